Source: an optimization exercise on an open RTL-to-GDS flow (aim: small area). Production flows keep margins and buffers that such runs may drop.
Where RTL was checked, it was by simulation tests only, not by an equivalence proof against the original.
Runs are listed by start time; runs that overlapped did not see each other's results, and the first one shown may already differ from the original design.
Not every run is shown, and edits may drop behaviour that the tests do not exercise.
Only the layout flow was run in runs 3 to 6; the RTL was not checked for function there.
Power figures rest on the tool's default switching activity, not on a simulated workload.

[design/flow/config.mk]
export PLATFORM = sky130hd
export DESIGN_NAME = rename_top
export DESIGN_NICKNAME = rename_top
export VERILOG_FILES = /design/flow/design.v
export SDC_FILE = /design/flow/constraint.sdc
export NUM_CORES = 4
export LEC_CHECK = 0
export CAP_MARGIN = 20
export CORE_MARGIN = 2
export CORE_UTILIZATION = 40
export SLEW_MARGIN = 20
[design/flow/constraint.sdc]
create_clock -name core_clock -period 5.0 [get_ports {clk}]
set_input_delay 1.0000 -clock core_clock [delete_from_list [all_inputs] [get_ports {clk}]]
set_output_delay 1.0000 -clock core_clock [all_outputs]
set_load 0.01 [all_outputs]
[design/flow/run.sh]
#!/bin/bash
# synth_recipe.tcl (not shown) runs the flow's synth.tcl, then flattens the netlist and writes it again
# the make line also repeats each setting of config.mk as NAME=value (left out here)
make -C /OpenROAD-flow-scripts/flow DESIGN_CONFIG=/design/flow/config.mk WORK_HOME=/design/flow/orfs CLKGATE_MAP_FILE= SYNTH_SCRIPT=/design/flow/synth_recipe.tcl finish
[design/flow/design.v]
package rename_cfg_pkg;
    localparam int ARCH_REGS = 32;
    localparam int PREG_NUM  = 48;
    localparam int FREE_NUM  = PREG_NUM - ARCH_REGS;
    localparam int ROB_SIZE  = 8;
    typedef logic [4:0]  areg_t;
    typedef logic [5:0]  preg_t;
    typedef logic [2:0]  rob_idx_t;
    typedef logic [3:0]  rob_cnt_t;
    typedef logic [4:0]  free_cnt_t;
    typedef logic [31:0] data_t;
    typedef logic [31:0] pc_t;
endpackage
package rename_msg_pkg;
    typedef struct packed {
        logic  valid;
        logic [31:0]  pc;
        logic [4:0] rd;
        logic [4:0] rs1;
        logic [4:0] rs2;
    } dec_uop_t;
    typedef struct packed {
        logic     valid;
        logic [31:0]     pc;
        logic [4:0]    rd;
        logic     has_dest;
        logic [5:0]    rd_preg;
        logic [5:0]    old_preg;
        logic [5:0]    rs1_preg;
        logic     rs1_valid;
        logic [5:0]    rs2_preg;
        logic     rs2_valid;
        logic [2:0] rob_idx;
    } ren_uop_t;
    typedef struct packed {
        logic [31:0]  pc;
        logic [4:0] rd;
        logic  has_dest;
        logic [5:0] new_preg;
        logic [5:0] old_preg;
    } rob_entry_t;
    typedef struct packed {
        logic     valid;
        logic [2:0] rob_idx;
        logic [31:0]   value;
        logic     exception;
    } wb_t;
    typedef struct packed {
        logic     valid;
        logic [2:0] rob_idx;
        logic [31:0]     pc;
        logic [4:0]    rd;
        logic     has_dest;
        logic [5:0]    new_preg;
        logic [5:0]    old_preg;
        logic [31:0]   value;
        logic     exception;
    } commit_t;
endpackage
`timescale 1ns/1ps
module map_table
(
    input  logic  clk,
    input  logic  rst_n,
    input  logic  flush,
    input  rename_cfg_pkg::areg_t rs1,
    input  rename_cfg_pkg::areg_t rs2,
    output rename_cfg_pkg::preg_t rs1_preg,
    output rename_cfg_pkg::preg_t rs2_preg,
    input  rename_cfg_pkg::areg_t rd,
    output rename_cfg_pkg::preg_t old_preg,
    input  logic  wr_en,
    input  rename_cfg_pkg::areg_t wr_rd,
    input  rename_cfg_pkg::preg_t wr_preg
);
    rename_cfg_pkg::preg_t map_q [rename_cfg_pkg::ARCH_REGS];
    assign rs1_preg = map_q[rs1];
    assign rs2_preg = map_q[rs2];
    assign old_preg = map_q[rd];
    always_ff @(posedge clk or negedge rst_n) begin
        if (!rst_n) begin
            for (int i = 0; i < rename_cfg_pkg::ARCH_REGS; i++) begin
                map_q[i] <= rename_cfg_pkg::preg_t'(i);
            end
        end else if (flush) begin
            for (int i = 0; i < rename_cfg_pkg::ARCH_REGS; i++) begin
                map_q[i] <= rename_cfg_pkg::preg_t'(i);
            end
        end else if (wr_en) begin
            map_q[wr_rd] <= wr_preg;
        end
    end
endmodule
`timescale 1ns/1ps
module free_list
(
    input  logic  clk,
    input  logic  rst_n,
    input  logic  flush,
    input  logic  pop,
    output rename_cfg_pkg::preg_t head_preg,
    output logic  empty,
    input  logic  push,
    input  rename_cfg_pkg::preg_t push_preg
);
    rename_cfg_pkg::preg_t     slot_q [rename_cfg_pkg::FREE_NUM];
    logic [$clog2(rename_cfg_pkg::FREE_NUM)-1:0] head;
    logic [$clog2(rename_cfg_pkg::FREE_NUM)-1:0] tail;
    rename_cfg_pkg::free_cnt_t count;
    logic      do_pop;
    logic      do_push;
    localparam int PTR_W = $clog2(rename_cfg_pkg::FREE_NUM);
    localparam logic [PTR_W-1:0] PTR_LAST = PTR_W'(rename_cfg_pkg::FREE_NUM - 1);
    logic [PTR_W-1:0] head_nxt;
    logic [PTR_W-1:0] tail_nxt;
    assign head_nxt = (head == PTR_LAST) ? '0 : head + 1'b1;
    assign tail_nxt = (tail == PTR_LAST) ? '0 : tail + 1'b1;
    assign empty     = (count == '0);
    assign head_preg = slot_q[head];
    assign do_pop  = pop && !empty;
    assign do_push = push && (count != rename_cfg_pkg::free_cnt_t'(rename_cfg_pkg::FREE_NUM));
    always_ff @(posedge clk or negedge rst_n) begin
        if (!rst_n) begin
            for (int i = 0; i < rename_cfg_pkg::FREE_NUM; i++) begin
                slot_q[i] <= rename_cfg_pkg::preg_t'(rename_cfg_pkg::ARCH_REGS + i);
            end
            head  <= '0;
            tail  <= '0;
            count <= rename_cfg_pkg::free_cnt_t'(rename_cfg_pkg::FREE_NUM);
        end else if (flush) begin
            for (int i = 0; i < rename_cfg_pkg::FREE_NUM; i++) begin
                slot_q[i] <= rename_cfg_pkg::preg_t'(rename_cfg_pkg::ARCH_REGS + i);
            end
            head  <= '0;
            tail  <= '0;
            count <= rename_cfg_pkg::free_cnt_t'(rename_cfg_pkg::FREE_NUM);
        end else begin
            if (do_pop) begin
                head <= head_nxt;
            end
            if (do_push) begin
                slot_q[tail] <= push_preg;
                tail         <= tail_nxt;
            end
            count <= count + rename_cfg_pkg::free_cnt_t'(do_push) - rename_cfg_pkg::free_cnt_t'(do_pop);
        end
    end
endmodule
`timescale 1ns/1ps
module rob
(
    input  logic       clk,
    input  logic       rst_n,
    input  logic       flush,
    input  logic       alloc,
    input  rename_msg_pkg::rob_entry_t alloc_entry,
    output rename_cfg_pkg::rob_idx_t   tail_idx,
    output logic       full,
    input  rename_msg_pkg::wb_t        wb,
    output rename_msg_pkg::commit_t    commit,
    output logic       empty
);
    logic [49:0] entry_q [rename_cfg_pkg::ROB_SIZE];
    rename_cfg_pkg::data_t      value_q [rename_cfg_pkg::ROB_SIZE];
    logic       exc_q   [rename_cfg_pkg::ROB_SIZE];
    logic [rename_cfg_pkg::ROB_SIZE-1:0] done_q;
    rename_cfg_pkg::rob_idx_t   head;
    rename_cfg_pkg::rob_idx_t   tail;
    rename_cfg_pkg::rob_cnt_t   count;
    logic       do_alloc;
    logic       do_commit;
    rename_cfg_pkg::rob_idx_t head_nxt;
    rename_cfg_pkg::rob_idx_t tail_nxt;
    assign head_nxt = (head == rename_cfg_pkg::rob_idx_t'(rename_cfg_pkg::ROB_SIZE - 1)) ? '0 : head + 1'b1;
    assign tail_nxt = (tail == rename_cfg_pkg::rob_idx_t'(rename_cfg_pkg::ROB_SIZE - 1)) ? '0 : tail + 1'b1;
    rename_msg_pkg::rob_entry_t head_entry;
    assign head_entry = entry_q[head];
    assign empty    = (count == '0);
    assign full     = (count == rename_cfg_pkg::rob_cnt_t'(rename_cfg_pkg::ROB_SIZE));
    assign tail_idx = tail;
    assign do_alloc  = alloc && !full && !flush;
    assign do_commit = !empty && done_q[head] && !flush;
    always_ff @(posedge clk) begin
        if (do_alloc) begin
            entry_q[tail] <= alloc_entry;
        end
        if (wb.valid && !flush) begin
            value_q[wb.rob_idx] <= wb.value;
            exc_q[wb.rob_idx]   <= wb.exception;
        end
    end
    always_ff @(posedge clk or negedge rst_n) begin
        if (!rst_n) begin
            head   <= '0;
            tail   <= '0;
            count  <= '0;
            done_q <= '0;
            commit <= '0;
        end else if (flush) begin
            head         <= '0;
            tail         <= '0;
            count        <= '0;
            done_q       <= '0;
            commit.valid <= 1'b0;
        end else begin
            commit.valid <= 1'b0;
            if (do_commit) begin
                commit.valid     <= 1'b1;
                commit.rob_idx   <= head;
                commit.pc        <= head_entry.pc;
                commit.rd        <= head_entry.rd;
                commit.has_dest  <= head_entry.has_dest;
                commit.new_preg  <= head_entry.new_preg;
                commit.old_preg  <= head_entry.old_preg;
                commit.value     <= value_q[head];
                commit.exception <= exc_q[head];
                done_q[head] <= 1'b0;
                head         <= head_nxt;
            end
            if (wb.valid) begin
                done_q[wb.rob_idx] <= 1'b1;
            end
            if (do_alloc) begin
                done_q[tail] <= 1'b0;
                tail         <= tail_nxt;
            end
            count <= count + rename_cfg_pkg::rob_cnt_t'(do_alloc) - rename_cfg_pkg::rob_cnt_t'(do_commit);
        end
    end
endmodule
`timescale 1ns/1ps
module rename_stage
(
    input  logic       clk,
    input  logic       rst_n,
    input  logic       flush,
    input  rename_msg_pkg::dec_uop_t   in,
    output rename_msg_pkg::ren_uop_t   out,
    output logic       stall,
    output rename_cfg_pkg::areg_t      rs1,
    output rename_cfg_pkg::areg_t      rs2,
    output rename_cfg_pkg::areg_t      rd,
    input  rename_cfg_pkg::preg_t      rs1_preg,
    input  rename_cfg_pkg::preg_t      rs2_preg,
    input  rename_cfg_pkg::preg_t      old_preg,
    output logic       map_wr,
    input  rename_cfg_pkg::preg_t      free_head,
    input  logic       free_empty,
    output logic       pop,
    output logic       rob_alloc,
    output rename_msg_pkg::rob_entry_t rob_entry,
    input  rename_cfg_pkg::rob_idx_t   rob_tail,
    input  logic       rob_full
);
    logic     has_dest;
    logic     accept;
    rename_cfg_pkg::preg_t    new_preg;
    rename_msg_pkg::ren_uop_t next_uop;
    assign has_dest = (in.rd != '0);
    assign stall  = in.valid && (rob_full || (has_dest && free_empty));
    assign accept = in.valid && !stall && !flush;
    assign rs1 = in.rs1;
    assign rs2 = in.rs2;
    assign rd  = in.rd;
    assign new_preg = has_dest ? free_head : '0;
    assign pop       = accept && has_dest;
    assign map_wr    = accept && has_dest;
    assign rob_alloc = accept;
    assign rob_entry.pc       = in.pc;
    assign rob_entry.rd       = in.rd;
    assign rob_entry.has_dest = has_dest;
    assign rob_entry.new_preg = new_preg;
    assign rob_entry.old_preg = old_preg;
    always_comb begin
        next_uop           = '0;
        next_uop.valid     = 1'b1;
        next_uop.pc        = in.pc;
        next_uop.rd        = in.rd;
        next_uop.has_dest  = has_dest;
        next_uop.rd_preg   = new_preg;
        next_uop.old_preg  = old_preg;
        next_uop.rs1_preg  = rs1_preg;
        next_uop.rs1_valid = (in.rs1 != '0);
        next_uop.rs2_preg  = rs2_preg;
        next_uop.rs2_valid = (in.rs2 != '0);
        next_uop.rob_idx   = rob_tail;
    end
    always_ff @(posedge clk or negedge rst_n) begin
        if (!rst_n) begin
            out <= '0;
        end else if (flush) begin
            out.valid <= 1'b0;
        end else if (accept) begin
            out <= next_uop;
        end else begin
            out.valid <= 1'b0;
        end
    end
endmodule
`timescale 1ns/1ps
module rename_core
(
    input  logic     clk,
    input  logic     rst_n,
    input  logic     flush,
    input  rename_msg_pkg::dec_uop_t in,
    output rename_msg_pkg::ren_uop_t out,
    output logic     stall,
    input  rename_msg_pkg::wb_t      wb,
    output rename_msg_pkg::commit_t  commit,
    output logic     rob_empty
);
    rename_cfg_pkg::areg_t      lkp_rs1;
    rename_cfg_pkg::areg_t      lkp_rs2;
    rename_cfg_pkg::areg_t      lkp_rd;
    rename_cfg_pkg::preg_t      rs1_preg;
    rename_cfg_pkg::preg_t      rs2_preg;
    rename_cfg_pkg::preg_t      old_preg;
    logic       map_wr;
    rename_cfg_pkg::preg_t      free_head;
    logic       free_empty;
    logic       pop;
    logic       rob_alloc;
    rename_msg_pkg::rob_entry_t rob_entry;
    rename_cfg_pkg::rob_idx_t   rob_tail;
    logic       rob_full;
    rename_stage u_stage (
        .clk        (clk),
        .rst_n      (rst_n),
        .flush      (flush),
        .in         (in),
        .out        (out),
        .stall      (stall),
        .rs1        (lkp_rs1),
        .rs2        (lkp_rs2),
        .rd         (lkp_rd),
        .rs1_preg   (rs1_preg),
        .rs2_preg   (rs2_preg),
        .old_preg   (old_preg),
        .map_wr     (map_wr),
        .free_head  (free_head),
        .free_empty (free_empty),
        .pop        (pop),
        .rob_alloc  (rob_alloc),
        .rob_entry  (rob_entry),
        .rob_tail   (rob_tail),
        .rob_full   (rob_full)
    );
    map_table u_map (
        .clk      (clk),
        .rst_n    (rst_n),
        .flush    (flush),
        .rs1      (lkp_rs1),
        .rs2      (lkp_rs2),
        .rs1_preg (rs1_preg),
        .rs2_preg (rs2_preg),
        .rd       (lkp_rd),
        .old_preg (old_preg),
        .wr_en    (map_wr),
        .wr_rd    (lkp_rd),
        .wr_preg  (free_head)
    );
    free_list u_free (
        .clk       (clk),
        .rst_n     (rst_n),
        .flush     (flush),
        .pop       (pop),
        .head_preg (free_head),
        .empty     (free_empty),
        .push      (commit.valid && commit.has_dest),
        .push_preg (commit.old_preg)
    );
    rob u_rob (
        .clk         (clk),
        .rst_n       (rst_n),
        .flush       (flush),
        .alloc       (rob_alloc),
        .alloc_entry (rob_entry),
        .tail_idx    (rob_tail),
        .full        (rob_full),
        .wb          (wb),
        .commit      (commit),
        .empty       (rob_empty)
    );
endmodule
`timescale 1ns/1ps
module rename_top
(
    input  logic        clk,
    input  logic        rst_n,
    input  logic        flush,
    input  logic        in_valid,
    input  logic [31:0] in_pc,
    input  logic [4:0]  in_rd,
    input  logic [4:0]  in_rs1,
    input  logic [4:0]  in_rs2,
    output logic        out_valid,
    output logic [31:0] out_pc,
    output logic [4:0]  out_rd,
    output logic        out_has_dest,
    output logic [5:0]  out_rd_preg,
    output logic [5:0]  out_old_preg,
    output logic [5:0]  out_rs1_preg,
    output logic        out_rs1_valid,
    output logic [5:0]  out_rs2_preg,
    output logic        out_rs2_valid,
    output logic [2:0]  out_rob_idx,
    output logic        stall,
    input  logic        wb_valid,
    input  logic [2:0]  wb_rob_idx,
    input  logic [31:0] wb_value,
    input  logic        wb_exception,
    output logic        commit_valid,
    output logic [2:0]  commit_rob_idx,
    output logic [31:0] commit_pc,
    output logic [4:0]  commit_rd,
    output logic        commit_has_dest,
    output logic [5:0]  commit_new_preg,
    output logic [5:0]  commit_old_preg,
    output logic [31:0] commit_value,
    output logic        commit_exception,
    output logic        rob_empty
);
    rename_msg_pkg::dec_uop_t in;
    rename_msg_pkg::ren_uop_t out;
    rename_msg_pkg::wb_t      wb;
    rename_msg_pkg::commit_t  commit;
    assign in.valid = in_valid;
    assign in.pc    = in_pc;
    assign in.rd    = in_rd;
    assign in.rs1   = in_rs1;
    assign in.rs2   = in_rs2;
    assign wb.valid     = wb_valid;
    assign wb.rob_idx   = wb_rob_idx;
    assign wb.value     = wb_value;
    assign wb.exception = wb_exception;
    rename_core u_core (
        .clk       (clk),
        .rst_n     (rst_n),
        .flush     (flush),
        .in        (in),
        .out       (out),
        .stall     (stall),
        .wb        (wb),
        .commit    (commit),
        .rob_empty (rob_empty)
    );
    assign out_valid     = out.valid;
    assign out_pc        = out.pc;
    assign out_rd        = out.rd;
    assign out_has_dest  = out.has_dest;
    assign out_rd_preg   = out.rd_preg;
    assign out_old_preg  = out.old_preg;
    assign out_rs1_preg  = out.rs1_preg;
    assign out_rs1_valid = out.rs1_valid;
    assign out_rs2_preg  = out.rs2_preg;
    assign out_rs2_valid = out.rs2_valid;
    assign out_rob_idx   = out.rob_idx;
    assign commit_valid     = commit.valid;
    assign commit_rob_idx   = commit.rob_idx;
    assign commit_pc        = commit.pc;
    assign commit_rd        = commit.rd;
    assign commit_has_dest  = commit.has_dest;
    assign commit_new_preg  = commit.new_preg;
    assign commit_old_preg  = commit.old_preg;
    assign commit_value     = commit.value;
    assign commit_exception = commit.exception;
endmodule
==> results.tsv, run 1 <==
metric	value	unit
hp-class	in -> async	
cp_data_arrival_time	3.02	ns
clockRootBuffer	sky130_fd_sc_hd__clkbuf_16	
crit_path_top_delay_cell	sky130_fd_sc_hd__clkdlybuf4s50_1	
placementRows	131	
layout.area.seq	32000	um2
die_y	361	um
biggest_area_contributors_in_the_synthesized_netlist	sky130_fd_sc_hd__edfxtp_1 (39%), sky130_fd_sc_hd__dfrtp_1 (17%), sky130_fd_sc_hd__mux4_2 (7.5%)	
fmax	249	MHz
fin_util	0.465	
worst_ir_drop_vdd	355	uV
cp_num_buf_inv	2	
synth_warnings	6	
hpwl	127000	um
unrepaired_setup_endpoints_after_global_routing	no	
floorplan.core_area	127000	um2
timing.clock.skew	0.0326	ns
clk_latency	0.74	ns
sequential_to_total_area_share_from_yosys_stat	0.626	
clkSlewWorstSetupHoldPaths	0.06	ns
grt_use_total	0.291	
final_layout_size_suffix_gt1_frac	0.169	
synth_fa_ha_area_frac	0.00911	
average_wire_length_per_cell_after_detail_routing	32.9	um
ffs_latches_synth	1138	
n_fill_cell	11322	
critical_path_cell_by_cell	inv_1 -> ha_1 -> nor4b_2 -> o21ai_2 -> a21boi_0 -> clkdlybuf4s50_1	
final-hold-violation-count	0	
timing.reg2reg.setup_slack	1.42	ns
setup_viol_count_final	0	
cts_num_sinks	1138	
cts-buffers-inserted	117	
layout.cells.most_common_list	sky130_fd_sc_hd__edfxtp_1 (664), sky130_fd_sc_hd__dfrtp_1 (342), sky130_fd_sc_hd__nand2_1 (338), sky130_fd_sc_hd__o21ai_0 (316), sky130_fd_sc_hd__nand3_1 (271)	
detailroute.via_count	36327	
timing.critical_path.required	4.00	ns
place_worst_setup_slack	0.744	ns
dominant_register_cell_in_the_synthesized_netlist	sky130_fd_sc_hd__edfxtp_1	
path_max_fanout	4	
worst_pin_slew	1.08	ns
synth_compound_gate_area_share	0.103	
comb_power_share	0.146	
drv_slew	0	
setup.worst_path.end_class	output port	
grt_start_max_net_pins	173	
postRouteAntennaNets	0	
net_sw_power	6.41	mW
multi_input_comb_area	17600	um2
area.growth.synth_to_final	15.7	%
post_synth_net_total	4056	
grt_pass1_vias	34729	
combinational_family_with_the_most_area_after_synthesis	multiplexers	
finalWorstSetupSlack	0.977	ns
timing.critical_path.from	u_core.u_free.count[2]$_DFF_PN0_	
startpoint_type	flip-flop	
grt_first_pass_wirelength	271000	um
synthesis.instances	3932	
final_common_cell	sky130_fd_sc_hd__edfxtp_1	
post_dp_cell_area	55200	um2
h-tree-depth	3	
synth_top_area_share	0.390	
cap_violations	0	
post_synth_instance_area	51100	um2
postLayoutCellArea	59100	um2
floorplan.initialDensity	0.402	
rr_startpoint	u_core.u_free.head[0]$_DFFE_PN0P_	
cts.repair.resized	0	
io_buffer_count	244	
cts_hold_buf	0	
detail_route.first_pass.iterations	6	
synth-edff-count	664	
layout.nets	4204	
synth.area.mux_share	0.119	
worst_path_dominant_cell_family	buffers and inverters	
design.portCount	245	
slew-limit-headroom	0.279	
leakagePower	20.6	nW
place.gp.congestion	1.02	
gr-total-overflow	0	
detail_route.vias_per_cell	6.20	
cts_buffer_depth	3	
p_int	17.1	mW
clock_power_share	0.375	
critPathMaxStageDelay	0.72	ns
critPathKind	reg -> out	
drc	0	
power-per-cell-area	397	nW/um2
totalNegativeSetupSlack	0	ns
p_sw_frac	0.273	
run_status	no timing/DRC/antenna violations	
post-synth-top-area-cell	sky130_fd_sc_hd__edfxtp_1	
synth_area_per_cell	13.0	um2
final_min_period_over_clock_period	0.805	
die_w	361	um
detailedRoute.firstIterationViolations	4303	
grt_antenna_before_repair	23	
synthSimpleGateAreaFrac	0.108	
postCtsSetupBuffers	0	
total_power	23.5	mW
synth-async-reset-ratio	0.417	
synth_xor_xnor_area_share	0.00206	
fp.dieArea	131000	um2
cts_tree	done	
pwr-share-seq	0.479	
min_period	4.02	ns
drt-total-wl	193000	um
number_of_distinct_library_cells_after_synthesis	99	
## synth_stat cells (all sizes together) (13+ instances only)
cell type / instances
edfxtp: 664
dfrtp: 345
nand2: 341
o21ai: 332
nand3: 274
nor2: 230
a21oi: 217
buf: 182
mux4: 171
mux2i: 169
clkbuf: 142
dfstp: 129
a22oi: 52
nor2b: 48
nor3: 46
mux2: 45
nand4: 45
inv: 42
ha: 34
a22o: 32
a31oi: 27
nor4: 21
a32o: 20
nand2b: 20
and3: 18
a211oi: 17
nand3b: 17
a32oi: 16
or3: 16
o21a: 13
## registers in the layout, summed over array words and instances (netlist names)
name,count
u_core.u_rob.exc_q,8
u_core.u_free.slot_q,96
u_core.u_free.head,4
u_core.u_rob.value_q,256
u_core.u_rob.count,4
u_core.u_rob.done_q,8
u_core.u_rob.commit,87
u_core.u_rob.tail,3
u_core.u_map.map_q,192
u_core.u_stage.out,68
u_core.u_rob.head,3
u_core.u_rob.entry_q,400
u_core.u_free.tail,4
u_core.u_free.count,5
## power groups by stage
stage / combinational (mW) / sequential (mW) / clock (mW)
global route: 3.69 / 11.3 / 9.33
CTS: 3.45 / 11.2 / 8.95
floorplan: 1.44 / 11.3 / 0
finish: 3.44 / 11.3 / 8.80
detailed placement: 3.43 / 11.4 / 0
global placement: 3.42 / 11.4 / 0
## layer usage
| layer | vias to the layer above | part of all wire | GRT usage |
|---|---|---|---|
| met1 | 18769 | 0.42 | 0.405 |
| met3 | 477 | 0.082 | 0.0599 |
| li1 | 15205 | - | - |
| met4 | 18 | 0.063 | 0.166 |
| met2 | 1858 | 0.43 | 0.424 |
| met5 | - | 0.0013 | 0.00666 |
## final timing paths
path                                                    endpoint  cells past startpoint
max                                                        stall                      6
min                           u_core.u_rob.commit[6]$_DFFE_PN0P_                      1
max reg2reg                 u_core.u_rob.entry_q[1][8]$_DFFE_PP_                      7
min reg2reg                   u_core.u_stage.out[58]$_DFFE_PN0P_                      2
max in group asynchronous  u_core.u_map.map_q[28][0]$_DFFE_PN0P_                      2
min in group core_clock       u_core.u_stage.out[58]$_DFFE_PN0P_                      2
## through the flow
step,std cells,hold slack (ns)
global placement,5623,0.458
CTS,5847,0.184
floorplan,3932,0.443
finish,5861,0.196
global route,5850,0.212
detailed placement,5623,0.462
## cell families (layout without fill, tap and decap cells)
family / count (synthesis) / count (layout)
compound gates: 852 / 852
xor+xnor: 12 / 12
fa+ha+maj: 36 / 36
buf+inv: 367 / 620
flops: 1138 / 1138
mux: 385 / 385
other cells: 0 / 14
simple gates: 1142 / 1142
## worst reg2reg max path: stages (launching register included)
cell	delay, ns
sky130_fd_sc_hd__dfrtp_1	0.44
sky130_fd_sc_hd__ha_1	0.47
sky130_fd_sc_hd__buf_4	0.31
sky130_fd_sc_hd__a222oi_1	0.53
sky130_fd_sc_hd__a2bb2oi_1	0.20
sky130_fd_sc_hd__mux2i_1	0.14
sky130_fd_sc_hd__o31ai_4	0.78
sky130_fd_sc_hd__nor2_1	0.36
## layout make-up
cell class	count	area share
tap	1662	0.0352
antenna	14	0.000593
inverter	43	0.00277
timing repair buffer	353	0.0573
clock inverter	71	0.0118
sequential	1138	0.541
multi-input combinational	2427	0.298
clock buffer	153	0.0541
==> inputs of run 2 (changes only) <==
==> design/flow/design.v (replaced) <==
package rename_cfg_pkg;
    localparam int ARCH_REGS = 32;
    localparam int PREG_NUM  = 48;
    localparam int FREE_NUM  = PREG_NUM - ARCH_REGS;
    localparam int ROB_SIZE  = 8;
    typedef logic [4:0]  areg_t;
    typedef logic [5:0]  preg_t;
    typedef logic [2:0]  rob_idx_t;
    typedef logic [3:0]  rob_cnt_t;
    typedef logic [4:0]  free_cnt_t;
    typedef logic [31:0] data_t;
    typedef logic [31:0] pc_t;
endpackage
package rename_msg_pkg;
    typedef struct packed {
        logic  valid;
        logic [31:0]  pc;
        logic [4:0] rd;
        logic [4:0] rs1;
        logic [4:0] rs2;
    } dec_uop_t;
    typedef struct packed {
        logic     valid;
        logic [31:0]     pc;
        logic [4:0]    rd;
        logic     has_dest;
        logic [5:0]    rd_preg;
        logic [5:0]    old_preg;
        logic [5:0]    rs1_preg;
        logic     rs1_valid;
        logic [5:0]    rs2_preg;
        logic     rs2_valid;
        logic [2:0] rob_idx;
    } ren_uop_t;
    typedef struct packed {
        logic [31:0]  pc;
        logic [4:0] rd;
        logic  has_dest;
        logic [5:0] new_preg;
        logic [5:0] old_preg;
    } rob_entry_t;
    typedef struct packed {
        logic     valid;
        logic [2:0] rob_idx;
        logic [31:0]   value;
        logic     exception;
    } wb_t;
    typedef struct packed {
        logic     valid;
        logic [2:0] rob_idx;
        logic [31:0]     pc;
        logic [4:0]    rd;
        logic     has_dest;
        logic [5:0]    new_preg;
        logic [5:0]    old_preg;
        logic [31:0]   value;
        logic     exception;
    } commit_t;
endpackage
`timescale 1ns/1ps
module rename_top
(
    input  logic        clk,
    input  logic        rst_n,
    input  logic        flush,
    input  logic        in_valid,
    input  logic [31:0] in_pc,
    input  logic [4:0]  in_rd,
    input  logic [4:0]  in_rs1,
    input  logic [4:0]  in_rs2,
    output logic        out_valid,
    output logic [31:0] out_pc,
    output logic [4:0]  out_rd,
    output logic        out_has_dest,
    output logic [5:0]  out_rd_preg,
    output logic [5:0]  out_old_preg,
    output logic [5:0]  out_rs1_preg,
    output logic        out_rs1_valid,
    output logic [5:0]  out_rs2_preg,
    output logic        out_rs2_valid,
    output logic [2:0]  out_rob_idx,
    output logic        stall,
    input  logic        wb_valid,
    input  logic [2:0]  wb_rob_idx,
    input  logic [31:0] wb_value,
    input  logic        wb_exception,
    output logic        commit_valid,
    output logic [2:0]  commit_rob_idx,
    output logic [31:0] commit_pc,
    output logic [4:0]  commit_rd,
    output logic        commit_has_dest,
    output logic [5:0]  commit_new_preg,
    output logic [5:0]  commit_old_preg,
    output logic [31:0] commit_value,
    output logic        commit_exception,
    output logic        rob_empty
);
    logic [2:0] head;
    logic [2:0] tail;
    logic       full;
    logic [7:0] done_q;
    logic       empty;
    logic       accept;
    logic       has_dest;
    logic       alloc_dest;
    logic       do_commit;
    logic [2:0] head_nxt;
    logic [2:0] tail_nxt;
    assign has_dest   = (in_rd != 5'd0);
    assign empty      = (head == tail) && !full;
    assign stall      = in_valid && full;
    assign accept     = in_valid && !full && !flush;
    assign alloc_dest = accept && has_dest;
    assign do_commit  = !empty && done_q[head] && !flush;
    assign head_nxt   = head + 3'd1;
    assign tail_nxt   = tail + 3'd1;
    assign rob_empty  = empty;
    logic [5:0] fq [16];
    logic [3:0] alloc_cnt;    
    logic       fq_real;      
    logic [3:0] inflight;     
    logic [5:0] free_head;
    logic [5:0] new_preg;
    logic [5:0] old_preg;
    assign free_head = fq_real ? fq[0] : {2'b10, alloc_cnt};
    assign new_preg  = has_dest ? free_head : 6'd0;
    always_ff @(posedge clk) begin
        if (alloc_dest) begin
            for (int i = 0; i < 15; i++) begin
                fq[i] <= fq[i+1];
            end
            fq[15] <= old_preg;
        end
    end
    logic [5:0] map_q [1:31];
    logic [5:0] rs1_preg;
    logic [5:0] rs2_preg;
    assign rs1_preg = (in_rs1 == 5'd0) ? 6'd0 : map_q[in_rs1];
    assign rs2_preg = (in_rs2 == 5'd0) ? 6'd0 : map_q[in_rs2];
    assign old_preg = (in_rd  == 5'd0) ? 6'd0 : map_q[in_rd];
    always_ff @(posedge clk or negedge rst_n) begin
        if (!rst_n) begin
            for (int i = 1; i < 32; i++) begin
                map_q[i] <= 6'(i);
            end
        end else if (flush) begin
            for (int i = 1; i < 32; i++) begin
                map_q[i] <= 6'(i);
            end
        end else if (alloc_dest) begin
            map_q[in_rd] <= free_head;
        end
    end
    logic [31:0] pc_q   [8];
    logic [4:0]  rd_q   [8];
    logic [5:0]  np_q   [8];
    logic [31:0] val_q  [8];
    logic        exc_q  [8];
    always_ff @(posedge clk) begin
        if (!full) begin
            pc_q[tail] <= in_pc;
            rd_q[tail] <= in_rd;
            np_q[tail] <= new_preg;
        end
        if (wb_valid) begin
            val_q[wb_rob_idx] <= wb_value;
            exc_q[wb_rob_idx] <= wb_exception;
        end
    end
    logic       out_v;
    logic       com_v;
    always_ff @(posedge clk or negedge rst_n) begin
        if (!rst_n) begin
            head      <= '0;
            tail      <= '0;
            full      <= 1'b0;
            done_q    <= '0;
            out_v     <= 1'b0;
            com_v     <= 1'b0;
            alloc_cnt <= '0;
            fq_real   <= 1'b0;
            inflight  <= '0;
        end else if (flush) begin
            head      <= '0;
            tail      <= '0;
            full      <= 1'b0;
            done_q    <= '0;
            out_v     <= 1'b0;
            com_v     <= 1'b0;
            alloc_cnt <= '0;
            fq_real   <= 1'b0;
            inflight  <= '0;
        end else begin
            out_v <= accept;
            com_v <= do_commit;
            if (accept) begin
                tail <= tail_nxt;
            end
            if (do_commit) begin
                head <= head_nxt;
                full <= 1'b0;
            end else if (accept && (tail_nxt == head)) begin
                full <= 1'b1;
            end
            if (do_commit) begin
                done_q[head] <= 1'b0;
            end
            if (wb_valid) begin
                done_q[wb_rob_idx] <= 1'b1;
            end
            if (accept) begin
                done_q[tail] <= 1'b0;
            end
            if (alloc_dest) begin
                alloc_cnt <= alloc_cnt + 4'd1;
                if (alloc_cnt == 4'd15) begin
                    fq_real <= 1'b1;
                end
            end
            inflight <= inflight + 4'(alloc_dest) - 4'(com_v && commit_has_dest);
        end
    end
    logic [31:0] o_pc;
    logic [4:0]  o_rd;
    logic [5:0]  o_np;
    logic [5:0]  o_rs1;
    logic [5:0]  o_rs2;
    logic        o_rs1_v;
    logic        o_rs2_v;
    always_ff @(posedge clk) begin
        o_pc    <= in_pc;
        o_rd    <= in_rd;
        o_np    <= new_preg;
        o_rs1   <= rs1_preg;
        o_rs2   <= rs2_preg;
        o_rs1_v <= (in_rs1 != 5'd0);
        o_rs2_v <= (in_rs2 != 5'd0);
    end
    assign out_valid     = out_v;
    assign out_pc        = o_pc;
    assign out_rd        = o_rd;
    assign out_has_dest  = (o_rd != 5'd0);
    assign out_rd_preg   = o_np;
    assign out_old_preg  = out_has_dest ? fq[15] : 6'd0;
    assign out_rs1_preg  = o_rs1;
    assign out_rs1_valid = o_rs1_v;
    assign out_rs2_preg  = o_rs2;
    assign out_rs2_valid = o_rs2_v;
    assign out_rob_idx   = tail - 3'd1;
    logic [2:0] cidx;
    logic [5:0] c_old;
    assign cidx = head - 3'd1;
    always_comb begin
        case (inflight)
            4'd1:    c_old = fq[15];
            4'd2:    c_old = fq[14];
            4'd3:    c_old = fq[13];
            4'd4:    c_old = fq[12];
            4'd5:    c_old = fq[11];
            4'd6:    c_old = fq[10];
            4'd7:    c_old = fq[9];
            4'd8:    c_old = fq[8];
            default: c_old = fq[7];
        endcase
    end
    assign commit_valid     = com_v;
    assign commit_rob_idx   = cidx;
    assign commit_pc        = pc_q[cidx];
    assign commit_rd        = rd_q[cidx];
    assign commit_has_dest  = (rd_q[cidx] != 5'd0);
    assign commit_new_preg  = np_q[cidx];
    assign commit_old_preg  = commit_has_dest ? c_old : 6'd0;
    assign commit_value     = val_q[cidx];
    assign commit_exception = exc_q[cidx];
endmodule
==> results.tsv, run 2 <==
metric	value	unit
synth_warnings	3	
floorplan.core_area	105000	um2
final_common_cell	sky130_fd_sc_hd__edfxtp_1	
timing.clock.skew	0.0322	ns
final_min_period_over_clock_period	0.959	
cts_tree	done	
fmax	209	MHz
gr-total-overflow	0	
post_synth_net_total	3062	
synth.cells.most_frequent	sky130_fd_sc_hd__edfxtp_1 (704), sky130_fd_sc_hd__nor2_1 (207), sky130_fd_sc_hd__mux4_2 (156)	
synth-edff-count	704	
cts_num_sinks	973	
detail_route.first_pass.iterations	6	
hp-class	in -> async	
synth_area_per_cell	14.4	um2
worst_pin_slew	1.27	ns
setup_viol_count_final	0	
clk_latency	0.70	ns
clkSlewWorstSetupHoldPaths	0.06	ns
final_layout_size_suffix_gt1_frac	0.222	
power-per-cell-area	363	nW/um2
cap_violations	0	
number_of_distinct_library_cells_after_synthesis	81	
final-hold-violation-count	0	
grt_first_pass_wirelength	235000	um
n_fill_cell	8947	
run_status	no timing/DRC/antenna violations	
grt_pass1_vias	28863	
area.growth.synth_to_final	19.8	%
setup.worst_path.end_class	output port	
design.portCount	245	
critical_path_cell_by_cell	inv_1 -> ha_4 -> mux4_2 -> mux2_2 -> or4_4 -> nor2_4 -> buf_12 -> a21oi_1 -> clkdlybuf4s50_1	
detailroute.via_count	29240	
cp_data_arrival_time	3.79	ns
slew-limit-headroom	0.153	
grt_use_total	0.311	
path_max_fanout	12	
sequential_to_total_area_share_from_yosys_stat	0.652	
startpoint_type	flip-flop	
cts_buffer_depth	3	
multi_input_comb_area	14000	um2
fin_util	0.483	
yosysMostFrequentCell	sky130_fd_sc_hd__edfxtp_1	
drc	0	
synth_top_area_share	0.498	
dominant_register_cell_in_the_synthesized_netlist	sky130_fd_sc_hd__edfxtp_1	
timing.critical_path.required	4.00	ns
place.gp.congestion	1.02	
synthesis.instances	2953	
worst_ir_drop_vdd	250	uV
post-synth-top-area-cell	sky130_fd_sc_hd__edfxtp_1	
detail_route.vias_per_cell	6.18	
drv_slew	0	
min_period	4.79	ns
ffs_latches_synth	973	
fp.dieArea	109000	um2
average_wire_length_per_cell_after_detail_routing	36.0	um
cts-buffers-inserted	101	
clockRootBuffer	sky130_fd_sc_hd__clkbuf_16	
critPathMaxStageDelay	0.55	ns
layout.nets	3358	
synth-async-reset-ratio	0.218	
leakagePower	17.2	nW
unrepaired_setup_endpoints_after_global_routing	no	
totalNegativeSetupSlack	0	ns
top_regs	pc_q x256, val_q x256, map_q x186	
hpwl	119000	um
die_w	330	um
drt-total-wl	170000	um
floorplan.initialDensity	0.403	
io_buffer_count	244	
layout.area.seq	27700	um2
post_synth_instance_area	42500	um2
grt_antenna_before_repair	7	
postRouteAntennaNets	0	
die_y	330	um
grt_start_max_net_pins	102	
cts_hold_buf	0	
detailedRoute.firstIterationViolations	3191	
crit_path_top_delay_cell	sky130_fd_sc_hd__dfrtp_4	
layout.cells.most_common_list	sky130_fd_sc_hd__edfxtp_1 (704), sky130_fd_sc_hd__clkdlybuf4s50_1 (233), sky130_fd_sc_hd__nor2_1 (194), sky130_fd_sc_hd__mux4_2 (156), sky130_fd_sc_hd__buf_4 (153)	
biggest_area_contributors_in_the_synthesized_netlist	sky130_fd_sc_hd__edfxtp_1 (50%), sky130_fd_sc_hd__mux4_2 (8.3%), sky130_fd_sc_hd__dfrtp_1 (7.8%)	
critPathKind	reg -> out	
h-tree-depth	3	
placementRows	119	
[run 2: final timing paths]
check / from / slack (ns) / cells after the start / endpoint
setup / recovery: head[0]$_DFFE_PN0N_ / 0.21 / 9 / commit_old_preg[2]
hold / removal: rst_n / 0.33 / 1 / map_q[1][5]$_DFFE_PN0P_
setup reg to reg: head[0]$_DFFE_PN0N_ / 1.07 / 14 / inflight[2]$_DFF_PN0_
hold reg to reg: fq[4][1]$_DFFE_PP_ / 0.41 / 0 / fq[3][1]$_DFFE_PP_
max in group asynchronous: rst_n / 3.66 / 2 / map_q[28][4]$_DFFE_PN1P_
min in group core_clock: fq[4][1]$_DFFE_PP_ / 0.41 / 0 / fq[3][1]$_DFFE_PP_
[run 2: final cells by class]
type / count / share of cell area
diodes: 6 / 0.000295
clock buffers: 139 / 0.0557
clock inverters: 51 / 0.0131
inverters: 29 / 0.00214
multi-input cells: 1732 / 0.275
flip-flops and latches: 973 / 0.544
well taps: 1391 / 0.0342
repair buffers: 412 / 0.0754
[run 2: cell families (layout without fill, tap and decap cells)]
kind of cell	after synthesis	after routing	share of synthesized area
AOI/OAI and AO/OA	612	612	0.0971
buffers and inverters	248	631	0.0238
adders and majority gates	21	21	0.00637
DFF	973	973	0.652
xor gates and xnor gates	16	16	0.00330
muxes	327	327	0.126
and+or+nand+nor	756	756	0.0910
other	0	6	0
[run 2: critical path: cells and delay by family (launching register included)]
| family | cells | cell delay (ns) |
|---|---|---|
| mux | 2 | 0.61 |
| buf+inv | 3 | 0.79 |
| flops | 1 | 0.55 |
| fa+ha+maj | 1 | 0.39 |
| compound gates | 1 | 0.05 |
| simple gates | 2 | 0.69 |
[run 2: timing repair]
item / CTS / global route
pin swaps: 2 / 1
setup buffers: 2 / 2
setup endpoints to repair: 39 / 17
resized for setup: 2 / 0
[run 2: metrics by stage]
step	power [mW]	std cells	worst slack [ns]	hold WS (ns)	instance area, um2
4_1_cts	18.6	4725	0.0109	0.346	50800
2_1_floorplan	9.85	2953	0.452	0.400	42500
3_5_place_dp	10.7	4533	0.582	0.405	47300
6_report	18.5	4733	0.206	0.331	50900
5_1_grt	19.0	4727	0.000245	0.373	50900
3_3_place_gp	10.7	4532	0.610	0.401	47300
[run 2: metal layers]
layer | part of all wire | GRT usage | wire length, um
met2 | 0.45 | 0.474 | 76300
met1 | 0.41 | 0.420 | 69900
met4 | 0.068 | 0.186 | 11600
met3 | 0.074 | 0.0525 | 12600
met5 | 0.000076 | 0 | 13
[run 2: power breakdown]
| part | switching (mW) | internal [mW] |
|---|---|---|
| logic | 0.951 | 0.525 |
| registers | 0.125 | 8.96 |
| clock network | 3.23 | 4.66 |
==> inputs of run 3 (changes only) <==
--- a/design/flow/design.v
+++ b/design/flow/design.v
@@ -136,7 +136,14 @@
     logic [5:0] rs1_preg;
     logic [5:0] rs2_preg;
-    assign rs1_preg = (in_rs1 == 5'd0) ? 6'd0 : map_q[in_rs1];
-    assign rs2_preg = (in_rs2 == 5'd0) ? 6'd0 : map_q[in_rs2];
-    assign old_preg = (in_rd  == 5'd0) ? 6'd0 : map_q[in_rd];
+    always_comb begin
+        rs1_preg = '0;
+        rs2_preg = '0;
+        old_preg = '0;
+        for (int i = 1; i < 32; i++) begin
+            rs1_preg = rs1_preg | ({6{in_rs1 == 5'(i)}} & map_q[i]);
+            rs2_preg = rs2_preg | ({6{in_rs2 == 5'(i)}} & map_q[i]);
+            old_preg = old_preg | ({6{in_rd  == 5'(i)}} & map_q[i]);
+        end
+    end
     always_ff @(posedge clk or negedge rst_n) begin
         if (!rst_n) begin
@@ -264,12 +271,33 @@
         endcase
     end
+    logic [7:0]  csel;
+    logic [31:0] c_pc;
+    logic [4:0]  c_rd;
+    logic [5:0]  c_np;
+    logic [31:0] c_val;
+    logic        c_exc;
+    always_comb begin
+        c_pc  = '0;
+        c_rd  = '0;
+        c_np  = '0;
+        c_val = '0;
+        c_exc = 1'b0;
+        for (int i = 0; i < 8; i++) begin
+            csel[i] = (cidx == 3'(i));
+            c_pc  = c_pc  | ({32{csel[i]}} & pc_q[i]);
+            c_rd  = c_rd  | ({5{csel[i]}}  & rd_q[i]);
+            c_np  = c_np  | ({6{csel[i]}}  & np_q[i]);
+            c_val = c_val | ({32{csel[i]}} & val_q[i]);
+            c_exc = c_exc | (csel[i] & exc_q[i]);
+        end
+    end
     assign commit_valid     = com_v;
     assign commit_rob_idx   = cidx;
-    assign commit_pc        = pc_q[cidx];
-    assign commit_rd        = rd_q[cidx];
-    assign commit_has_dest  = (rd_q[cidx] != 5'd0);
-    assign commit_new_preg  = np_q[cidx];
+    assign commit_pc        = c_pc;
+    assign commit_rd        = c_rd;
+    assign commit_has_dest  = (c_rd != 5'd0);
+    assign commit_new_preg  = c_np;
     assign commit_old_preg  = commit_has_dest ? c_old : 6'd0;
-    assign commit_value     = val_q[cidx];
-    assign commit_exception = exc_q[cidx];
+    assign commit_value     = c_val;
+    assign commit_exception = c_exc;
 endmodule
--- a/design/flow/config.mk
+++ b/design/flow/config.mk
@@ -9,3 +9,4 @@
 export CORE_MARGIN = 2
 export CORE_UTILIZATION = 40
+export CTS_BUF_LIST = sky130_fd_sc_hd__clkbuf_4 sky130_fd_sc_hd__clkbuf_8
 export SLEW_MARGIN = 20
==> results.tsv, run 3 <==
metric	value	unit
run_status	no timing/DRC/antenna violations	
power-per-cell-area	362	nW/um2
hpwl	109000	um
timing.clock.skew	0.0478	ns
post-synth-top-area-cell	sky130_fd_sc_hd__edfxtp_1	
clk_latency	0.86	ns
final-hold-violation-count	0	
dominant_register_cell_in_the_synthesized_netlist	sky130_fd_sc_hd__edfxtp_1	
totalNegativeSetupSlack	0	ns
floorplan.core_area	103000	um2
gr-total-overflow	0	
cts_tree	done	
io_buffer_count	244	
finalWorstSetupSlack	0.174	ns
yosysMostFrequentCell	sky130_fd_sc_hd__edfxtp_1	
critPathKind	reg -> out	
die_y	326	um
fin_worst_hold_slack	0.379	ns
final_min_period_over_clock_period	0.965	
setup.worst_path.end_class	output port	
cp_data_arrival_time	3.83	ns
drv_slew	0	
synth_top_area_share	0.510	
number_of_distinct_library_cells_after_synthesis	92	
fp.dieArea	106000	um2
grt_start_max_net_pins	131	
floorplan.initialDensity	0.402	
place_worst_setup_slack	0.109	ns
synth-async-reset-ratio	0.218	
leakagePower	17.3	nW
grt_use_total	0.304	
place.gp.congestion	1.10	
synth_area_per_cell	12.8	um2
detailroute.via_count	31280	
setup_viol_count_final	0	
detail_route.vias_per_cell	6.18	
average_wire_length_per_cell_after_detail_routing	32.4	um
h-tree-depth	4	
post_synth_net_total	3348	
layoutNonFillerInstCount	5062	
postRouteAntennaNets	0	
grt_pass1_vias	29753	
unrepaired_setup_endpoints_after_global_routing	no	
synth-edff-count	704	
top_regs	pc_q x256, val_q x256, map_q x186	
clkSlewWorstSetupHoldPaths	0.06	ns
clockRootBuffer	sky130_fd_sc_hd__clkbuf_8	
sequential_to_total_area_share_from_yosys_stat	0.668	
postLayoutCellArea	49500	um2
design.portCount	245	
startpoint_type	flip-flop	
hp-class	reg -> reg	
synth.cells.most_frequent	sky130_fd_sc_hd__edfxtp_1 (704), sky130_fd_sc_hd__nand2_1 (336), sky130_fd_sc_hd__a22oi_1 (284)	
timing.critical_path.required	4.00	ns
biggest_area_contributors_in_the_synthesized_netlist	sky130_fd_sc_hd__edfxtp_1 (51%), sky130_fd_sc_hd__dfrtp_1 (8.0%), sky130_fd_sc_hd__a22oi_1 (5.1%)	
synth_warnings	3	
layout.cells.most_common_list	sky130_fd_sc_hd__edfxtp_1 (704), sky130_fd_sc_hd__nand2_1 (336), sky130_fd_sc_hd__a22oi_1 (284), sky130_fd_sc_hd__clkdlybuf4s50_1 (233), sky130_fd_sc_hd__clkbuf_8 (178)	
die_w	326	um
synthesis.instances	3237	
min_period	4.83	ns
cts-buffers-inserted	162	
worst_ir_drop_vdd	259	uV
area.growth.synth_to_final	19.6	%
grt_antenna_before_repair	12	
post_synth_instance_area	41400	um2
slew-limit-headroom	0.216	
placed_cells_incl_taps	4737	
cts_buffer_depth	3	
placementRows	118	
post_dp_cell_area	45800	um2
drt-total-wl	164000	um
final_common_cell	sky130_fd_sc_hd__edfxtp_1	
grt_first_pass_wirelength	230000	um
final_layout_size_suffix_gt1_frac	0.166	
detail_route.first_pass.iterations	9	
detailedRoute.firstIterationViolations	3861	
layout.nets	3641	
cap_violations	0	
worst_pin_slew	1.18	ns
path_max_fanout	27	
drc	0	
fmax	207	MHz
cts_num_sinks	973	
ffs_latches_synth	973	
run 3: final cells by class:
| class | instances | area [um2] |
|---|---|---|
| fill | 9209 | 53500 |
| inverter | 33 | 126 |
| clock inverter | 54 | 533 |
| multi-input combinational | 1981 | 12800 |
| antenna | 14 | 35.0 |
| clock buffer | 248 | 2980 |
| tap | 1380 | 1730 |
| timing repair buffer | 379 | 3620 |
| sequential | 973 | 27700 |
run 3: cell families (layout without fill, tap and decap cells):
kind of cell,count (synthesis),in the layout,synth area share
AND/OR/NAND/NOR,1000,1002,0.118
flip-flops,973,973,0.668
AO/OA/AOI/OAI,816,816,0.143
buffers and inverters,285,714,0.0285
multiplexers,125,125,0.0320
adder cells (fa/ha/maj),23,23,0.00713
XOR/XNOR,15,15,0.00335
other,0,14,0
run 3: timing repair:
item | 4_1_cts | 5_1_grt
gates resized for setup | 14 | 0
setup buffers | 5 | 1
hold endpoints to repair | 24 | 0
gates cloned | 2 | 0
endpoints found under the setup margin | 80 | 46
hold buffers | 1 | 0
pin swaps | 3 | 1
run 3: worst paths after layout:
path,depth (start not counted),slack (ns),from,to
hold / removal,0,0.38,fq[4][2]$_DFFE_PP_,fq[3][2]$_DFFE_PP_
hold reg to reg,0,0.38,fq[4][2]$_DFFE_PP_,fq[3][2]$_DFFE_PP_
setup / recovery,7,0.17,head[0]$_DFFE_PN0N_,commit_value[23]
min in group asynchronous,2,0.60,rst_n,map_q[17][1]$_DFFE_PN0P_
max in group asynchronous,3,3.25,rst_n,head[0]$_DFFE_PN0N_
setup reg to reg,16,1.30,head[0]$_DFFE_PN0N_,inflight[2]$_DFF_PN0_
run 3: routing by layer:
layer  track usage  routed length (um)
met1         0.412               66900
met2         0.444               71500
met3        0.0768               15400
met4         0.170                9990
met5             0                  37
run 3: where the power goes:
| group | internal [mW] | switching (mW) | total [mW] |
|---|---|---|---|
| registers | 8.96 | 0.121 | 9.08 |
| clock network | 4.21 | 3.33 | 7.54 |
| logic | 0.429 | 0.867 | 1.30 |
| total | 13.6 | 4.32 | 17.9 |
run 3: worst max-delay path, cell delays in order, from the launching register on:
cell and delay [ns]:
sky130_fd_sc_hd__dfrtp_2 0.40, sky130_fd_sc_hd__inv_1 0.15, sky130_fd_sc_hd__ha_2 0.77, sky130_fd_sc_hd__and2_4 0.52, sky130_fd_sc_hd__buf_4 0.29, sky130_fd_sc_hd__a22oi_1 0.09
sky130_fd_sc_hd__nand4_1 0.17, sky130_fd_sc_hd__clkdlybuf4s50_1 0.58
run 3: per-stage QoR:
stage                     power, mW  utilization
after floorplan                9.79            -
after global routing           18.5        0.480
after global placement         10.5        0.445
after detailed placement       10.5        0.445
after CTS                      18.1        0.480
final                          17.9        0.481
==> inputs of run 4 (changes only) <==
--- a/design/flow/config.mk
+++ b/design/flow/config.mk
@@ -9,4 +9,3 @@
 export CORE_MARGIN = 2
 export CORE_UTILIZATION = 40
-export CTS_BUF_LIST = sky130_fd_sc_hd__clkbuf_4 sky130_fd_sc_hd__clkbuf_8
 export SLEW_MARGIN = 20
==> results.tsv, run 4 <==
metric	value	unit
detail_route.vias_per_cell	6.23	
area.growth.synth_to_final	19.7	%
clock_power_share	0.434	
design.portCount	245	
pwr-share-seq	0.495	
floorplan.core_area	103000	um2
synth-async-reset-ratio	0.218	
synth_xor_xnor_area_share	0.00335	
final_min_period_over_clock_period	0.949	
fp.dieArea	106000	um2
detailroute.via_count	30827	
h-tree-depth	3	
layout.cells.most_common_list	sky130_fd_sc_hd__edfxtp_1 (704), sky130_fd_sc_hd__nand2_1 (336), sky130_fd_sc_hd__a22oi_1 (284), sky130_fd_sc_hd__clkdlybuf4s50_1 (234), sky130_fd_sc_hd__nand3_1 (172)	
average_wire_length_per_cell_after_detail_routing	32.9	um
postRouteAntennaNets	0	
hp-class	in -> async	
setup.worst_path.end_class	output port	
clockRootBuffer	sky130_fd_sc_hd__clkbuf_16	
synthesis.instances	3237	
combinational_family_with_the_most_area_after_synthesis	compound AO/OA/AOI/OAI gates	
slew-limit-headroom	0.200	
totalNegativeSetupSlack	0	ns
hpwl	109000	um
synth_compound_gate_area_share	0.143	
worst_pin_slew	1.20	ns
place_worst_setup_slack	0.109	ns
biggest_area_contributors_in_the_synthesized_netlist	sky130_fd_sc_hd__edfxtp_1 (51%), sky130_fd_sc_hd__dfrtp_1 (8.0%), sky130_fd_sc_hd__a22oi_1 (5.1%)	
grt_first_pass_wirelength	229000	um
number_of_distinct_library_cells_after_synthesis	92	
grt_use_total	0.301	
floorplan.initialDensity	0.402	
sequential_to_total_area_share_from_yosys_stat	0.668	
power-per-cell-area	369	nW/um2
detailedRoute.firstIterationViolations	3861	
p_int	14.1	mW
drv_slew	0	
finalWorstSetupSlack	0.257	ns
synthSimpleGateAreaFrac	0.118	
final-hold-violation-count	0	
placementRows	118	
final_common_cell	sky130_fd_sc_hd__edfxtp_1	
drc	0	
die_y	326	um
setup_viol_count_final	0	
cts-buffers-inserted	103	
cts_num_sinks	973	
timing.reg2reg.setup_slack	1.21	ns
ffs_latches_synth	973	
yosysMostFrequentCell	sky130_fd_sc_hd__edfxtp_1	
synth_area_per_cell	12.8	um2
cts_buffer_depth	3	
fin_worst_hold_slack	0.155	ns
p_sw_frac	0.233	
cap_violations	0	
post_synth_instance_area	41400	um2
top_regs	pc_q x256, val_q x256, map_q x186	
run_status	no timing/DRC/antenna violations	
leakagePower	17.2	nW
grt_antenna_before_repair	7	
drt-total-wl	163000	um
synth_warnings	3	
min_period	4.74	ns
detail_route.first_pass.iterations	8	
critPathKind	reg -> out	
cp_data_arrival_time	3.74	ns
dominant_register_cell_in_the_synthesized_netlist	sky130_fd_sc_hd__edfxtp_1	
clkSlewWorstSetupHoldPaths	0.06	ns
synth-edff-count	704	
timing.critical_path.required	4.00	ns
place.gp.congestion	1.10	
startpoint_type	flip-flop	
worst_ir_drop_vdd	328	uV
grt_start_max_net_pins	131	
synth_top_area_share	0.510	
synth.cells.most_frequent	sky130_fd_sc_hd__edfxtp_1 (704), sky130_fd_sc_hd__nand2_1 (336), sky130_fd_sc_hd__a22oi_1 (284)	
post-synth-top-area-cell	sky130_fd_sc_hd__edfxtp_1	
comb_power_share	0.071	
n_fill_cell	9126	
net_sw_power	4.27	mW
timing.clock.skew	0.0286	ns
fmax	211	MHz
synth_fa_ha_area_frac	0.00713	
post_synth_net_total	3348	
die_w	326	um
layout.nets	3581	
synth.area.mux_share	0.0320	
io_buffer_count	244	
clk_latency	0.71	ns
grt_pass1_vias	29374	
gr-total-overflow	0	
final_layout_size_suffix_gt1_frac	0.140	
unrepaired_setup_endpoints_after_global_routing	no	
cts_tree	done	
path_max_fanout	42	
-- run 4: cell counts after synthesis --
Identical to the previous run, type by type.
-- run 4: stage by stage --
step / instances / power (mW) / cell area, um2 / utilization
6_report: 4948 / 18.3 / 49600 / 0.481
5_1_grt: 4942 / 18.9 / 49600 / 0.481
4_1_cts: 4940 / 18.4 / 49600 / 0.481
3_5_place_dp: 4737 / 10.5 / 45800 / 0.445
3_3_place_gp: 4737 / 10.5 / 45800 / 0.445
2_1_floorplan: 3237 / 9.79 / 41400 / -
-- run 4: per-layer routing --
metal	up-vias	global-route usage	wire, um
met5	-	0	27
met4	4	0.161	10300
met3	440	0.0695	14900
met2	1778	0.445	71000
met1	15536	0.412	66500
li1	13069	-	-
-- run 4: cells by family (layout without fill, tap and decap cells) --
family	count (synthesis)	in the layout
xor+xnor	15	15
other cells	0	7
fa+ha+maj	23	23
buf+inv	285	607
flops	973	973
compound gates	816	816
simple gates	1000	1002
mux	125	125
-- run 4: worst paths after layout --
| path | from | to | cells past startpoint |
|---|---|---|---|
| min | rst_n | map_q[17][1]$_DFFE_PN0P_ | 1 |
| max reg2reg | head[0]$_DFFE_PN0N_ | inflight[2]$_DFF_PN0_ | 15 |
| max | head[0]$_DFFE_PN0N_ | commit_value[26] | 9 |
| min reg2reg | fq[6][4]$_DFFE_PP_ | fq[5][4]$_DFFE_PP_ | 0 |
| max in group asynchronous | rst_n | head[0]$_DFFE_PN0N_ | 2 |
| min in group core_clock | fq[6][4]$_DFFE_PP_ | fq[5][4]$_DFFE_PP_ | 0 |
-- run 4: area by class of cell --
type,instances,area [um2],share of cell area
Tap cell,1380,1730,0.0348
Clock buffer,160,3150,0.0634
Inverter,33,126,0.00255
Multi-Input combinational cell,1981,12800,0.259
Antenna cell,7,17.5,0.000353
Clock inverter,36,475,0.00958
Sequential cell,973,27700,0.558
Timing Repair Buffer,378,3600,0.0727
-- run 4: what timing repair did --
item,4_1_cts,5_1_grt
gates cloned,2,0
setup buffers,5,1
gates resized for setup,10,1
hold buffers,0,0
pin swaps,2,1
setup endpoints to repair,79,18
-- run 4: power groups by stage --
stage / Clock, mW / Sequential [mW] / Combinational, mW
floorplan: 0 / 9.21 / 0.579
global route: 8.41 / 9.10 / 1.36
finish: 7.95 / 9.08 / 1.29
detailed placement: 0 / 9.24 / 1.27
global placement: 0 / 9.23 / 1.28
CTS: 8.07 / 9.08 / 1.28
-- run 4: critical path, stage by stage (launching register included) --
cell and delay, ns:
sky130_fd_sc_hd__dfrtp_2 0.40, sky130_fd_sc_hd__inv_1 0.15, sky130_fd_sc_hd__ha_1 0.34, sky130_fd_sc_hd__xnor2_4 0.18, sky130_fd_sc_hd__buf_8 0.34, sky130_fd_sc_hd__and2_4 0.34, sky130_fd_sc_hd__buf_12 0.28, sky130_fd_sc_hd__a22oi_1 0.12
sky130_fd_sc_hd__o2111ai_1 0.18, sky130_fd_sc_hd__clkdlybuf4s50_1 0.60
==> inputs of run 5 (changes only) <==
==> design/flow/flow/run.sh (new file) <==
#!/bin/bash
# Standard ORFS layout (standard.sh), with two changes:
#  - synthesis maps logic with an area-oriented ABC script (abc_area_map.script)
#    instead of ORFS's delay-oriented one; registers are mapped exactly as in the
#    standard synthesis (dfflibmap runs before ABC, and ABC does not touch them);
#  - ports are buffered with sky130_fd_sc_hd__buf_1 (every port still gets a buffer).
set -euo pipefail
WORK=$(pwd)
export MY_ABC_SCRIPT="$WORK/flow/abc_area_map.script"
export BUFFER_PORTS_ARGS="-buffer_cell sky130_fd_sc_hd__buf_1"
bash standard.sh SYNTH_SCRIPT="$WORK/flow/synth_area.tcl" finish > "$WORK/flow_make.log" 2>&1
==> design/flow/flow/abc_area_map.script (new file) <==
strash
dc2
strash
dch -f
amap -F 30 -A 30
topo
==> design/flow/flow/synth_area.tcl (new file) <==
# synth_recipe.tcl with ABC's script swapped for the one MY_ABC_SCRIPT names.
proc synth {args} { yosys synth -nofsm -noshare {*}$args }
proc abc {args} {
  set i [lsearch -exact $args -script]
  if { $i >= 0 && [info exists ::env(MY_ABC_SCRIPT)] } { lset args [expr {$i+1}] $::env(MY_ABC_SCRIPT) }
  yosys abc {*}$args
}
source $::env(SCRIPTS_DIR)/synth.tcl
# left out here: clear keep_hierarchy, flatten, clean up, hide names made inside functions, write 1_2_yosys.v
==> design/flow/standard.sh (new file) <==
#!/bin/bash
# synth_recipe.tcl (not shown) runs the flow's synth.tcl, then flattens the netlist and writes it again
# the make line also repeats each setting of config.mk as NAME=value (left out here)
make -C /OpenROAD-flow-scripts/flow DESIGN_CONFIG=/design/flow/config.mk WORK_HOME=/design/flow/orfs CLKGATE_MAP_FILE= SYNTH_SCRIPT=/design/flow/synth_recipe.tcl "${@:-finish}"
removed: design/flow/run.sh
==> results.tsv, run 5 <==
metric	value	unit
crit_path_top_delay_cell	sky130_fd_sc_hd__or3_1	
grt_first_pass_wirelength	218000	um
p_sw_frac	0.240	
post_dp_cell_area	41200	um2
biggest_area_contributors_in_the_synthesized_netlist	sky130_fd_sc_hd__edfxtp_1 (56%), sky130_fd_sc_hd__dfrtp_1 (8.8%), sky130_fd_sc_hd__dfstp_2 (5.6%)	
setup_viol_count_final	0	
floorplan.core_area	93300	um2
drv_slew	0	
p_int	13.6	mW
area.growth.synth_to_final	18.1	%
hpwl	111000	um
average_wire_length_per_cell_after_detail_routing	35.5	um
synth_warnings	3	
clkSlewWorstSetupHoldPaths	0.06	ns
drc	0	
timing.critical_path.required	4.00	ns
grt_use_total	0.320	
dominant_register_cell_in_the_synthesized_netlist	sky130_fd_sc_hd__edfxtp_1	
postLayoutCellArea	44500	um2
drt-total-wl	158000	um
synthesis.instances	2644	
startpoint_type	flip-flop	
grt_pass1_vias	26825	
leakagePower	14.8	nW
synth_top_area_share	0.561	
critPathKind	reg -> out	
cp_data_arrival_time	3.80	ns
post_synth_instance_area	37700	um2
total_power	17.9	mW
final_min_period_over_clock_period	0.961	
fp.dieArea	96700	um2
cts_num_sinks	973	
detail_route.first_pass.iterations	8	
min_period	4.80	ns
critical_path_cell_by_cell	clkinvlp_4 -> ha_1 -> nand2_1 -> o21ai_4 -> clkinv_2 -> nor2_4 -> buf_4 -> a22oi_1 -> nand4_1 -> or3_1 -> nor3_2 -> buf_4 -> clkinv_1 -> buf_1	
worst_pin_slew	1.18	ns
hp-class	in -> async	
pwr-share-seq	0.523	
postRouteAntennaNets	0	
cap_violations	0	
design.portCount	245	
layout.nets	3208	
grt_start_max_net_pins	103	
clockRootBuffer	sky130_fd_sc_hd__clkbuf_16	
place_worst_setup_slack	0.329	ns
place.gp.congestion	1.05	
sequential_to_total_area_share_from_yosys_stat	0.734	
io_buffer_count	244	
synth-edff-count	704	
gr-total-overflow	0	
run_status	no timing/DRC/antenna violations	
yosysMostFrequentCell	sky130_fd_sc_hd__edfxtp_1	
layout.cells.most_common_list	sky130_fd_sc_hd__edfxtp_1 (704), sky130_fd_sc_hd__clkinv_1 (293), sky130_fd_sc_hd__buf_1 (242), sky130_fd_sc_hd__nor2_1 (213), sky130_fd_sc_hd__a22oi_1 (195)	
post-synth-top-area-cell	sky130_fd_sc_hd__edfxtp_1	
final-hold-violation-count	0	
synth-async-reset-ratio	0.218	
setup.worst_path.end_class	output port	
power-per-cell-area	402	nW/um2
h-tree-depth	3	
ffs_latches_synth	973	
timing.clock.skew	0.0383	ns
totalNegativeSetupSlack	0	ns
slew-limit-headroom	0.213	
unrepaired_setup_endpoints_after_global_routing	no	
final_layout_size_suffix_gt1_frac	0.116	
floorplan.initialDensity	0.404	
placementRows	112	
detailroute.via_count	28076	
net_sw_power	4.30	mW
detailedRoute.firstIterationViolations	4901	
cts-buffers-inserted	99	
grt_antenna_before_repair	11	
cts_buffer_depth	3	
synth.cells.most_frequent	sky130_fd_sc_hd__edfxtp_1 (704), sky130_fd_sc_hd__clkinv_1 (282), sky130_fd_sc_hd__nor2_1 (227)	
die_y	311	um
path_max_fanout	19	
fin_worst_hold_slack	0.200	ns
synth_area_per_cell	14.3	um2
detail_route.vias_per_cell	6.32	
final_common_cell	sky130_fd_sc_hd__edfxtp_1	
fmax	208	MHz
worst_ir_drop_vdd	256	uV
n_fill_cell	8278	
comb_power_share	0.067	
rr_worst_depth	19	
clock_power_share	0.410	
die_w	311	um
number_of_distinct_library_cells_after_synthesis	46	
top_regs	pc_q x256, val_q x256, map_q x186	
finalWorstSetupSlack	0.195	ns
worst_path_most_repeated_cell	sky130_fd_sc_hd__buf_4	
post_synth_net_total	2755	
cts_hold_buf	0	
clk_latency	0.70	ns
critPathMaxStageDelay	0.44	ns
cts_tree	done	
[run 5: path summary, 6_finish.rpt]
check	startpoint	endpoint	slack, ns
worst min register to register	fq[2][5]$_DFFE_PP_	fq[1][5]$_DFFE_PP_	0.41
worst max register to register	head[1]$_DFFE_PN0N_	inflight[2]$_DFF_PN0_	0.79
max in group asynchronous	rst_n	map_q[8][5]$_DFFE_PN0P_	3.77
min in group core_clock	fq[2][5]$_DFFE_PP_	fq[1][5]$_DFFE_PP_	0.41
worst max-delay path	head[1]$_DFFE_PN0N_	commit_has_dest	0.20
worst min-delay path	rst_n	map_q[2][3]$_DFFE_PN0P_	0.20
[run 5: worst max-delay path, delay by kind of cell (launching register included)]
| family | cells | cell delay (ns) |
|---|---|---|
| AND/OR/NAND/NOR | 5 | 1.01 |
| adder cells (fa/ha/maj) | 1 | 0.27 |
| AO/OA/AOI/OAI | 2 | 0.31 |
| buffers and inverters | 6 | 1.09 |
| flip-flops | 1 | 0.43 |
[run 5: cell families after synthesis]
group | after synthesis | synth area share
flops | 973 | 0.734
fa+ha+maj | 23 | 0.00783
buf+inv | 282 | 0.0281
simple gates | 632 | 0.0780
compound gates | 734 | 0.152
[run 5: layout make-up]
cell class	count	area, um2	share of cell area
antenna	8	20.0	0.000450
multi-input combinational	1389	9160	0.206
timing repair buffer	352	1780	0.0400
clock buffer	142	2830	0.0636
sequential	973	27700	0.622
inverter	282	1060	0.0239
clock inverter	42	423	0.00950
tap	1254	1570	0.0352
[run 5: layer usage]
layer  track usage  wire, um  up-vias
met5             0        47        -
met4         0.168      9350        8
met3        0.0711     13500      322
met2         0.476     69900     1566
met1         0.440     64900    14511
li1              -         -    11669
[run 5: repair_timing]
item / CTS / global route
resized for setup: 4 / 2
setup buffers: 0 / 6
pin swaps: 1 / 1
endpoints found under the setup margin: 64 / 58
[run 5: per-stage QoR]
| step | cells | util |
|---|---|---|
| CTS | 4428 | 0.476 |
| global route | 4434 | 0.477 |
| floorplan | 2644 | - |
| detailed placement | 4244 | 0.441 |
| global placement | 4243 | 0.441 |
| finish | 4442 | 0.477 |
[run 5: power groups by stage]
stage	clock network, mW	registers, mW	logic, mW
after floorplan	0	9.37	0.523
after global placement	0	9.49	1.17
after detailed placement	0	9.50	1.19
after CTS	7.47	9.34	1.19
after global routing	7.80	9.36	1.28
final	7.34	9.35	1.20
==> inputs of run 6 (changes only) <==
==> design/flow/run.sh (new file) <==
#!/bin/bash
# synth_recipe.tcl (not shown) runs the flow's synth.tcl, then flattens the netlist and writes it again
# the make line also repeats each setting of config.mk as NAME=value (left out here)
make -C /OpenROAD-flow-scripts/flow DESIGN_CONFIG=/design/flow/config.mk WORK_HOME=/design/flow/orfs CLKGATE_MAP_FILE= SYNTH_SCRIPT=/design/flow/synth_recipe.tcl finish
--- a/design/flow/config.mk
+++ b/design/flow/config.mk
@@ -9,3 +9,5 @@
 export CORE_MARGIN = 2
 export CORE_UTILIZATION = 40
+export CTS_CLUSTER_DIAMETER = 60
+export CTS_CLUSTER_SIZE = 25
 export SLEW_MARGIN = 20
removed: design/flow/flow/run.sh
removed: design/flow/flow/abc_area_map.script
removed: design/flow/flow/synth_area.tcl
removed: design/flow/standard.sh
==> results.tsv, run 6 <==
metric	value	unit
run_status	no timing/DRC/antenna violations	
ffs_latches_synth	973	
final_min_period_over_clock_period	0.949	
leakagePower	17.0	nW
yosysMostFrequentCell	sky130_fd_sc_hd__edfxtp_1	
critical_path_cell_by_cell	inv_1 -> ha_1 -> xnor2_4 -> buf_8 -> and2_4 -> buf_12 -> a22oi_1 -> o2111ai_1 -> clkdlybuf4s50_1	
fmax	211	MHz
clk_latency	0.70	ns
slew-limit-headroom	0.209	
floorplan.core_area	103000	um2
clockRootBuffer	sky130_fd_sc_hd__clkbuf_16	
timing.critical_path.required	4.00	ns
unrepaired_setup_endpoints_after_global_routing	no	
h-tree-depth	3	
synth-edff-count	704	
cts_num_sinks	973	
hpwl	109000	um
path_max_fanout	42	
fp.dieArea	106000	um2
final_common_cell	sky130_fd_sc_hd__edfxtp_1	
synth_warnings	3	
startpoint_type	flip-flop	
layout.nets	3561	
grt_pass1_vias	29144	
post_synth_net_total	3348	
worstReg2RegEnd	inflight[2]$_DFF_PN0_	
area.growth.synth_to_final	18.5	%
timing.clock.skew	0.0342	ns
critPathKind	reg -> out	
cp_data_arrival_time	3.74	ns
drv_slew	0	
rr_worst_depth	15	
synthesis.instances	3237	
hp-class	in -> async	
detailroute.via_count	30829	
final_layout_size_suffix_gt1_frac	0.136	
cap_violations	0	
grt_first_pass_wirelength	229000	um
place.gp.congestion	1.10	
rr_startpoint	head[0]$_DFFE_PN0N_	
cts_hold_buf	0	
dominant_register_cell_in_the_synthesized_netlist	sky130_fd_sc_hd__edfxtp_1	
synth_area_per_cell	12.8	um2
design.portCount	245	
critPathMaxStageDelay	0.60	ns
number_of_distinct_library_cells_after_synthesis	92	
drt-total-wl	163000	um
setup_viol_count_final	0	
detail_route.first_pass.iterations	6	
final-hold-violation-count	0	
average_wire_length_per_cell_after_detail_routing	33.2	um
min_period	4.74	ns
grt_use_total	0.301	
post_synth_instance_area	41400	um2
timing.reg2reg.setup_slack	1.20	ns
floorplan.initialDensity	0.402	
power-per-cell-area	358	nW/um2
totalNegativeSetupSlack	0	ns
placed_cells_incl_taps	4737	
biggest_area_contributors_in_the_synthesized_netlist	sky130_fd_sc_hd__edfxtp_1 (51%), sky130_fd_sc_hd__dfrtp_1 (8.0%), sky130_fd_sc_hd__a22oi_1 (5.1%)	
crit_path_top_delay_cell	sky130_fd_sc_hd__clkdlybuf4s50_1	
cts-buffers-inserted	83	
top_regs	pc_q x256, val_q x256, map_q x186	
clkSlewWorstSetupHoldPaths	0.08	ns
postRouteAntennaNets	0	
worst_ir_drop_vdd	327	uV
grt_antenna_before_repair	12	
setup.worst_path.end_class	output port	
die_w	326	um
detail_route.vias_per_cell	6.29	
post-synth-top-area-cell	sky130_fd_sc_hd__edfxtp_1	
cts_tree	done	
timing.critical_path.from	head[0]$_DFFE_PN0N_	
synth-async-reset-ratio	0.218	
gr-total-overflow	0	
synth.cells.most_frequent	sky130_fd_sc_hd__edfxtp_1 (704), sky130_fd_sc_hd__nand2_1 (336), sky130_fd_sc_hd__a22oi_1 (284)	
drc	0	
layoutNonFillerInstCount	4905	
placementRows	118	
detailedRoute.firstIterationViolations	4110	
die_y	326	um
grt_start_max_net_pins	131	
synth_top_area_share	0.510	
worst_pin_slew	1.19	ns
sequential_to_total_area_share_from_yosys_stat	0.668	
layout.cells.most_common_list	sky130_fd_sc_hd__edfxtp_1 (704), sky130_fd_sc_hd__nand2_1 (336), sky130_fd_sc_hd__a22oi_1 (284), sky130_fd_sc_hd__clkdlybuf4s50_1 (234), sky130_fd_sc_hd__nand3_1 (172)	
cts_buffer_depth	3	
io_buffer_count	244	
-- run 6: cell count changes after synthesis, sizes merged, moves of 44 or more --
cell    change
nand2     +164
mux2i      +87
a22oi      +89
a21oi      +53
buf        +97
nor2       -58
a222oi    -159
a211oi     +48
clkinv    -279
nand3     +161
nand4      -44
clkbuf    +155
o22ai     -115
-- run 6: critical path, delay by kind of cell (launching register included) --
kind | cells | cell delay, ns
XOR/XNOR | 1 | 0.18
buffers and inverters | 4 | 1.39
AND/OR/NAND/NOR | 1 | 0.35
adder cells (fa/ha/maj) | 1 | 0.35
AO/OA/AOI/OAI | 2 | 0.30
flip-flops | 1 | 0.40
-- run 6: repair_timing --
item	in CTS	in global routing
pin swaps	2	1
cloned	2	0
resized for setup	10	1
setup endpoints to repair	79	9
endpoints found under the hold margin	0	0
setup buffers	5	1
-- run 6: metrics by stage --
step	power, mW	hold slack, ns	util	area, um2	setup WS, ns
final	17.6	0.155	0.476	49100	0.257
after global routing	18.1	0.152	0.476	49100	0.124
after CTS	17.7	0.134	0.476	49100	0.0856
after detailed placement	10.5	0.406	0.445	45800	0.109
after global placement	10.5	0.400	0.445	45800	0.174
after floorplan	9.79	0.400	-	41400	0.629
-- run 6: where the power goes --
group | total (mW) | switching, mW | internal (mW) | leakage, nW
Combinational | 1.29 | 0.864 | 0.429 | 5.82
Sequential | 9.07 | 0.122 | 8.95 | 9.63
Clock | 7.20 | 3.65 | 3.56 | 1.50
-- run 6: layout make-up --
cell class / instances / area, um2
timing repair buffer: 378 / 3600
fill: 9187 / 54000
tap: 1380 / 1730
inverter: 33 / 126
antenna: 4 / 10.0
clock buffer: 89 / 2150
clock inverter: 67 / 971
multi-input combinational: 1981 / 12800
sequential: 973 / 27700
-- run 6: worst max-delay path by stage --
| stage | to | cells after the start |
|---|---|---|
| 2_1_floorplan | np_q[5][0]$_DFFE_PP_ | 3 |
| 3_3_place_gp | commit_has_dest | 9 |
| 5_1_grt | commit_value[12] | 10 |
| 4_1_cts | commit_old_preg[0] | 11 |
| 6_report | commit_value[26] | 9 |
| 3_5_place_dp | commit_has_dest | 9 |
-- run 6: metal layers --
metal,GRT usage,vias to the layer above,part of all wire
li1,-,13011,-
met1,0.412,15598,0.41
met2,0.442,1773,0.43
met5,0,-,0.00057
met3,0.0716,433,0.097
met4,0.165,14,0.062
-- run 6: cell families after synthesis --
| logic type | count (synthesis) | share of synthesized area |
|---|---|---|
| and+or+nand+nor | 1000 | 0.118 |
| adders and majority gates | 23 | 0.00713 |
| buffers and inverters | 285 | 0.0285 |
| DFF | 973 | 0.668 |
| muxes | 125 | 0.0320 |
| xor gates and xnor gates | 15 | 0.00335 |
| AOI/OAI and AO/OA | 816 | 0.143 |
==> inputs of run 7 (changes only) <==
--- a/design/flow/design.v
+++ b/design/flow/design.v
@@ -98,4 +98,6 @@
     logic [2:0] head;
     logic [2:0] tail;
+    logic [2:0] last_c;   
+    logic [2:0] last_a;   
     logic       full;
     logic [7:0] done_q;
@@ -105,14 +107,12 @@
     logic       alloc_dest;
     logic       do_commit;
-    logic [2:0] head_nxt;
-    logic [2:0] tail_nxt;
     assign has_dest   = (in_rd != 5'd0);
-    assign empty      = (head == tail) && !full;
+    assign empty      = (last_c == last_a) && !full;
     assign stall      = in_valid && full;
     assign accept     = in_valid && !full && !flush;
     assign alloc_dest = accept && has_dest;
     assign do_commit  = !empty && done_q[head] && !flush;
-    assign head_nxt   = head + 3'd1;
-    assign tail_nxt   = tail + 3'd1;
+    assign head       = last_c + 3'd1;
+    assign tail       = last_a + 3'd1;
     assign rob_empty  = empty;
     logic [5:0] fq [16];
@@ -179,6 +179,6 @@
     always_ff @(posedge clk or negedge rst_n) begin
         if (!rst_n) begin
-            head      <= '0;
-            tail      <= '0;
+            last_c    <= 3'd7;
+            last_a    <= 3'd7;
             full      <= 1'b0;
             done_q    <= '0;
@@ -189,6 +189,6 @@
             inflight  <= '0;
         end else if (flush) begin
-            head      <= '0;
-            tail      <= '0;
+            last_c    <= 3'd7;
+            last_a    <= 3'd7;
             full      <= 1'b0;
             done_q    <= '0;
@@ -202,10 +202,10 @@
             com_v <= do_commit;
             if (accept) begin
-                tail <= tail_nxt;
+                last_a <= tail;
             end
             if (do_commit) begin
-                head <= head_nxt;
-                full <= 1'b0;
-            end else if (accept && (tail_nxt == head)) begin
+                last_c <= head;
+                full   <= 1'b0;
+            end else if (accept && (tail == last_c)) begin
                 full <= 1'b1;
             end
@@ -254,8 +254,8 @@
     assign out_rs2_preg  = o_rs2;
     assign out_rs2_valid = o_rs2_v;
-    assign out_rob_idx   = tail - 3'd1;
+    assign out_rob_idx   = last_a;
     logic [2:0] cidx;
     logic [5:0] c_old;
-    assign cidx = head - 3'd1;
+    assign cidx = last_c;
     always_comb begin
         case (inflight)
==> design/flow/flow/run.sh (new file) <==
#!/bin/bash
# Standard ORFS layout (standard.sh), with two changes:
#  - synthesis maps logic with an area-oriented ABC script (abc_area_map.script)
#    instead of ORFS's delay-oriented one; registers are mapped exactly as in the
#    standard synthesis (dfflibmap runs before ABC, and ABC does not touch them);
#  - the clock tree is built without dummy loads;
#  - ports are buffered with sky130_fd_sc_hd__buf_1 (every port still gets a buffer).
set -euo pipefail
WORK=$(pwd)
export MY_ABC_SCRIPT="$WORK/flow/abc_area_map.script"
export CTS_ARGS="-sink_clustering_enable -repair_clock_nets -dont_use_dummy_load"
export BUFFER_PORTS_ARGS="-buffer_cell sky130_fd_sc_hd__buf_1"
bash standard.sh SYNTH_SCRIPT="$WORK/flow/synth_area.tcl" finish > "$WORK/flow_make.log" 2>&1
==> design/flow/flow/abc_area_map.script (new file) <==
strash
dc2
strash
dch -f
amap -F 30 -A 30
topo
==> design/flow/flow/synth_area.tcl (new file) <==
# synth_recipe.tcl with ABC's script swapped for the one MY_ABC_SCRIPT names.
proc synth {args} { yosys synth -nofsm -noshare {*}$args }
proc abc {args} {
  set i [lsearch -exact $args -script]
  if { $i >= 0 && [info exists ::env(MY_ABC_SCRIPT)] } { lset args [expr {$i+1}] $::env(MY_ABC_SCRIPT) }
  yosys abc {*}$args
}
source $::env(SCRIPTS_DIR)/synth.tcl
# left out here: clear keep_hierarchy, flatten, clean up, hide names made inside functions, write 1_2_yosys.v
==> design/flow/standard.sh (new file) <==
#!/bin/bash
# synth_recipe.tcl (not shown) runs the flow's synth.tcl, then flattens the netlist and writes it again
# the make line also repeats each setting of config.mk as NAME=value (left out here)
make -C /OpenROAD-flow-scripts/flow DESIGN_CONFIG=/design/flow/config.mk WORK_HOME=/design/flow/orfs CLKGATE_MAP_FILE= SYNTH_SCRIPT=/design/flow/synth_recipe.tcl "${@:-finish}"
--- a/design/flow/config.mk
+++ b/design/flow/config.mk
@@ -9,5 +9,3 @@
 export CORE_MARGIN = 2
 export CORE_UTILIZATION = 40
-export CTS_CLUSTER_DIAMETER = 60
-export CTS_CLUSTER_SIZE = 25
 export SLEW_MARGIN = 20
removed: design/flow/run.sh
==> results.tsv, run 7 <==
metric	value	unit
timing.critical_path.from	last_c[0]$_DFFE_PN1N_	
final_layout_size_suffix_gt1_frac	0.126	
worst_path_dominant_cell_family	simple AND/OR/NAND/NOR gates	
synth_area_per_cell	14.6	um2
timing.critical_path.required	4.00	ns
layout.nets	3182	
timing.clock.skew	0.0620	ns
worstReg2RegEnd	inflight[2]$_DFF_PN0_	
average_wire_length_per_cell_after_detail_routing	38.3	um
synth-edff-count	704	
synthesis.instances	2566	
top_regs	pc_q x256, val_q x256, map_q x186	
slew-limit-headroom	0.241	
placementRows	112	
cts_num_sinks	973	
biggest_area_contributors_in_the_synthesized_netlist	sky130_fd_sc_hd__edfxtp_1 (56%), sky130_fd_sc_hd__dfrtp_1 (8.4%), sky130_fd_sc_hd__a222oi_1 (6.5%)	
post_synth_net_total	2677	
design.portCount	245	
floorplan.core_area	93000	um2
place.gp.congestion	1.04	
cp-endpoint	commit_old_preg[0]	
synth.area.mux_share	0	
totalNegativeSetupSlack	0	ns
area.growth.synth_to_final	17.2	%
grt_pass1_vias	26815	
synth_warnings	3	
grt_use_total	0.339	
run_status	no timing/DRC/antenna violations	
detailroute.via_count	27842	
cts_hold_buf	0	
gr-total-overflow	0	
final-hold-violation-count	0	
post_synth_instance_area	37500	um2
ffs_latches_synth	973	
total_power	19.1	mW
die_w	310	um
number_of_distinct_library_cells_after_synthesis	45	
setup_viol_count_final	0	
dominant_register_cell_in_the_synthesized_netlist	sky130_fd_sc_hd__edfxtp_1	
startpoint_type	flip-flop	
cts-buffers-inserted	99	
post-synth-top-area-cell	sky130_fd_sc_hd__edfxtp_1	
detailedRoute.firstIterationViolations	4756	
grt_start_max_net_pins	119	
worst-path-stages	12	
clockRootBuffer	sky130_fd_sc_hd__clkbuf_16	
final_min_period_over_clock_period	0.970	
rr_worst_depth	17	
worst_pin_slew	1.14	ns
synth_fa_ha_area_frac	0.00788	
cp_data_arrival_time	3.85	ns
synth_top_area_share	0.564	
grt_first_pass_wirelength	222000	um
yosysMostFrequentCell	sky130_fd_sc_hd__edfxtp_1	
synth_compound_gate_area_share	0.160	
cts_buffer_depth	3	
synth_xor_xnor_area_share	0	
power-per-cell-area	434	nW/um2
die_y	310	um
setup.worst_path.end_class	output port	
worst_ir_drop_vdd	336	uV
postRouteAntennaNets	0	
critPathKind	reg -> out	
synth-async-reset-ratio	0.218	
timing.reg2reg.setup_slack	0.65	ns
clk_latency	0.71	ns
cp_num_buf_inv	5	
synthSimpleGateAreaFrac	0.0652	
hpwl	119000	um
cap_violations	0	
detail_route.first_pass.iterations	8	
sequential_to_total_area_share_from_yosys_stat	0.739	
crit_path_top_delay_cell	sky130_fd_sc_hd__dfstp_2	
layout.cells.most_common_list	sky130_fd_sc_hd__edfxtp_1 (704), sky130_fd_sc_hd__clkinv_1 (280), sky130_fd_sc_hd__a222oi_1 (244), sky130_fd_sc_hd__buf_1 (242), sky130_fd_sc_hd__nor2_1 (209)	
critical_path_cell_by_cell	clkinv_2 -> ha_1 -> clkinvlp_4 -> nor2_4 -> buf_4 -> a222oi_1 -> nand3_1 -> or3_1 -> nor3_4 -> buf_6 -> nor2_1 -> buf_1	
drc	0	
fmax	206	MHz
fp.dieArea	96200	um2
fin_util	0.472	
combinational_family_with_the_most_area_after_synthesis	compound AO/OA/AOI/OAI gates	
clkSlewWorstSetupHoldPaths	0.06	ns
critPathMaxStageDelay	0.62	ns
drt-total-wl	166000	um
io_buffer_count	244	
h-tree-depth	3	
leakagePower	14.5	nW
final_common_cell	sky130_fd_sc_hd__edfxtp_1	
detail_route.vias_per_cell	6.44	
min_period	4.85	ns
hp-class	reg -> reg	
cts_tree	done	
grt_antenna_before_repair	4	
path_max_fanout	14	
floorplan.initialDensity	0.403	
synth.cells.most_frequent	sky130_fd_sc_hd__edfxtp_1 (704), sky130_fd_sc_hd__clkinv_1 (285), sky130_fd_sc_hd__a222oi_1 (244)	
rr_startpoint	last_c[0]$_DFFE_PN1N_	
drv_slew	0	
-- run 7: changes by cell type after synthesis, moves of 127 or more --
| cell | previous run | this run |
|---|---|---|
| sky130_fd_sc_hd__clkinv_1 | 3 | 285 |
| sky130_fd_sc_hd__nand2_1 | 336 | 81 |
| sky130_fd_sc_hd__a222oi_1 | 25 | 244 |
| sky130_fd_sc_hd__clkbuf_1 | 155 | 0 |
| sky130_fd_sc_hd__a22oi_1 | 284 | 143 |
| sky130_fd_sc_hd__o22ai_1 | 15 | 142 |
-- run 7: worst register-to-register path, delay by kind of cell (launching register included) --
kind	cells	cell delay, ns
AND/OR/NAND/NOR	5	1.09
flip-flops	1	0.62
buffers and inverters	5	0.81
AO/OA/AOI/OAI	3	0.54
adder cells (fa/ha/maj)	4	1.18
-- run 7: cell families after synthesis --
family,count (synthesis)
buffers and inverters,285
adder cells (fa/ha/maj),23
flip-flops,973
AND/OR/NAND/NOR,533
AO/OA/AOI/OAI,752
-- run 7: area by class of cell --
class	count	area, um2
fillers	8325	49100
flip-flops and latches	973	27700
multi-input cells	1310	8950
clock buffers	99	2480
repair buffers	402	2140
well taps	1254	1570
inverters	285	1080
diodes	3	7.51
-- run 7: where the power goes --
| part | internal, mW | switching (mW) |
|---|---|---|
| logic | 0.893 | 2.22 |
| clock network | 3.45 | 2.83 |
| registers | 9.34 | 0.349 |
-- run 7: timing repair --
| item | 4_1_cts | 5_1_grt |
|---|---|---|
| endpoints found under the setup margin | 7 | 12 |
| setup buffers | 0 | 6 |
| gates resized for setup | 2 | 5 |
| pin swaps | 0 | 5 |
| cloned | 0 | 2 |
-- run 7: per-stage QoR --
step                      hold WS (ns)  instances  setup WS (ns)  cell area, um2
after floorplan                  0.400       2566          0.100           37500
after global placement           0.400       4216          0.523           41300
after global routing             0.414       4324       -0.00881           43900
after CTS                        0.392       4315         0.0419           43800
after detailed placement         0.405       4216          0.497           41300
final                            0.407       4326          0.152           43900
-- run 7: worst min path at each step --
stage	from	end	slack [ns]	cells after the start
after detailed placement	fq[5][1]$_DFFE_PP_	fq[4][1]$_DFFE_PP_	0.40	0
after CTS	fq[5][4]$_DFFE_PP_	fq[4][4]$_DFFE_PP_	0.39	0
after global placement	fq[5][3]$_DFFE_PP_	fq[4][3]$_DFFE_PP_	0.40	0
final	fq[5][4]$_DFFE_PP_	fq[4][4]$_DFFE_PP_	0.41	0
after global routing	fq[3][0]$_DFFE_PP_	fq[2][0]$_DFFE_PP_	0.41	0
after floorplan	fq[1][0]$_DFFE_PP_	fq[0][0]$_DFFE_PP_	0.40	0
-- run 7: layer usage --
| metal | track usage | up-vias | wire (um) |
|---|---|---|---|
| li1 | - | 11544 | - |
| met1 | 0.446 | 14393 | 66100 |
| met2 | 0.528 | 1575 | 75400 |
| met3 | 0.0644 | 330 | 13700 |
| met4 | 0.194 | 0 | 10600 |
| met5 | 0.000506 | - | 0 |
==> inputs of run 8 (changes only) <==
--- a/design/flow/flow/run.sh
+++ b/design/flow/flow/run.sh
@@ -9,5 +9,5 @@
 WORK=$(pwd)
 export MY_ABC_SCRIPT="$WORK/flow/abc_area_map.script"
-export CTS_ARGS="-sink_clustering_enable -repair_clock_nets -dont_use_dummy_load"
+export CTS_ARGS="-sink_clustering_enable -repair_clock_nets -dont_use_dummy_load -sink_clustering_size 25 -sink_clustering_max_diameter 60"
 export BUFFER_PORTS_ARGS="-buffer_cell sky130_fd_sc_hd__buf_1"
 bash standard.sh SYNTH_SCRIPT="$WORK/flow/synth_area.tcl" finish > "$WORK/flow_make.log" 2>&1
==> results.tsv, run 8 <==
metric	value	unit
run_status	no timing/DRC/antenna violations	
worstReg2RegEnd	inflight[2]$_DFF_PN0_	
net_sw_power	5.25	mW
critPathMaxStageDelay	0.77	ns
rr_worst_depth	15	
min_period	4.85	ns
gr-total-overflow	0	
setup.worst_path.end_class	output port	
power-per-cell-area	421	nW/um2
die_y	310	um
clockRootBuffer	sky130_fd_sc_hd__clkbuf_16	
cts_num_sinks	973	
worst_pin_slew	1.13	ns
placementRows	112	
leakagePower	14.3	nW
p_int	13.0	mW
placed_cells_incl_taps	4216	
post-synth-top-area-cell	sky130_fd_sc_hd__edfxtp_1	
pwr-share-seq	0.529	
floorplan.initialDensity	0.403	
synth-async-reset-ratio	0.218	
fp.dieArea	96200	um2
fin_worst_hold_slack	0.407	ns
final_min_period_over_clock_period	0.970	
setup_viol_count_final	0	
sequential_to_total_area_share_from_yosys_stat	0.739	
layoutNonFillerInstCount	4309	
number_of_distinct_library_cells_after_synthesis	45	
biggest_area_contributors_in_the_synthesized_netlist	sky130_fd_sc_hd__edfxtp_1 (56%), sky130_fd_sc_hd__dfrtp_1 (8.4%), sky130_fd_sc_hd__a222oi_1 (6.5%)	
drv_slew	0	
synth.cells.most_frequent	sky130_fd_sc_hd__edfxtp_1 (704), sky130_fd_sc_hd__clkinv_1 (285), sky130_fd_sc_hd__a222oi_1 (244)	
final_common_cell	sky130_fd_sc_hd__edfxtp_1	
fmax	206	MHz
detailedRoute.firstIterationViolations	4892	
critPathKind	reg -> out	
synth_warnings	3	
timing.clock.skew	0.0911	ns
design.portCount	245	
totalNegativeSetupSlack	0	ns
synth_top_area_share	0.564	
place_worst_setup_slack	0.497	ns
floorplan.core_area	93000	um2
layout.nets	3163	
n_fill_cell	8384	
rr_startpoint	last_c[2]$_DFFE_PN1N_	
clock_power_share	0.301	
hpwl	119000	um
post_synth_net_total	2677	
cp_data_arrival_time	3.85	ns
cap_violations	0	
startpoint_type	flip-flop	
synth_area_per_cell	14.6	um2
cts_tree	done	
yosysMostFrequentCell	sky130_fd_sc_hd__edfxtp_1	
hp-class	in -> async	
detailroute.via_count	27782	
final_layout_size_suffix_gt1_frac	0.121	
grt_start_max_net_pins	119	
cts_buffer_depth	3	
synth-edff-count	704	
top_regs	pc_q x256, val_q x256, map_q x186	
synthesis.instances	2566	
h-tree-depth	3	
clk_latency	0.69	ns
timing.critical_path.required	4.00	ns
clkSlewWorstSetupHoldPaths	0.09	ns
worst_ir_drop_vdd	284	uV
comb_power_share	0.170	
grt_use_total	0.338	
postRouteAntennaNets	0	
detail_route.vias_per_cell	6.45	
grt_antenna_before_repair	3	
drt-total-wl	165000	um
grt_first_pass_wirelength	221000	um
detail_route.first_pass.iterations	7	
path_max_fanout	16	
average_wire_length_per_cell_after_detail_routing	38.4	um
io_buffer_count	244	
cts-buffers-inserted	80	
p_sw_frac	0.287	
crit_path_top_delay_cell	sky130_fd_sc_hd__dfstp_4	
final-hold-violation-count	0	
ffs_latches_synth	973	
layout.cells.most_common_list	sky130_fd_sc_hd__edfxtp_1 (704), sky130_fd_sc_hd__clkinv_1 (280), sky130_fd_sc_hd__a222oi_1 (244), sky130_fd_sc_hd__buf_1 (242), sky130_fd_sc_hd__nor2_1 (209)	
drc	0	
dominant_register_cell_in_the_synthesized_netlist	sky130_fd_sc_hd__edfxtp_1	
finalWorstSetupSlack	0.149	ns
grt_pass1_vias	26539	
post_synth_instance_area	37500	um2
timing.reg2reg.setup_slack	0.62	ns
slew-limit-headroom	0.248	
area.growth.synth_to_final	15.9	%
critical_path_cell_by_cell	clkinvlp_4 -> buf_4 -> ha_4 -> a222oi_1 -> nand3_1 -> or3_1 -> nor3_4 -> buf_6 -> nor2_1 -> buf_1	
timing.critical_path.from	last_c[2]$_DFFE_PN1N_	
die_w	310	um
cts_hold_buf	0	
place.gp.congestion	1.04	
-- run 8: cell counts after synthesis --
Identical to the previous run, type by type.
-- run 8: power by group through the flow --
stage / sequential (mW) / clock [mW] / combinational (mW)
3_3_place_gp: 9.80 / 0 / 3.07
5_1_grt: 9.70 / 5.89 / 3.33
6_report: 9.67 / 5.49 / 3.11
3_5_place_dp: 9.82 / 0 / 3.10
2_1_floorplan: 9.68 / 0 / 1.56
4_1_cts: 9.66 / 5.59 / 3.11
-- run 8: cell families after synthesis --
logic type / Yosys count / synth area share
buf+inv: 285 / 0.0285
fa+ha+maj: 23 / 0.00788
flops: 973 / 0.739
compound gates: 752 / 0.160
simple gates: 533 / 0.0652
-- run 8: repair_timing --
action | 4_1_cts | 5_1_grt
setup endpoints to repair | 7 | 18
setup buffers | 0 | 6
pin swaps | 0 | 3
gates cloned | 0 | 2
gates resized for setup | 2 | 5
-- run 8: how the worst max path moves through the flow --
stage | to | depth (start not counted)
after floorplan | map_q[15][5]$_DFFE_PN0P_ | 9
after global placement | inflight[2]$_DFF_PN0_ | 17
after detailed placement | inflight[2]$_DFF_PN0_ | 16
after CTS | commit_new_preg[4] | 9
after global routing | commit_old_preg[0] | 10
final | commit_old_preg[0] | 10
-- run 8: stage by stage --
step,power (mW),util,area [um2]
detailed placement,12.9,0.444,41300
global route,18.9,0.467,43400
finish,18.3,0.467,43400
floorplan,11.2,-,37500
global placement,12.9,0.444,41300
CTS,18.4,0.466,43400
-- run 8: cell type report --
type                    count  area [um2]  area share
inverters                 285        1080      0.0249
multi-input cells        1310        8950       0.206
diodes                      5        12.5    0.000288
well taps                1254        1570      0.0361
flip-flops and latches    973       27700       0.638
clock buffers              80        2000      0.0461
repair buffers            402        2140      0.0492
-- run 8: per-layer routing --
metal | track usage | routed length [um] | up-vias
met1 | 0.445 | 65700 | 14363
met3 | 0.0641 | 13900 | 326
met5 | 0 | 18 | -
met2 | 0.528 | 75700 | 1603
li1 | - | - | 11488
met4 | 0.187 | 10200 | 2
-- run 8: critical path: cells and delay by family, from the launching register on --
family	cells	cell delay (ns)
buffers and inverters	4	0.88
adder cells (fa/ha/maj)	1	0.25
AO/OA/AOI/OAI	1	0.40
flip-flops	1	0.77
AND/OR/NAND/NOR	4	0.88
==> inputs of run 9 (changes only) <==
--- a/design/flow/config.mk
+++ b/design/flow/config.mk
@@ -6,6 +6,7 @@
 export NUM_CORES = 4
 export LEC_CHECK = 0
-export CAP_MARGIN = 20
+export CAP_MARGIN = 5
 export CORE_MARGIN = 2
 export CORE_UTILIZATION = 40
-export SLEW_MARGIN = 20
+export GPL_TIMING_DRIVEN = 0
+export SLEW_MARGIN = 5
==> results.tsv, run 9 <==
metric	value	unit
hp-class	in -> async	
hpwl	114000	um
timing.critical_path.required	5.49	ns
clk_latency	0.68	ns
dominant_register_cell_in_the_synthesized_netlist	sky130_fd_sc_hd__edfxtp_1	
synth_warnings	3	
timing.reg2reg.setup_slack	0.66	ns
worst_path_dominant_cell_family	simple AND/OR/NAND/NOR gates	
post-synth-top-area-cell	sky130_fd_sc_hd__edfxtp_1	
cp_num_buf_inv	3	
biggest_area_contributors_in_the_synthesized_netlist	sky130_fd_sc_hd__edfxtp_1 (56%), sky130_fd_sc_hd__dfrtp_1 (8.4%), sky130_fd_sc_hd__a222oi_1 (6.5%)	
unrepaired_setup_endpoints_after_global_routing	no	
slew-limit-headroom	0.137	
total_power	18.4	mW
final_common_cell	sky130_fd_sc_hd__edfxtp_1	
floorplan.core_area	93000	um2
average_wire_length_per_cell_after_detail_routing	36.4	um
grt_first_pass_wirelength	211000	um
startpoint_type	input port	
post_synth_instance_area	37500	um2
synth_top_area_share	0.564	
fp.dieArea	96200	um2
cts_buffer_depth	3	
cts-buffers-inserted	79	
critical_path_cell_by_cell	buf_1 -> clkinv_1 -> or2_0 -> or3_1 -> nor2_1 -> clkinv_1 -> o22ai_1 -> nor4_1 -> nand4_1	
die_y	310	um
layout.nets	3113	
grt_pass1_vias	26431	
synth-edff-count	704	
critPathMaxStageDelay	0.88	ns
clkSlewWorstSetupHoldPaths	0.06	ns
post_synth_net_total	2677	
design.portCount	245	
final_min_period_over_clock_period	0.967	
detail_route.vias_per_cell	6.42	
floorplan.initialDensity	0.403	
postLayoutCellArea	43900	um2
yosysMostFrequentCell	sky130_fd_sc_hd__edfxtp_1	
worst_ir_drop_vdd	253	uV
cp_data_arrival_time	5.33	ns
setup.worst_path.end_class	flip-flop	
die_w	310	um
detail_route.first_pass.iterations	9	
min_period	4.84	ns
synthesis.instances	2566	
gr-total-overflow	0	
crit_path_top_delay_cell	sky130_fd_sc_hd__o22ai_1	
multi_input_comb_area	8970	um2
timing.clock.skew	0.0682	ns
final-hold-violation-count	0	
cts_tree	done	
path_max_fanout	16	
layout.area.seq	27700	um2
cap_violations	0	
ffs_latches_synth	973	
grt_start_max_net_pins	49	
top_regs	pc_q x256, val_q x256, map_q x186	
rr_worst_depth	10	
grt_antenna_before_repair	7	
cts_num_sinks	973	
post_dp_cell_area	41800	um2
drt-total-wl	155000	um
drv_slew	0	
synth.cells.most_frequent	sky130_fd_sc_hd__edfxtp_1 (704), sky130_fd_sc_hd__clkinv_1 (285), sky130_fd_sc_hd__a222oi_1 (244)	
worstReg2RegEnd	map_q[6][4]$_DFFE_PN0P_	
grt_use_total	0.317	
rr_startpoint	full$_DFFE_PN0P_	
detailroute.via_count	27343	
area.growth.synth_to_final	17.0	%
place.gp.congestion	1.07	
worst_pin_slew	1.29	ns
h-tree-depth	3	
placementRows	112	
fmax	207	MHz
postRouteAntennaNets	0	
sequential_to_total_area_share_from_yosys_stat	0.739	
cts_hold_buf	0	
power-per-cell-area	420	nW/um2
critPathKind	in -> reg	
detailedRoute.firstIterationViolations	4622	
n_fill_cell	8240	
synth_area_per_cell	14.6	um2
number_of_distinct_library_cells_after_synthesis	45	
setup_viol_count_final	0	
clockRootBuffer	sky130_fd_sc_hd__clkbuf_16	
run_status	no timing/DRC/antenna violations	
final_layout_size_suffix_gt1_frac	0.106	
synth-async-reset-ratio	0.218	
drc	0	
leakagePower	14.3	nW
io_buffer_count	244	
worst_path_most_repeated_cell	sky130_fd_sc_hd__clkinv_1	
layout.cells.most_common_list	sky130_fd_sc_hd__edfxtp_1 (704), sky130_fd_sc_hd__clkinv_1 (280), sky130_fd_sc_hd__a222oi_1 (244), sky130_fd_sc_hd__buf_1 (240), sky130_fd_sc_hd__nor2_1 (212)	
[run 9: cell counts after synthesis]
Identical to the previous run, type by type.
[run 9: logic make-up after synthesis]
group,count (synthesis),share of synthesized area
adder cells (fa/ha/maj),23,0.00788
flip-flops,973,0.739
AND/OR/NAND/NOR,533,0.0652
buffers and inverters,285,0.0285
AO/OA/AOI/OAI,752,0.160
[run 9: cell type report]
class                      instances  area share
antenna                            5    0.000285
clock buffer                      79      0.0451
inverter                         285      0.0246
multi-input combinational       1310       0.204
sequential                       973       0.631
tap                             1254      0.0358
timing repair buffer             353      0.0584
[run 9: routing by layer]
layer	vias up	GRT usage	part of all wire
met2	1552	0.499	0.46
met3	325	0.0701	0.091
met4	6	0.170	0.058
li1	11424	-	-
met5	-	0	0.00021
met1	14036	0.411	0.39
[run 9: timing repair]
| action | in CTS | in global routing |
|---|---|---|
| resized for setup | 4 | 5 |
| setup buffers | 3 | 5 |
| cloned | 1 | 1 |
| endpoints found under the setup margin | 7 | 7 |
| pin swaps | 1 | 5 |
| endpoints found under the hold margin | 0 | 0 |
[run 9: worst max path at each step]
stage | cells after the start | slack [ns] | endpoint | start
2_1_floorplan | 9 | 0.10 | map_q[15][5]$_DFFE_PN0P_ | in_valid
3_5_place_dp | 7 | -0.64 | map_q[29][0]$_DFFE_PN1P_ | in_rd[4]
4_1_cts | 14 | 0.006 | commit_old_preg[2] | last_c[0]$_DFFE_PN1N_
5_1_grt | 11 | 0.006 | commit_old_preg[2] | last_c[1]$_DFFE_PN1N_
6_report | 9 | 0.16 | fq[15][5]$_DFFE_PP_ | in_rd[2]
3_3_place_gp | 1 | -7.47 | map_q[29][1]$_DFFE_PN0P_ | rst_n
[run 9: power breakdown]
| group | leakage (nW) | total [mW] | switching [mW] | internal, mW |
|---|---|---|---|---|
| Combinational | 3.72 | 3.31 | 2.24 | 1.07 |
| Sequential | 9.59 | 9.67 | 0.355 | 9.32 |
| Clock | 0.974 | 5.46 | 2.68 | 2.78 |
[run 9: stage by stage]
stage	hold WS (ns)	instances	utilization	setup TNS [ns]	setup WS, ns
after floorplan	0.400	2566	-	0	0.100
after global placement	0.400	4064	0.430	-3222.71	-7.47
after detailed placement	0.405	4166	0.449	-22.93	-0.637
after CTS	0.162	4249	0.471	0	0.00645
after global routing	0.184	4255	0.471	0	0.00563
final	0.182	4259	0.471	0	0.165
==> inputs of run 10 (changes only) <==
--- a/design/flow/flow/run.sh
+++ b/design/flow/flow/run.sh
@@ -9,5 +9,5 @@
 WORK=$(pwd)
 export MY_ABC_SCRIPT="$WORK/flow/abc_area_map.script"
-export CTS_ARGS="-sink_clustering_enable -repair_clock_nets -dont_use_dummy_load -sink_clustering_size 25 -sink_clustering_max_diameter 60"
+export CTS_ARGS="-sink_clustering_enable -repair_clock_nets -dont_use_dummy_load -sink_clustering_size 30 -sink_clustering_max_diameter 80"
 export BUFFER_PORTS_ARGS="-buffer_cell sky130_fd_sc_hd__buf_1"
 bash standard.sh SYNTH_SCRIPT="$WORK/flow/synth_area.tcl" finish > "$WORK/flow_make.log" 2>&1
--- a/design/flow/config.mk
+++ b/design/flow/config.mk
@@ -6,7 +6,6 @@
 export NUM_CORES = 4
 export LEC_CHECK = 0
-export CAP_MARGIN = 5
+export CAP_MARGIN = 20
 export CORE_MARGIN = 2
-export CORE_UTILIZATION = 40
-export GPL_TIMING_DRIVEN = 0
-export SLEW_MARGIN = 5
+export CORE_UTILIZATION = 60
+export SLEW_MARGIN = 20
==> results.tsv, run 10 <==
metric	value	unit
layoutNonFillerInstCount	3776	
cts_buffer_depth	3	
die_w	254	um
clock_power_share	0.234	
sequential_to_total_area_share_from_yosys_stat	0.739	
synth-async-reset-ratio	0.218	
comb_power_share	0.181	
placementRows	91	
totalNegativeSetupSlack	0	ns
gr-total-overflow	0	
place.gp.congestion	1.17	
average_wire_length_per_cell_after_detail_routing	38.2	um
grt_start_max_net_pins	134	
post_synth_net_total	2677	
number_of_distinct_library_cells_after_synthesis	45	
biggest_area_contributors_in_the_synthesized_netlist	sky130_fd_sc_hd__edfxtp_1 (56%), sky130_fd_sc_hd__dfrtp_1 (8.4%), sky130_fd_sc_hd__a222oi_1 (6.5%)	
timing.clock.skew	0.0714	ns
unrepaired_setup_endpoints_after_global_routing	no	
rr_worst_depth	14	
clk_latency	0.62	ns
grt_antenna_before_repair	8	
final_common_cell	sky130_fd_sc_hd__edfxtp_1	
drc	0	
detailedRoute.firstIterationViolations	6812	
postCtsSetupBuffers	0	
p_int	11.7	mW
h-tree-depth	2	
top_regs	pc_q x256, val_q x256, map_q x186	
leakagePower	13.4	nW
hpwl	98900	um
synth_area_per_cell	14.6	um2
floorplan.initialDensity	0.607	
startpoint_type	flip-flop	
die_y	254	um
hp-class	in -> async	
detail_route.vias_per_cell	7.64	
drv_slew	0	
synth.cells.most_frequent	sky130_fd_sc_hd__edfxtp_1 (704), sky130_fd_sc_hd__clkinv_1 (285), sky130_fd_sc_hd__a222oi_1 (244)	
final_min_period_over_clock_period	0.977	
ffs_latches_synth	973	
grt_first_pass_wirelength	200000	um
io_buffer_count	244	
synth_top_area_share	0.564	
synth_warnings	3	
dominant_register_cell_in_the_synthesized_netlist	sky130_fd_sc_hd__edfxtp_1	
setup.worst_path.end_class	output port	
postRouteAntennaNets	0	
worst_ir_drop_vdd	363	uV
cap_violations	0	
min_period	4.89	ns
cts-buffers-inserted	43	
total_power	16.6	mW
grt_pass1_vias	26995	
final-hold-violation-count	0	
setup_viol_count_final	0	
layout.nets	3046	
path_max_fanout	27	
fmax	205	MHz
detailroute.via_count	28844	
p_sw_frac	0.294	
synthesis.instances	2566	
drt-total-wl	144000	um
final_layout_size_suffix_gt1_frac	0.0825	
cts.repair.resized	0	
floorplan.core_area	61700	um2
critPathKind	reg -> out	
post-synth-top-area-cell	sky130_fd_sc_hd__edfxtp_1	
worst_pin_slew	1.09	ns
yosysMostFrequentCell	sky130_fd_sc_hd__edfxtp_1	
power-per-cell-area	401	nW/um2
pwr-share-seq	0.585	
post_synth_instance_area	37500	um2
placed_cells_incl_taps	3727	
run_status	no timing/DRC/antenna violations	
cts_num_sinks	973	
clockRootBuffer	sky130_fd_sc_hd__clkbuf_16	
slew-limit-headroom	0.270	
grt_use_total	0.443	
fin_worst_hold_slack	0.329	ns
clkSlewWorstSetupHoldPaths	0.11	ns
cp_data_arrival_time	3.89	ns
net_sw_power	4.88	mW
cts_hold_buf	0	
timing.critical_path.required	4.00	ns
layout.cells.most_common_list	sky130_fd_sc_hd__edfxtp_1 (704), sky130_fd_sc_hd__clkinv_1 (284), sky130_fd_sc_hd__a222oi_1 (244), sky130_fd_sc_hd__buf_1 (242), sky130_fd_sc_hd__nor2_1 (213)	
detail_route.first_pass.iterations	13	
design.portCount	245	
synth-edff-count	704	
area.growth.synth_to_final	10.3	%
fp.dieArea	64500	um2
cts_tree	done	
run 10: cells by family after synthesis:
logic type	share of synthesized area
flip-flops	0.739
buffers and inverters	0.0285
AO/OA/AOI/OAI	0.160
adder cells (fa/ha/maj)	0.00788
AND/OR/NAND/NOR	0.0652
run 10: final timing paths:
| path | start | end | slack [ns] |
|---|---|---|---|
| hold reg to reg | fq[6][1]$_DFFE_PP_ | fq[5][1]$_DFFE_PP_ | 0.43 |
| setup reg to reg | last_c[2]$_DFFE_PN1N_ | inflight[2]$_DFF_PN0_ | 0.55 |
| hold / removal | rst_n | map_q[5][5]$_DFFE_PN0P_ | 0.33 |
| setup / recovery | last_c[2]$_DFFE_PN1N_ | commit_old_preg[2] | 0.11 |
| min in group core_clock | fq[6][1]$_DFFE_PP_ | fq[5][1]$_DFFE_PP_ | 0.43 |
| max in group asynchronous | rst_n | map_q[29][5]$_DFFE_PN0P_ | 3.50 |
run 10: worst max-delay path, cell delays in order, from the launching register on:
cell,delay (ns)
sky130_fd_sc_hd__dfstp_2,0.71
sky130_fd_sc_hd__clkinv_1,0.39
sky130_fd_sc_hd__ha_4,0.42
sky130_fd_sc_hd__buf_4,0.32
sky130_fd_sc_hd__a222oi_1,0.46
sky130_fd_sc_hd__nand3_1,0.23
sky130_fd_sc_hd__nor3_2,0.21
sky130_fd_sc_hd__buf_4,0.26
sky130_fd_sc_hd__a311oi_1,0.08
sky130_fd_sc_hd__buf_1,0.15
run 10: power by group through the flow:
stage / combinational, mW / clock [mW] / sequential, mW
after floorplan: 1.56 / 0 / 9.68
after global placement: 2.82 / 0 / 9.79
after detailed placement: 2.90 / 0 / 9.83
after CTS: 2.94 / 3.86 / 9.67
after global routing: 3.15 / 4.09 / 9.72
final: 3.01 / 3.88 / 9.71
run 10: metrics by stage:
step | setup slack, ns | area [um2] | utilization
after floorplan | 0.100 | 37500 | -
after global placement | 0.774 | 40300 | 0.652
after detailed placement | 0.713 | 40300 | 0.652
after CTS | 0.0806 | 41300 | 0.670
after global routing | 0.00384 | 41300 | 0.670
final | 0.115 | 41300 | 0.670
run 10: routing by layer:
| layer | vias up | global-route usage | wire length, um |
|---|---|---|---|
| met3 | 566 | 0.143 | 21100 |
| li1 | 11241 | - | - |
| met5 | - | 0 | 12 |
| met4 | 2 | 0.262 | 11100 |
| met1 | 14096 | 0.577 | 49300 |
| met2 | 2939 | 0.654 | 62900 |
run 10: area by class of cell:
type | count | area (um2)
repair buffers | 324 | 1530
flip-flops and latches | 973 | 27700
inverters | 285 | 1070
clock buffers | 43 | 1080
well taps | 837 | 1050
diodes | 6 | 15.0
fillers | 4113 | 20400
multi-input cells | 1308 | 8910
==> inputs of run 11 (changes only) <==
==> design/flow/flow/abc_area_map.script (replaced) <==
strash
dc2
strash
&get -n
&dch -f
&nf -R 1000
&put
topo
strash
dc2
strash
&get -n
&dch -f
&nf -R 1000
&put
topo
strash
dc2
strash
&get -n
&dch -f
&nf -R 1000
&put
topo
==> results.tsv, run 11 <==
metric	value	unit
crit_path_top_delay_cell	sky130_fd_sc_hd__ha_4	
postRouteAntennaNets	0	
fin_util	0.672	
totalNegativeSetupSlack	0	ns
critPathKind	reg -> out	
detail_route.first_pass.iterations	11	
layout.nets	2944	
layoutNonFillerInstCount	3630	
worstReg2RegEnd	inflight[2]$_DFF_PN0_	
worst_ir_drop_vdd	346	uV
synth_top_area_share	0.570	
worst-path-stages	9	
die_y	253	um
hpwl	101000	um
area.growth.synth_to_final	11.3	%
drc	0	
grt_use_total	0.484	
timing.hold.worst_endpoint	fq[5][1]$_DFFE_PP_	
cp_num_buf_inv	2	
hp-class	reg -> reg	
grt_pass1_vias	27767	
cts_buffer_depth	3	
place.gp.congestion	1.09	
floorplan.core_area	61400	um2
number_of_distinct_library_cells_after_synthesis	49	
drt-total-wl	156000	um
critical_path_cell_by_cell	ha_1 -> ha_4 -> a222oi_1 -> and3_1 -> nand3_1 -> nor3_2 -> buf_4 -> nor3_1 -> buf_1	
synth.cells.most_frequent	sky130_fd_sc_hd__edfxtp_1 (704), sky130_fd_sc_hd__a222oi_1 (247), sky130_fd_sc_hd__nor2_1 (197)	
floorplan.initialDensity	0.604	
timing.reg2reg.setup_slack	0.68	ns
detailedRoute.firstIterationViolations	6922	
synth_area_per_cell	15.3	um2
synth-async-reset-ratio	0.218	
path_max_fanout	55	
clockRootBuffer	sky130_fd_sc_hd__clkbuf_16	
drv_slew	0	
cts_tree	done	
worst_path_dominant_cell_family	adder cells	
critPathMaxStageDelay	0.80	ns
clkSlewWorstSetupHoldPaths	0.11	ns
slew-limit-headroom	0.132	
cp_data_arrival_time	3.89	ns
sequential_to_total_area_share_from_yosys_stat	0.747	
final_common_cell	sky130_fd_sc_hd__edfxtp_1	
total_power	14.8	mW
synthesis.instances	2430	
power-per-cell-area	358	nW/um2
grt_first_pass_wirelength	214000	um
detailroute.via_count	29400	
timing.critical_path.required	4.00	ns
cap_violations	0	
timing.clock.skew	0.0923	ns
design.portCount	245	
post_synth_net_total	2541	
post-synth-top-area-cell	sky130_fd_sc_hd__edfxtp_1	
hold-path-cell-count	0	
top_regs	pc_q x256, val_q x256, map_q x186	
post_synth_instance_area	37100	um2
worstHoldStart	fq[6][1]$_DFFE_PP_	
fp.dieArea	63800	um2
final_min_period_over_clock_period	0.978	
gr-total-overflow	0	
placed_cells_incl_taps	3574	
worst_pin_slew	1.30	ns
detail_route.vias_per_cell	8.10	
ffs_latches_synth	973	
io_buffer_count	244	
rr_startpoint	last_c[2]$_DFFE_PN1N_	
biggest_area_contributors_in_the_synthesized_netlist	sky130_fd_sc_hd__edfxtp_1 (57%), sky130_fd_sc_hd__dfrtp_1 (8.5%), sky130_fd_sc_hd__a222oi_1 (6.7%)	
grt_start_max_net_pins	103	
final_layout_size_suffix_gt1_frac	0.101	
setup.worst_path.end_class	output port	
yosysMostFrequentCell	sky130_fd_sc_hd__edfxtp_1	
leakagePower	13.7	nW
n_fill_cell	3894	
run_status	no timing/DRC/antenna violations	
rr_worst_depth	15	
average_wire_length_per_cell_after_detail_routing	43.0	um
layout.cells.most_common_list	sky130_fd_sc_hd__edfxtp_1 (704), sky130_fd_sc_hd__a222oi_1 (247), sky130_fd_sc_hd__buf_1 (242), sky130_fd_sc_hd__nor2_1 (182), sky130_fd_sc_hd__nand2_1 (172)	
fmax	204	MHz
setup_viol_count_final	0	
synth-edff-count	704	
final-hold-violation-count	0	
placementRows	91	
startpoint_type	flip-flop	
fin_worst_hold_slack	0.418	ns
postCtsSetupBuffers	0	
synth_warnings	3	
unrepaired_setup_endpoints_after_global_routing	no	
dominant_register_cell_in_the_synthesized_netlist	sky130_fd_sc_hd__edfxtp_1	
clk_latency	0.65	ns
grt_antenna_before_repair	13	
cts-buffers-inserted	45	
h-tree-depth	2	
min_period	4.89	ns
cts_num_sinks	973	
die_w	253	um
-- run 11: timing repair --
action | 4_1_cts | 5_1_grt
hold buffers | 0 | 0
setup endpoints to repair | 0 | 2
gates resized for setup | 0 | 1
-- run 11: worst max path at each step --
stage | startpoint | end
after CTS | last_c[2]$_DFFE_PN1N_ | commit_has_dest
final | last_c[1]$_DFFE_PN1N_ | commit_old_preg[2]
after global placement | last_c[0]$_DFFE_PN1N_ | inflight[2]$_DFF_PN0_
after floorplan | last_a[0]$_DFFE_PN1P_ | np_q[1][0]$_DFFE_PP_
after detailed placement | last_c[0]$_DFFE_PN1N_ | inflight[2]$_DFF_PN0_
after global routing | last_c[1]$_DFFE_PN1N_ | commit_has_dest
-- run 11: layout make-up --
cell class	instances	area, um2	share of cell area
antenna	9	22.5	0.000546
clock buffer	45	1130	0.0273
inverter	27	101	0.00246
multi-input combinational	1430	9500	0.230
sequential	973	27700	0.672
tap	790	988	0.0240
timing repair buffer	356	1810	0.0438
-- run 11: cell families after synthesis --
kind of cell | Yosys count | synth area share
flops | 973 | 0.747
fa+ha+maj | 23 | 0.00797
simple gates | 670 | 0.0837
buf+inv | 27 | 0.00273
xor+xnor | 11 | 0.00260
compound gates | 718 | 0.153
mux | 8 | 0.00290
-- run 11: layer usage --
metal  share of wire  track usage
met3            0.15        0.163
met1            0.32        0.594
met5         0.00062     0.000772
met2            0.44        0.740
met4           0.088        0.309
-- run 11: power by group --
group	internal, mW	switching (mW)	leakage [nW]
logic	0.290	1.02	3.54
registers	9.21	0.245	9.60
clock network	1.61	2.40	0.555
total	11.1	3.67	13.7
-- run 11: metrics by stage --
step | setup WS [ns] | area [um2]
detailed placement | 0.801 | 40100
finish | 0.109 | 41200
floorplan | -0.943 | 37100
global route | 0.0445 | 41200
CTS | 0.194 | 41200
global placement | 0.907 | 40000

static timing again, ports no longer ideal:
How much do the figures lean on ideal ports? The routed layouts below were timed once more, with nothing changed but the port constraints.
Step 1 sets driving cells, clkbuf_16 on the clock port and buf_2 on the other inputs (assumed; they add their load-dependent delay and slew).
Step 2, shift: input delay + t, output delay - t, t = (earliest + latest rising clock arrival at the registers) / 2. This alone moves slack from input paths to output paths.
Three values: ideal, step 1, step 2; two values: the first two.
| run | t (ns) | setup WS [ns] | worst setup path at the end | worst data-port slew with drivers (ns) | pins driven straight from the clock port |
|---|---|---|---|---|---|
| run 1 | 0.805 | 0.977 / 0.899 / 0.745 | input to register | 0.16 | 1 |
| run 2 | 0.762 | 0.206 / 0.132 / 0.769 | input to register | 0.19 | 1 |
| run 3 | 0.915 | 0.174 / 0.102 / 0.936 | input to register | 0.11 | 1 |
| run 4 | 0.764 | 0.257 / 0.187 / 0.933 | input to register | 0.11 | 1 |
| run 5 | 0.742 | 0.195 / 0.130 / 0.663 | input to register | 0.10 | 1 |
| run 6 | 0.756 | 0.257 / 0.187 / 0.858 | input to register | 0.11 | 1 |
| run 7 | 0.744 | 0.152 / 0.085 / 0.437 | input to register | 0.08 | 1 |
| run 8 | 0.707 | 0.149 / 0.079 / 0.479 | input to register | 0.08 | 1 |
| run 9 | 0.715 | 0.165 / 0.096 / -0.577 | input to register | 0.10 | 1 |
| run 10 | 0.663 | 0.115 / 0.049 / 0.554 | register to register | 0.13 | 1 |
| run 11 | 0.665 | 0.109 / 0.044 / 0.650 | input to register | 0.15 | 1 |
Met with ideal ports but missed after step 2: setup timing in run 9. The setup slack of run 9, which loses most, moves by -0.069 ns with the drivers and by -0.742 ns with both steps.
